Source: an optimization exercise on an open RTL-to-GDS flow (aim: small area, a short achievable clock period and few clock cycles per item). Production flows keep margins and buffers that such runs may drop. In this exercise RTL edits were held to simulation tests only and were not proved equivalent to the original. The runs stand in the order in which they began. Some may have run side by side, so a run need not build on the results above it, and the first need not be the original design. Some runs may be left out. An edit can pass the tests and still lose a function that they never use.

File: flow/design.v
package ppq_pkg;
   typedef struct packed {
      logic [15:0] id;
      logic [15:0] arrival;
      logic [15:0] burst;
      logic [7:0]  prio;
   } rec_type;
   typedef enum logic [1:0] {
      FUNC_INSERT = 2'd0,
      FUNC_APPEND = 2'd1,
      FUNC_POP    = 2'd2,
      FUNC_REMOVE = 2'd3
   } func_type;
   typedef enum logic [1:0] {
      STATUS_OK        = 2'd0,
      STATUS_EMPTY     = 2'd1,
      STATUS_NOT_FOUND = 2'd2,
      STATUS_FULL      = 2'd3
   } status_type;
   typedef enum logic [1:0] {
      CMP_PRIO = 2'd0,
      CMP_ID   = 2'd1,
      CMP_ANY  = 2'd2
   } cmp_mode_type;
endpackage
module ppq_cmp (
   input  ppq_pkg::cmp_mode_type mode,
   input  ppq_pkg::rec_type      entry,
   input  ppq_pkg::rec_type      key,
   output logic                  hit
);
   always_comb begin
      case (mode)
         ppq_pkg::CMP_PRIO: hit = (entry.prio >= key.prio);
         ppq_pkg::CMP_ID:   hit = (entry.id == key.id);
         ppq_pkg::CMP_ANY:  hit = 1'b1;
         default:           hit = 1'b0;
      endcase
   end
endmodule
module ppq_ram #(
   parameter int WIDTH = 56,
   parameter int DEPTH = 16
) (
   input  logic                     clock,
   input  logic                     wr_en,
   input  logic [$clog2(DEPTH)-1:0] wr_addr,
   input  logic [WIDTH-1:0]         wr_data,
   input  logic [$clog2(DEPTH)-1:0] rd_addr,
   output logic [WIDTH-1:0]         rd_data
);
   logic [WIDTH-1:0] mem [DEPTH];
   logic [WIDTH-1:0] rd_data_ff;
   always_ff @(posedge clock) begin
      if (wr_en) begin
         mem[wr_addr] <= wr_data;
      end
      rd_data_ff <= mem[rd_addr];
   end
   assign rd_data = rd_data_ff;
endmodule
module process_priority_queue #(
   parameter int QUEUE_DEPTH = 16
) (
   input  logic            clock,
   input  logic            reset,
   input  logic            req_valid,
   output logic            req_ready,
   input  logic [1:0]      req_func,
   input  logic [15:0]     req_proc_id,
   input  logic [15:0]     req_arrival,
   input  logic [15:0]     req_burst,
   input  logic [7:0]      req_prio,
   output logic            rsp_valid,
   input  logic            rsp_ready,
   output logic [1:0]      rsp_status,
   output logic [15:0]     rsp_out_id,
   output logic [15:0]     rsp_out_arrival,
   output logic [15:0]     rsp_out_burst,
   output logic [7:0]      rsp_out_prio,
   output logic [4:0]      rsp_occupancy
);
   localparam int AW = $clog2(QUEUE_DEPTH);
   localparam int CW = $clog2(QUEUE_DEPTH + 1);
   localparam int RW = 56;   
   typedef enum logic [6:0] {
      S_IDLE     = 7'b0000001,
      S_SCAN_RD  = 7'b0000010,
      S_SCAN_CHK = 7'b0000100,
      S_SHIFT_RD = 7'b0001000,
      S_SHIFT_WR = 7'b0010000,
      S_PUT      = 7'b0100000,
      S_DONE     = 7'b1000000
   } state_type;
   state_type              state_ff, state_in;
   logic [CW-1:0]          count_ff, count_in;
   logic [CW-1:0]          idx_ff, idx_in;
   logic [CW-1:0]          pos_ff, pos_in;
   ppq_pkg::func_type      func_ff, func_in;
   ppq_pkg::rec_type       key_ff, key_in;
   ppq_pkg::status_type    res_status_ff, res_status_in;
   ppq_pkg::rec_type       res_rec_ff, res_rec_in;
   logic                   rsp_valid_ff, rsp_valid_in;
   ppq_pkg::status_type    rsp_status_ff, rsp_status_in;
   ppq_pkg::rec_type       rsp_rec_ff, rsp_rec_in;
   logic [CW-1:0]          rsp_occ_ff, rsp_occ_in;
   logic                   wr_en;
   logic [AW-1:0]          wr_addr;
   logic [RW-1:0]          wr_data;
   logic [AW-1:0]          rd_addr;
   logic [RW-1:0]          rd_data;
   ppq_pkg::rec_type       rd_rec;
   ppq_pkg::cmp_mode_type  cmp_mode;
   logic                   hit;
   logic [CW-1:0]          idx_p1;
   logic [CW-1:0]          idx_m1;
   logic [CW-1:0]          idx_p2;
   logic                   is_insert;
   logic                   req_accept;
   ppq_pkg::rec_type       req_rec;
   logic [CW+4:0]          occ_wide;
   ppq_ram #(
      .WIDTH (RW),
      .DEPTH (QUEUE_DEPTH)
   ) u_ram (
      .clock   (clock),
      .wr_en   (wr_en),
      .wr_addr (wr_addr),
      .wr_data (wr_data),
      .rd_addr (rd_addr),
      .rd_data (rd_data)
   );
   ppq_cmp u_cmp (
      .mode  (cmp_mode),
      .entry (rd_rec),
      .key   (key_ff),
      .hit   (hit)
   );
   assign rd_rec    = ppq_pkg::rec_type'(rd_data);
   assign idx_p1    = idx_ff + CW'(1);
   assign idx_m1    = idx_ff - CW'(1);
   assign idx_p2    = idx_ff + CW'(2);
   assign is_insert = (func_ff == ppq_pkg::FUNC_INSERT);
   assign req_ready      = (state_ff == S_IDLE);
   assign req_accept     = req_valid && (state_ff == S_IDLE);
   assign req_rec.id      = req_proc_id;
   assign req_rec.arrival = req_arrival;
   assign req_rec.burst   = req_burst;
   assign req_rec.prio    = req_prio;
   always_comb begin
      case (func_ff)
         ppq_pkg::FUNC_INSERT: cmp_mode = ppq_pkg::CMP_PRIO;
         ppq_pkg::FUNC_REMOVE: cmp_mode = ppq_pkg::CMP_ID;
         default:              cmp_mode = ppq_pkg::CMP_ANY;
      endcase
   end
   always_comb begin
      state_in      = state_ff;
      count_in      = count_ff;
      idx_in        = idx_ff;
      pos_in        = pos_ff;
      func_in       = func_ff;
      key_in        = key_ff;
      res_status_in = res_status_ff;
      res_rec_in    = res_rec_ff;
      rsp_valid_in  = rsp_valid_ff && !rsp_ready;
      rsp_status_in = rsp_status_ff;
      rsp_rec_in    = rsp_rec_ff;
      rsp_occ_in    = rsp_occ_ff;
      wr_en         = 1'b0;
      wr_addr       = idx_ff[AW-1:0];
      wr_data       = rd_data;
      rd_addr       = idx_ff[AW-1:0];
      case (state_ff)
         S_IDLE: begin
            if (req_accept) begin
               func_in = ppq_pkg::func_type'(req_func);
               key_in  = req_rec;
               idx_in  = '0;
               if (req_func == ppq_pkg::FUNC_INSERT ||
                   req_func == ppq_pkg::FUNC_APPEND) begin
                  if (count_ff == CW'(QUEUE_DEPTH)) begin
                     res_status_in = ppq_pkg::STATUS_FULL;
                     res_rec_in    = '0;
                     state_in      = S_DONE;
                  end else if (req_func == ppq_pkg::FUNC_APPEND ||
                               count_ff == '0) begin
                     pos_in   = count_ff;
                     state_in = S_PUT;
                  end else begin
                     state_in = S_SCAN_RD;
                  end
               end else if (count_ff == '0) begin
                  res_status_in = ppq_pkg::STATUS_EMPTY;
                  res_rec_in    = '0;
                  state_in      = S_DONE;
               end else begin
                  state_in = S_SCAN_RD;
               end
            end
         end
         S_SCAN_RD: begin
            state_in = S_SCAN_CHK;
         end
         S_SCAN_CHK: begin
            if (hit) begin
               if (is_insert) begin
                  pos_in   = idx_ff;
                  idx_in   = count_ff;
                  state_in = S_SHIFT_RD;
               end else begin
                  res_rec_in    = rd_rec;
                  res_status_in = ppq_pkg::STATUS_OK;
                  if (idx_p1 == count_ff) begin
                     count_in = count_ff - CW'(1);
                     state_in = S_DONE;
                  end else begin
                     state_in = S_SHIFT_RD;
                  end
               end
            end else if (idx_p1 == count_ff) begin
               if (is_insert) begin
                  pos_in   = count_ff;
                  state_in = S_PUT;
               end else begin
                  res_status_in = ppq_pkg::STATUS_NOT_FOUND;
                  res_rec_in    = '0;
                  state_in      = S_DONE;
               end
            end else begin
               idx_in   = idx_p1;
               state_in = S_SCAN_RD;
            end
         end
         S_SHIFT_RD: begin
            rd_addr  = is_insert ? idx_m1[AW-1:0] : idx_p1[AW-1:0];
            state_in = S_SHIFT_WR;
         end
         S_SHIFT_WR: begin
            wr_en   = 1'b1;
            wr_addr = idx_ff[AW-1:0];
            wr_data = rd_data;
            if (is_insert) begin
               idx_in   = idx_m1;
               state_in = (idx_m1 == pos_ff) ? S_PUT : S_SHIFT_RD;
            end else begin
               idx_in = idx_p1;
               if (idx_p2 == count_ff) begin
                  count_in = count_ff - CW'(1);
                  state_in = S_DONE;
               end else begin
                  state_in = S_SHIFT_RD;
               end
            end
         end
         S_PUT: begin
            wr_en         = 1'b1;
            wr_addr       = pos_ff[AW-1:0];
            wr_data       = key_ff;
            count_in      = count_ff + CW'(1);
            res_status_in = ppq_pkg::STATUS_OK;
            res_rec_in    = key_ff;
            state_in      = S_DONE;
         end
         S_DONE: begin
            if (!rsp_valid_ff || rsp_ready) begin
               rsp_valid_in  = 1'b1;
               rsp_status_in = res_status_ff;
               rsp_rec_in    = res_rec_ff;
               rsp_occ_in    = count_ff;
               state_in      = S_IDLE;
            end
         end
         default: begin
            state_in = S_IDLE;
         end
      endcase
   end
   always_ff @(posedge clock) begin
      if (reset) begin
         state_ff     <= S_IDLE;
         count_ff     <= '0;
         rsp_valid_ff <= 1'b0;
      end else begin
         state_ff     <= state_in;
         count_ff     <= count_in;
         rsp_valid_ff <= rsp_valid_in;
      end
   end
   always_ff @(posedge clock) begin
      idx_ff        <= idx_in;
      pos_ff        <= pos_in;
      func_ff       <= func_in;
      key_ff        <= key_in;
      res_status_ff <= res_status_in;
      res_rec_ff    <= res_rec_in;
      rsp_status_ff <= rsp_status_in;
      rsp_rec_ff    <= rsp_rec_in;
      rsp_occ_ff    <= rsp_occ_in;
   end
   assign occ_wide = (CW + 5)'(rsp_occ_ff);
   assign rsp_valid       = rsp_valid_ff;
   assign rsp_status      = rsp_status_ff;
   assign rsp_out_id      = rsp_rec_ff.id;
   assign rsp_out_arrival = rsp_rec_ff.arrival;
   assign rsp_out_burst   = rsp_rec_ff.burst;
   assign rsp_out_prio    = rsp_rec_ff.prio;
   assign rsp_occupancy   = occ_wide[4:0];
endmodule
File: flow/run.sh
#!/bin/bash
# synth_recipe.tcl (not shown) runs the flow's synth.tcl, then flattens the netlist and writes it again
# the make line also repeats each setting of config.mk as NAME=value (left out here)
make -C /OpenROAD-flow-scripts/flow DESIGN_CONFIG=/design/flow/config.mk WORK_HOME=/design/flow/orfs CLKGATE_MAP_FILE= SYNTH_SCRIPT=/design/flow/synth_recipe.tcl finish
File: flow/config.mk
export PLATFORM = sky130hd
export DESIGN_NAME = process_priority_queue
export DESIGN_NICKNAME = process_priority_queue
export VERILOG_FILES = /design/flow/design.v
export SDC_FILE = /design/flow/constraint.sdc
export NUM_CORES = 4
export LEC_CHECK = 0
export CAP_MARGIN = 20
export CORE_MARGIN = 2
export CORE_UTILIZATION = 40
export SLEW_MARGIN = 20
File: flow/constraint.sdc
create_clock -name core_clock -period 7.0 [get_ports {clock}]
set_input_delay 1.4000 -clock core_clock [delete_from_list [all_inputs] [get_ports {clock}]]
set_output_delay 1.4000 -clock core_clock [all_outputs]
set_load 0.01 [all_outputs]
==> metrics.yaml, run 1 <==
relSlewSlack_pct: 26.1
synth_nets: 2601
placed_area_um2: 47200
viasPerCell: 5.57
place.gp.congestion: 0.833
die_area_um2: 113000
rows: 121
fin_crit_ps: 4430
crit_fanout: 87
worst_pin_slew_ps: 1100
startpoint_type: "register"
skew_ps: 27.9
cts-root-buf: "clkbuf_16"
fin_area_um2: 51000
dr.pass1.iters: 6
ys_seq_area_share_pct: 77.1
synth_area_um2: 44000
ctsHtreeMaxLevel: 3
path_clk_slew_ps: 60
max_freq_ghz: 0.226
syn_inst: 2522
slew_viol_final: 0
setup_viol: 0
hold_violations: 0
dp.cells: 3981
status: "no timing/DRC/antenna violations"
fin_cells: 4201
syn2layout_area_growth_pct: 15.8
antenna_cells: 0
cts_tree: "built"
wl_mm: 106
rrSetupSlack_ps: 2570
initial_utilization_pct: 40.4
grt_antenna_before_repair: 3
dp_hpwl_mm: 59.3
crit_chain: "inv_1 -> ha_1 -> a21boi_0 -> o211a_1 -> o32a_4 -> buf_12 -> mux4_2 -> a22oi_1 -> nand3_1"
final_nets: 2765
gr-total-overflow: 0
die_width_um: 336
holdBufCountCts: 0
final.period_utilization_pct: 63.3
cts_made_buffers: 114
finalSetupTns_ps: 0
holdCritPathClass: "reg -> reg"
crit_slowest_cell: "edfxtp_1"
ios: 127
ant_nets: 0
end_kind: "register"
ys_ff_latch: 1154
portBuffers: 126
async_reset_ff_share_pct: 0
path_delay_family: "compound AO/OA/AOI/OAI gates"
wl_per_cell_um: 25.2
synth_area_per_cell_um2: 17.5
rsz0062_at_grt: "false"
drc: 0
path_buf_inv: 2
cp.required_ps: 7540
synth_edf_count: 1085
grt_usage_pct: 18.6
synthFlopType: "edfxtp_1"
final_cell_mix: "edfxtp_1 (1085), nor2_1 (247), nand2_1 (220)"
cp.arrival_ps: 4970
drive_above_1_share_pct: 14.1
cts_sinks: 1154
final_common_cell: "edfxtp_1"
vias: 23402
core_area_um2: 109000
die_h_um: 336
ys_types: 70
cts_buffer_depth: 3
worstSetupPathType: "reg -> reg"
grt_pass1_wl_mm: 157
grt_max_degree: 88
cts_resized: 0
yosys_warnings: 3
cts_setup_buffers: 0
first_global_vias: 23685
cpPeakStageDelay_ps: 780
insertion_delay_ps: 700
initialDrtViolationCount: 2642
cap_violations: 0
## cell usage after synthesis (all sizes together), types with 22 or more instances
cell | n | area share [%]
nor2 | 266 | 2.3
o32a | 113 | 2.6
edfxtp | 1085 | 74
o21ai | 30 | 0.34
dfxtp | 69 | 3.1
nand3 | 60 | 0.68
clkbuf | 93 | 0.79
nor3 | 22 | 0.26
a22oi | 60 | 1.0
buf | 46 | 0.56
mux2i | 113 | 2.6
nand2 | 220 | 1.9
xor2 | 25 | 0.50
a22o | 27 | 0.54
mux4 | 112 | 5.7
## flip-flops by register name (all words and copies together), names as in the netlist
| signal | cells |
|---|---|
| key_ff | 56 |
| u_ram.rd_data_ff | 56 |
| res_rec_ff | 56 |
| rsp_status_ff | 2 |
| rsp_valid_ff | 1 |
| state_ff | 7 |
| func_ff | 2 |
| u_ram.mem | 896 |
| pos_ff | 5 |
| res_status_ff | 2 |
| count_ff | 5 |
| rsp_occ_ff | 5 |
| rsp_rec_ff | 56 |
| idx_ff | 5 |
## through the flow
stage               hold WS [ps]  util [%]  setup WS [ps]
finish                       416      46.8           2570
detailed placement           405      43.3           2540
global placement             403      43.3           2670
global route                 422      46.8           2340
CTS                          419      46.7           2520
floorplan                    400         -            826
## logic make-up (layout without fill, tap and decap cells)
family / after synthesis / in the layout / synth area share (%)
AOI/OAI and AO/OA: 297 / 297 / 5.57
xor gates and xnor gates: 39 / 39 / 0.810
adders and majority gates: 17 / 17 / 0.500
buffers and inverters: 157 / 422 / 1.51
DFF: 1154 / 1154 / 77.1
muxes: 233 / 233 / 8.50
and+or+nand+nor: 625 / 625 / 6.02
## cell type report
class	count	area, um2
Clock inverter	64	567
Fill cell	9128	58000
Timing Repair Buffer	187	1800
Multi-Input combinational cell	1211	9660
Sequential cell	1154	34000
Tap cell	1414	1770
Clock buffer	153	3170
Inverter	18	68.8
## routing by layer
metal / share of wire [%] / routed length [um] / vias to the layer above / global-route usage, %
met5: 0 / 0 / - / 0
met4: 1.8 / 1910 / 0 / 4.96
met3: 6.5 / 6880 / 130 / 3.27
met2: 47 / 49700 / 816 / 29.7
met1: 45 / 47400 / 12167 / 26.6
li1: - / - / 10289 / -
## path summary, 6_finish.rpt
kind                                      from  cells after the start             endpoint
worst max-delay path                 idx_ff[2]                      9  u_ram.rd_data_ff[9]
worst min-delay path            res_rec_ff[39]                      0       rsp_rec_ff[39]
worst max register to register       idx_ff[2]                      9  u_ram.rd_data_ff[9]
worst min register to register  res_rec_ff[39]                      0       rsp_rec_ff[39]
Testbench counts, summed over its fixed seeds: cycles 143,789, items 9,600.
Power of run 1 is not shown: the default activity estimate is doubtful for this run.
==> run 2, diff against run 1 <==
==> flow/design.v (replaced) <==
package ppq_pkg;
   typedef struct packed {
      logic [15:0] id;
      logic [15:0] arrival;
      logic [15:0] burst;
      logic [7:0]  prio;
   } rec_type;
   typedef enum logic [1:0] {
      FUNC_INSERT = 2'd0,
      FUNC_APPEND = 2'd1,
      FUNC_POP    = 2'd2,
      FUNC_REMOVE = 2'd3
   } func_type;
   typedef enum logic [1:0] {
      STATUS_OK        = 2'd0,
      STATUS_EMPTY     = 2'd1,
      STATUS_NOT_FOUND = 2'd2,
      STATUS_FULL      = 2'd3
   } status_type;
   typedef enum logic [1:0] {
      CMP_PRIO = 2'd0,
      CMP_ID   = 2'd1,
      CMP_ANY  = 2'd2
   } cmp_mode_type;
endpackage
module ppq_cmp (
   input  ppq_pkg::cmp_mode_type mode,
   input  ppq_pkg::rec_type      entry,
   input  ppq_pkg::rec_type      key,
   output logic                  hit
);
   always_comb begin
      case (mode)
         ppq_pkg::CMP_PRIO: hit = (entry.prio >= key.prio);
         ppq_pkg::CMP_ID:   hit = (entry.id == key.id);
         ppq_pkg::CMP_ANY:  hit = 1'b1;
         default:           hit = 1'b0;
      endcase
   end
endmodule
module ppq_ram #(
   parameter int WIDTH = 56,
   parameter int DEPTH = 16
) (
   input  logic                     clock,
   input  logic                     wr_en,
   input  logic [$clog2(DEPTH)-1:0] wr_addr,
   input  logic [WIDTH-1:0]         wr_data,
   input  logic [$clog2(DEPTH)-1:0] rd_addr,
   output logic [WIDTH-1:0]         rd_data
);
   logic [WIDTH-1:0] mem [DEPTH];
   logic [WIDTH-1:0] rd_data_ff;
   always_ff @(posedge clock) begin
      if (wr_en) begin
         mem[wr_addr] <= wr_data;
      end
      rd_data_ff <= mem[rd_addr];
   end
   assign rd_data = rd_data_ff;
endmodule
module process_priority_queue #(
   parameter int QUEUE_DEPTH = 16
) (
   input  logic            clock,
   input  logic            reset,
   input  logic            req_valid,
   output logic            req_ready,
   input  logic [1:0]      req_func,
   input  logic [15:0]     req_proc_id,
   input  logic [15:0]     req_arrival,
   input  logic [15:0]     req_burst,
   input  logic [7:0]      req_prio,
   output logic            rsp_valid,
   input  logic            rsp_ready,
   output logic [1:0]      rsp_status,
   output logic [15:0]     rsp_out_id,
   output logic [15:0]     rsp_out_arrival,
   output logic [15:0]     rsp_out_burst,
   output logic [7:0]      rsp_out_prio,
   output logic [4:0]      rsp_occupancy
);
   localparam int N  = QUEUE_DEPTH;
   localparam int CW = $clog2(QUEUE_DEPTH + 1);
   localparam int RW = 56;   
   logic [RW-1:0]     slot_ff [N];
   logic [N-1:0]      v_ff;              
   logic [N-1:0]      ord_ff [N];        
   logic [CW-1:0]     cnt_ff;
   logic              a_valid_ff;
   logic [1:0]        a_func_ff;
   logic [RW-1:0]     a_rec_ff;
   logic [N-1:0]      c_ff;              
   logic              b_valid_ff;        
   logic [1:0]        b_func_ff;
   logic [RW-1:0]     b_rec_ff;
   logic              p_valid_ff;
   logic [1:0]        p_st_ff;
   logic [CW-1:0]     p_occ_ff;
   logic [N-1:0]      p_sel_ff;          
   logic              r_valid_ff;
   logic [1:0]        r_st_ff;
   logic [CW-1:0]     r_occ_ff;
   logic [RW-1:0]     r_rec_ff;
   logic [RW-1:0]     req_rec;
   assign req_rec = {req_proc_id, req_arrival, req_burst, req_prio};
   logic r_free, p_free, exec, a_free, accept;
   logic [1:0]    in_func;
   logic [RW-1:0] in_rec;
   assign r_free    = !r_valid_ff || rsp_ready;
   assign p_free    = !p_valid_ff || r_free;
   assign exec      = a_valid_ff && p_free;
   assign a_free    = !a_valid_ff || p_free;
   assign req_ready = !b_valid_ff;
   assign accept    = req_valid && !b_valid_ff;
   assign in_func   = b_valid_ff ? b_func_ff : req_func;
   assign in_rec    = b_valid_ff ? b_rec_ff : req_rec;
   logic              f_put;
   logic              full, empty;
   logic [N-1:0]      hit, hb, first, aoa, alloc;
   logic              found, do_ins, do_rem;
   assign f_put = !a_func_ff[1];
   assign full  = cnt_ff[CW-1];
   assign empty = (cnt_ff == '0);
   logic [N-1:0] ahead [N];
   always_comb begin
      for (int t = 0; t < N; t++)
         for (int s = 0; s < N; s++)
            ahead[t][s] = (t < s) ? ord_ff[t][s] : (t > s) ? !ord_ff[s][t] : 1'b0;
   end
   always_comb begin
      for (int s = 0; s < N; s++)
         hit[s] = v_ff[s] && c_ff[s];
      for (int s = 0; s < N; s++) begin
         hb[s] = 1'b0;
         for (int t = 0; t < N; t++)
            hb[s] = hb[s] | (hit[t] & ahead[t][s]);
         first[s] = hit[s] & !hb[s];
         aoa[s]   = hit[s] | hb[s];
      end
      for (int s = 0; s < N; s++) begin
         alloc[s] = !v_ff[s];
         for (int t = 0; t < s; t++)
            if (!v_ff[t]) alloc[s] = 1'b0;
      end
   end
   assign found  = |hit;
   assign do_ins = exec && f_put && !full;
   assign do_rem = exec && !f_put && found;
   logic [1:0]    ex_st;
   logic [N-1:0]  ex_sel;
   logic [CW-1:0] ex_occ;
   always_comb begin
      if (f_put) begin
         ex_st  = full ? ppq_pkg::STATUS_FULL : ppq_pkg::STATUS_OK;
         ex_sel = full ? '0 : alloc;
         ex_occ = full ? cnt_ff : cnt_ff + CW'(1);
      end else begin
         ex_st  = empty ? ppq_pkg::STATUS_EMPTY :
                  !found ? ppq_pkg::STATUS_NOT_FOUND : ppq_pkg::STATUS_OK;
         ex_sel = first;
         ex_occ = found ? cnt_ff - CW'(1) : cnt_ff;
      end
   end
   logic          req_is_ins, req_is_app, req_is_pop;
   logic [N-1:0]  cmp_s, c_next;
   logic          cmp_a;
   assign req_is_ins = (in_func == ppq_pkg::FUNC_INSERT);
   assign req_is_app = (in_func == ppq_pkg::FUNC_APPEND);
   assign req_is_pop = (in_func == ppq_pkg::FUNC_POP);
   always_comb begin
      for (int s = 0; s < N; s++)
         cmp_s[s] = req_is_ins ? (slot_ff[s][7:0] >= in_rec[7:0])
                               : (slot_ff[s][55:40] == in_rec[55:40]);
      cmp_a = req_is_ins ? (a_rec_ff[7:0] >= in_rec[7:0])
                         : (a_rec_ff[55:40] == in_rec[55:40]);
      for (int s = 0; s < N; s++)
         c_next[s] = req_is_pop || (!req_is_app &&
                     ((do_ins && alloc[s]) ? cmp_a : cmp_s[s]));
   end
   logic [RW-1:0] rd_rec;
   always_comb begin
      rd_rec = '0;
      for (int s = 0; s < N; s++)
         rd_rec = rd_rec | ({RW{p_sel_ff[s]}} & slot_ff[s]);
   end
   always_ff @(posedge clock) begin
      if (reset) begin
         a_valid_ff <= 1'b0;
         b_valid_ff <= 1'b0;
         p_valid_ff <= 1'b0;
         r_valid_ff <= 1'b0;
         v_ff       <= '0;
         cnt_ff     <= '0;
      end else begin
         if (a_free) begin
            a_valid_ff <= b_valid_ff || accept;
            b_valid_ff <= 1'b0;
         end else if (accept) begin
            b_valid_ff <= 1'b1;
         end
         if (p_free)    p_valid_ff <= exec;
         if (r_free)    r_valid_ff <= p_valid_ff;
         if (do_ins) begin
            v_ff   <= v_ff | alloc;
            cnt_ff <= cnt_ff + CW'(1);
         end else if (do_rem) begin
            v_ff   <= v_ff & ~first;
            cnt_ff <= cnt_ff - CW'(1);
         end
      end
   end
   always_ff @(posedge clock) begin
      if (a_free) begin
         a_func_ff <= in_func;
         a_rec_ff  <= in_rec;
         c_ff      <= c_next;
      end
      if (!b_valid_ff) begin
         b_func_ff <= req_func;
         b_rec_ff  <= req_rec;
      end
      for (int s = 0; s < N; s++) begin
         if (do_ins && alloc[s]) slot_ff[s] <= a_rec_ff;
      end
      for (int s = 0; s < N; s++) begin
         for (int t = s + 1; t < N; t++) begin
            if (do_ins && alloc[s])      ord_ff[s][t] <= aoa[t];
            else if (do_ins && alloc[t]) ord_ff[s][t] <= !aoa[s];
         end
      end
      if (p_free) begin
         p_st_ff  <= ex_st;
         p_occ_ff <= ex_occ;
         p_sel_ff <= ex_sel;
      end
      if (r_free) begin
         r_st_ff  <= p_st_ff;
         r_occ_ff <= p_occ_ff;
         r_rec_ff <= rd_rec;
      end
   end
   assign rsp_valid       = r_valid_ff;
   assign rsp_status      = r_st_ff;
   assign rsp_out_id      = r_rec_ff[55:40];
   assign rsp_out_arrival = r_rec_ff[39:24];
   assign rsp_out_burst   = r_rec_ff[23:8];
   assign rsp_out_prio    = r_rec_ff[7:0];
   assign rsp_occupancy   = r_occ_ff;
endmodule
--- a/flow/config.mk
+++ b/flow/config.mk
@@ -6,6 +6,8 @@
 export NUM_CORES = 4
 export LEC_CHECK = 0
+export ABC_CLOCK_PERIOD_IN_PS = 3000
 export CAP_MARGIN = 20
 export CORE_MARGIN = 2
 export CORE_UTILIZATION = 40
+export SETUP_SLACK_MARGIN = 4.0
 export SLEW_MARGIN = 20
==> metrics.yaml, run 2 <==
ys_types: 68  # -2.9%
synthTopCellsByCount: "edfxtp_1 (1175), xnor2_1 (258), a221oi_1 (230)"
first_global_vias: 34714  # +47%
finalSetupTns_ps: 0  # unchanged
vias: 36154  # +54%
startpoint_type: "primary input"
synthFlopType: "edfxtp_1"
holdBufCountCts: 0  # unchanged
relSlewSlack_pct: 17.1  # -9.0 points
insertion_delay_ps: 790  # +90 ps
path_clk_slew_ps: 60  # about the same
die_h_um: 367  # +9.3%
viasPerCell: 6.35  # +14%
grt_pass1_wl_mm: 262  # +68%
ys_seq_area_share_pct: 70.0  # -7.1 points
reg.largest.list: "slot_ff (896), ord_ff (120)"
dp_hpwl_mm: 105  # +78%
yosysTopAreaCell: "edfxtp_1"
grt_usage_pct: 27.1  # +8.5 points
die_area_um2: 135000  # +20%
synth_top_area_share_pct: 66.9  # -7.1 points
holdCritPathClass: "reg -> reg"
final_common_cell: "edfxtp_1"
synth_edf_count: 1175  # +8.3%
portBuffers: 126  # unchanged
worstSetupPathType: "in -> reg"
cpPeakStageDelay_ps: 460  # -320 ps
wl_met2_mm: 84.2  # +69%
crit_fanout: 4  # -95%
yosys_warnings: 4  # +1
rsz0062_at_grt: "true"
final_cell_mix: "edfxtp_1 (1175), xnor2_1 (251), a221oi_1 (230)"
ctsHtreeMaxLevel: 4  # +1
gr-total-overflow: 0  # unchanged
largest_register: "slot_ff"
setup_viol: 0  # unchanged
path_buf_inv: 2  # unchanged
ys_ff_latch: 1258  # +9.0%
path_delay_family: "simple AND/OR/NAND/NOR gates"
wl_mm: 189  # +78%
die_width_um: 367  # +9.3%
slew_viol_final: 0  # unchanged
ios: 127  # unchanged
cp.required_ps: 7610  # +70 ps
drc: 0  # unchanged
ant_nets: 0  # unchanged
synth_area_per_cell_um2: 15.2  # -13%
dr_wl_met3_mm: 21.3  # +210%
cts_tree: "built"
synth_area_um2: 52800  # +20%
drive_above_1_share_pct: 21.8  # +7.6 points
core_area_um2: 131000  # +20%
dr.pass1.iters: 6  # unchanged
crit_chain: "dlygate4sd2_1 -> mux2i_4 -> bufbuf_16 -> xnor2_1 -> nor4_1 -> nand4_1 -> o31ai_1 -> a21oi_1 -> a211oi_2"
hold_violations: 0  # unchanged
largest_reg_flops: 896  # unchanged
max_freq_ghz: 0.327  # +45%
worst_pin_slew_ps: 1240  # +140 ps
initial_utilization_pct: 40.2  # -0.18 points
place.gp.congestion: 0.977  # +17%
status: "no timing/DRC/antenna violations"
cts_sinks: 1258  # +9.0%
wl_per_cell_um: 33.1  # +31%
top_layer: "met5"
synth_nets: 3681  # +42%
end_kind: "register"
cp.arrival_ps: 3670  # -1300 ps
cap_violations: 0  # unchanged
cts_made_buffers: 136  # +19%
cts-root-buf: "clkbuf_16"
skew_ps: 34.0  # +6.13 ps
fin_crit_ps: 3060  # -1380 ps
crit_slowest_cell: "nor4_1"
cts_buffer_depth: 3  # unchanged
final_nets: 4027  # +46%
syn_inst: 3480  # +38%
syn2layout_area_growth_pct: 22.7
grt_antenna_before_repair: 4  # +1
synth_area_leaders: "edfxtp_1 (67%), xnor2_1 (4.3%), a221oi_1 (3.8%), a22o_1 (3.8%), ha_1 (3.3%)"
grt_max_degree: 59  # -33%
async_reset_ff_share_pct: 0  # unchanged
rows: 133  # +9.9%
yosysMostFrequentCell: "edfxtp_1"
initialDrtViolationCount: 5403  # +100%
routedLengthMet1_mm: 73.8  # +56%
final.period_utilization_pct: 43.7  # -20 points
-- run 2: cell types whose count changed in the layout (fill, tap and decap cells not counted), sizes merged, moves of 123 or more --
cell / before / now
nor2: 266 / 78
a22o: 27 / 229
a221oi: 2 / 230
ha: 16 / 139
buf: 61 / 289
xnor2: 13 / 258
-- run 2: cell type report --
type | count | area [um2]
diodes | 1 | 2.50
clock buffers | 180 | 3770
clock inverters | 67 | 782
fillers | 11193 | 66400
inverters | 67 | 350
multi-input cells | 1939 | 16100
flip-flops and latches | 1258 | 37000
well taps | 1755 | 2200
repair buffers | 421 | 4510
repair inverters | 3 | 26.3
-- run 2: layer usage --
layer / track usage [%] / up-vias
met5: 0 / -
li1: - / 14702
met1: 37.4 / 18388
met4: 11.3 / 2
met3: 5.96 / 516
met2: 41.6 / 2546
-- run 2: path summary, 6_finish.rpt --
kind                   start          end  slack (ps)  cells past startpoint
max          req_proc_id[14]      c_ff[0]        3940                      9
min              p_occ_ff[4]  r_occ_ff[4]         420                      0
max reg2reg       b_valid_ff      c_ff[1]        3970                     11
min reg2reg      p_occ_ff[4]  r_occ_ff[4]         420                      0
-- run 2: kinds of logic after synthesis --
family	Yosys count	synth area share, %
AOI/OAI and AO/OA	893	13.1
xor gates and xnor gates	280	4.65
adders and majority gates	139	3.30
buffers and inverters	294	2.37
DFF	1258	70.0
muxes	59	1.22
and+or+nand+nor	557	5.36
-- run 2: per-stage QoR --
stage / util (%) / cells / cell area [um2] / setup WS [ps] / hold WS, ps
final: 49.4 / 5691 / 64700 / 3940 / 418
after global routing: 49.4 / 5690 / 64700 / 3900 / 424
after CTS: 48.8 / 5653 / 64000 / 3860 / 421
after detailed placement: 43.2 / 5224 / 56700 / 1710 / 407
after global placement: 43.2 / 5224 / 56700 / 1720 / 402
after floorplan: - / 3480 / 53800 / 2500 / 400
-- run 2: worst reg2reg max path: cells and delay by family, from the launching register on --
kind	cells	cell delay, ps
AND/OR/NAND/NOR	2	810
buffers and inverters	4	660
AO/OA/AOI/OAI	3	650
flip-flops	1	370
multiplexers	1	240
XOR/XNOR	1	110
-- run 2: repair_timing --
| item | 4_1_cts | 5_1_grt |
|---|---|---|
| endpoints found under the setup margin | 1241 | 442 |
| gates resized for setup | 315 | 75 |
| pin swaps | 59 | 45 |
| cloned | 29 | 5 |
| setup buffers | 153 | 32 |
Testbench counts for the RTL of run 2, summed over its fixed seeds: cycles 9,624, items 9,600.
Power of run 2 is not shown: the default activity estimate is doubtful for this run.
==> run 3, diff against run 2 <==
--- a/flow/design.v
+++ b/flow/design.v
@@ -95,12 +95,17 @@
    logic [1:0]        b_func_ff;
    logic [RW-1:0]     b_rec_ff;
+   logic [N-1:0]      b_c_ff;            
+   logic              b_ca_ff;           
    logic              p_valid_ff;
    logic [1:0]        p_st_ff;
    logic [CW-1:0]     p_occ_ff;
    logic [N-1:0]      p_sel_ff;          
+   localparam int OW = 1 + 2 + CW + RW;
    logic              r_valid_ff;
    logic [1:0]        r_st_ff;
    logic [CW-1:0]     r_occ_ff;
    logic [RW-1:0]     r_rec_ff;
+   logic [OW-1:0]     r_cur, r_new, r_next;
+   logic              req_ready_ff;
    logic [RW-1:0]     req_rec;
    assign req_rec = {req_proc_id, req_arrival, req_burst, req_prio};
@@ -112,5 +117,5 @@
    assign exec      = a_valid_ff && p_free;
    assign a_free    = !a_valid_ff || p_free;
-   assign req_ready = !b_valid_ff;
+   assign req_ready = req_ready_ff;
    assign accept    = req_valid && !b_valid_ff;
    assign in_func   = b_valid_ff ? b_func_ff : req_func;
@@ -119,4 +124,6 @@
    logic              full, empty;
    logic [N-1:0]      hit, hb, first, aoa, alloc;
+   logic [N-1:0]      alloc_ff;          
+   logic [N-1:0]      next_free;         
    logic              found, do_ins, do_rem;
    assign f_put = !a_func_ff[1];
@@ -140,9 +147,10 @@
       end
       for (int s = 0; s < N; s++) begin
-         alloc[s] = !v_ff[s];
+         next_free[s] = !v_ff[s] && !alloc_ff[s];
          for (int t = 0; t < s; t++)
-            if (!v_ff[t]) alloc[s] = 1'b0;
-      end
-   end
+            if (!v_ff[t] && !alloc_ff[t]) next_free[s] = 1'b0;
+      end
+   end
+   assign alloc  = alloc_ff;
    assign found  = |hit;
    assign do_ins = exec && f_put && !full;
@@ -166,16 +174,28 @@
    logic [N-1:0]  cmp_s, c_next;
    logic          cmp_a;
-   assign req_is_ins = (in_func == ppq_pkg::FUNC_INSERT);
-   assign req_is_app = (in_func == ppq_pkg::FUNC_APPEND);
-   assign req_is_pop = (in_func == ppq_pkg::FUNC_POP);
-   always_comb begin
-      for (int s = 0; s < N; s++)
-         cmp_s[s] = req_is_ins ? (slot_ff[s][7:0] >= in_rec[7:0])
-                               : (slot_ff[s][55:40] == in_rec[55:40]);
-      cmp_a = req_is_ins ? (a_rec_ff[7:0] >= in_rec[7:0])
-                         : (a_rec_ff[55:40] == in_rec[55:40]);
-      for (int s = 0; s < N; s++)
-         c_next[s] = req_is_pop || (!req_is_app &&
-                     ((do_ins && alloc[s]) ? cmp_a : cmp_s[s]));
+   logic [N:0]    ge;                
+   logic [RW-1:0] cmp_rec [N+1];
+   assign req_is_ins = (req_func == ppq_pkg::FUNC_INSERT);
+   assign req_is_app = (req_func == ppq_pkg::FUNC_APPEND);
+   assign req_is_pop = (req_func == ppq_pkg::FUNC_POP);
+   always_comb begin
+      for (int s = 0; s < N; s++) cmp_rec[s] = slot_ff[s];
+      cmp_rec[N] = a_rec_ff;
+      for (int s = 0; s <= N; s++) begin
+         ge[s] = 1'b1;
+         for (int i = 0; i < 8; i++)
+            ge[s] = (cmp_rec[s][i] & !req_prio[i]) |
+                    (!(cmp_rec[s][i] ^ req_prio[i]) & ge[s]);
+      end
+   end
+   always_comb begin
+      for (int s = 0; s < N; s++)
+         cmp_s[s] = req_is_pop || (!req_is_app &&
+                    (req_is_ins ? ge[s] : (slot_ff[s][55:40] == req_proc_id)));
+      cmp_a  = req_is_pop || (!req_is_app &&
+               (req_is_ins ? ge[N] : (a_rec_ff[55:40] == req_proc_id)));
+      for (int s = 0; s < N; s++)
+         c_next[s] = (do_ins && alloc[s]) ? (b_valid_ff ? b_ca_ff : cmp_a)
+                                          : (b_valid_ff ? b_c_ff[s] : cmp_s[s]);
    end
    logic [RW-1:0] rd_rec;
@@ -189,23 +209,27 @@
          a_valid_ff <= 1'b0;
          b_valid_ff <= 1'b0;
+         req_ready_ff <= 1'b1;
          p_valid_ff <= 1'b0;
-         r_valid_ff <= 1'b0;
          v_ff       <= '0;
          cnt_ff     <= '0;
+         alloc_ff   <= N'(1);
       end else begin
          if (a_free) begin
             a_valid_ff <= b_valid_ff || accept;
             b_valid_ff <= 1'b0;
+            req_ready_ff <= 1'b1;
          end else if (accept) begin
             b_valid_ff <= 1'b1;
+            req_ready_ff <= 1'b0;
          end
          if (p_free)    p_valid_ff <= exec;
-         if (r_free)    r_valid_ff <= p_valid_ff;
          if (do_ins) begin
-            v_ff   <= v_ff | alloc;
-            cnt_ff <= cnt_ff + CW'(1);
+            v_ff     <= v_ff | alloc;
+            cnt_ff   <= cnt_ff + CW'(1);
+            alloc_ff <= next_free;
          end else if (do_rem) begin
             v_ff   <= v_ff & ~first;
             cnt_ff <= cnt_ff - CW'(1);
+            if (full) alloc_ff <= first;
          end
       end
@@ -220,4 +244,6 @@
          b_func_ff <= req_func;
          b_rec_ff  <= req_rec;
+         b_c_ff    <= cmp_s;
+         b_ca_ff   <= cmp_a;
       end
       for (int s = 0; s < N; s++) begin
@@ -235,9 +261,10 @@
          p_sel_ff <= ex_sel;
       end
-      if (r_free) begin
-         r_st_ff  <= p_st_ff;
-         r_occ_ff <= p_occ_ff;
-         r_rec_ff <= rd_rec;
-      end
+      {r_valid_ff, r_st_ff, r_occ_ff, r_rec_ff} <= r_next;
+   end
+   assign r_cur  = {r_valid_ff, r_st_ff, r_occ_ff, r_rec_ff};
+   assign r_new  = {p_valid_ff, p_st_ff, p_occ_ff, rd_rec};
+   always_comb begin
+      r_next = reset ? '0 : r_free ? r_new : r_cur;
    end
    assign rsp_valid       = r_valid_ff;
--- a/flow/config.mk
+++ b/flow/config.mk
@@ -6,8 +6,10 @@
 export NUM_CORES = 4
 export LEC_CHECK = 0
-export ABC_CLOCK_PERIOD_IN_PS = 3000
+export ABC_CLOCK_PERIOD_IN_PS = 2700
 export CAP_MARGIN = 20
 export CORE_MARGIN = 2
-export CORE_UTILIZATION = 40
-export SETUP_SLACK_MARGIN = 4.0
+export CORE_UTILIZATION = 50
+export CTS_CLUSTER_DIAMETER = 100
+export CTS_CLUSTER_SIZE = 20
+export SETUP_SLACK_MARGIN = 4.35
 export SLEW_MARGIN = 20
==> metrics.yaml, run 3 <==
core_area_um2: 108000  # -17%
ant_nets: 0  # unchanged
fin_crit_ps: 2790  # -268 ps
grt_pass1_wl_mm: 275  # +4.8%
final_cell_mix: "edfxtp_1 (1128), a22oi_1 (237), nand2_1 (228)"
whs_endpoint: "r_occ_ff[0]"
synthTopCellsByCount: "edfxtp_1 (1128), nand2_1 (254), a22oi_1 (247)"
grt_antenna_before_repair: 4  # unchanged
crit_slowest_cell: "nand4_1"
setup_viol: 0  # unchanged
ys_seq_area_share_pct: 68.3  # -1.8 points
top_layer: "met5"
cap_violations: 0  # unchanged
cts-root-buf: "clkbuf_16"
crit_fanout: 6  # +2
cts_made_buffers: 74  # -46%
crit_chain: "buf_6 -> buf_12 -> buf_8 -> buf_4 -> xor2_1 -> nor3_2 -> nand4_1 -> nor3_4 -> inv_1 -> a221oi_2"
drive_above_1_share_pct: 22.3  # +0.57 points
die_area_um2: 111000  # -17%
yosysMostFrequentCell: "edfxtp_1"
async_reset_ff_share_pct: 0  # unchanged
worstSetupPathType: "in -> reg"
die_h_um: 334  # -9.1%
ctsHtreeMaxLevel: 3  # -1
final_common_cell: "edfxtp_1"
grt_usage_pct: 34.6  # +7.4 points
cpPeakStageDelay_ps: 350  # -110 ps
routedLengthMet1_mm: 76.3  # +3.4%
cts_tree: "built"
placed_area_um2: 57800  # +1.9%
gr-total-overflow: 0  # unchanged
startpoint_type: "primary input"
finalSetupTns_ps: 0  # unchanged
reg.largest.list: "slot_ff (896), ord_ff (120)"
synth_area_leaders: "edfxtp_1 (62%), dfxtp_1 (6.0%), xor2_1 (3.8%), a22oi_1 (3.4%), ha_1 (2.8%)"
cts_sinks: 1291  # +2.6%
path_clk_slew_ps: 90  # +30 ps
wl_met2_mm: 87.5  # +4.0%
r2r_start: "p_sel_ff[12]"
insertion_delay_ps: 710  # -80 ps
dr.pass1.iters: 8  # +2
vias: 38825  # +7.4%
yosys_warnings: 5  # +1
reg2regPathDepth: 5  # -6
hold_depth: 2  # +2
grt_max_degree: 64  # +8.5%
worst_pin_slew_ps: 1070  # -173 ps
synth_nets: 4069  # +11%
ys_types: 78  # +15%
synth_area_per_cell_um2: 14.0  # -7.6%
holdBufCountCts: 0  # unchanged
die_width_um: 334  # -9.1%
hold_start: "r_occ_ff[0]"
first_global_vias: 36866  # +6.2%
ys_ff_latch: 1291  # +2.6%
portBuffers: 126  # unchanged
place.gp.congestion: 0.985  # +0.76%
holdCritPathClass: "reg -> reg"
hold_violations: 0  # unchanged
synth_area_um2: 54400  # +3.1%
rrSetupSlack_ps: 4280  # +310 ps
initial_utilization_pct: 50.2  # +10 points
skew_ps: 40.2  # +6.16 ps
drc: 0  # unchanged
relSlewSlack_pct: 28.7  # +12 points
slew_viol_final: 0  # unchanged
fin_area_um2: 64800  # +0.12%
largest_reg_flops: 896  # unchanged
final.period_utilization_pct: 39.8  # -3.8 points
viasPerCell: 6.86  # +8.0%
ios: 127  # unchanged
status: "no timing/DRC/antenna violations"
final_nets: 4370  # +8.5%
initialDrtViolationCount: 5975  # +11%
largest_register: "slot_ff"
timing.rr.end: "r_rec_ff[46]"
hold-worst-slack_ps: 449  # +31.0 ps
end_kind: "register"
synthFlopType: "edfxtp_1"
yosysTopAreaCell: "edfxtp_1"
dr_wl_met3_mm: 23.4  # +9.7%
cp.arrival_ps: 3310  # -360 ps
wl_per_cell_um: 34.9  # +5.4%
wl_mm: 197  # +4.7%
rows: 121  # -9.0%
dp_hpwl_mm: 109  # +3.6%
syn_inst: 3885  # +12%
fin_util_pct: 59.8  # +10 points
max_freq_ghz: 0.359  # +9.6%
syn2layout_area_growth_pct: 19.1
cts_buffer_depth: 3  # unchanged
synth_top_area_share_pct: 62.3  # -4.6 points
synth_edf_count: 1128  # -4.0%
rsz0062_at_grt: "true"
cp.required_ps: 7530  # -80 ps
## run 3: cell types whose count changed after synthesis, sizes merged, moves of 74 or more
cell / before / now
a22oi: 25 / 247
xnor2: 258 / 45
xor2: 22 / 233
nand3: 17 / 191
a221oi: 230 / 66
a22o: 229 / 68
dfxtp: 83 / 163
nand2: 186 / 260
## run 3: layer usage
| metal | up-vias | GRT usage (%) |
|---|---|---|
| li1 | 15916 | - |
| met1 | 19651 | 48.0 |
| met2 | 2737 | 52.8 |
| met3 | 517 | 7.54 |
| met4 | 4 | 14.8 |
| met5 | - | 0 |
## run 3: worst max-delay path by stage
| stage | depth (start not counted) | start | to | slack, ps |
|---|---|---|---|---|
| finish | 10 | req_proc_id[10] | b_c_ff[4] | 4210 |
| global route | 11 | req_prio[2] | c_ff[10] | 4200 |
| CTS | 10 | req_prio[1] | c_ff[10] | 4230 |
| detailed placement | 6 | rsp_ready | slot_ff[12][28] | 1490 |
| global placement | 6 | rsp_ready | slot_ff[12][12] | 1560 |
| floorplan | 8 | rsp_ready | c_ff[6] | 3190 |
## run 3: layout make-up
type / count / area (um2)
fillers: 8468 / 43600
inverters: 41 / 259
clock inverters: 8 / 131
repair buffers: 473 / 5070
well taps: 1414 / 1770
multi-input cells: 2296 / 18200
flip-flops and latches: 1291 / 37200
clock buffers: 124 / 2060
diodes: 1 / 2.50
repair inverters: 9 / 71.3
## run 3: kinds of logic after synthesis
group	synth area share (%)
DFF	68.3
muxes	1.03
adders and majority gates	2.81
and+or+nand+nor	8.40
xor gates and xnor gates	4.48
AOI/OAI and AO/OA	12.6
buffers and inverters	2.39
## run 3: critical path: cells and delay by family
kind                   cells  cell delay, ps
XOR/XNOR                   1             160
buffers and inverters      5             580
AO/OA/AOI/OAI              1             210
AND/OR/NAND/NOR            3             960
## run 3: metrics by stage
step	cells	worst slack, ps
global placement	5271	1560
finish	5657	4210
global route	5656	4200
CTS	5602	4230
detailed placement	5271	1490
floorplan	3885	3190
## run 3: timing repair
action / 4_1_cts / 5_1_grt
endpoints found under the hold margin: 0 / 0
setup buffers: 161 / 49
setup endpoints to repair: 1395 / 594
pin swaps: 89 / 78
resized for setup: 774 / 147
gates cloned: 38 / 5
Testbench counts for the RTL of run 3, summed over its fixed seeds: cycles 9,624, items 9,600.
Power of run 3 is not shown: the default activity estimate is doubtful for this run.
==> run 4, diff against run 3 <==
--- a/flow/config.mk
+++ b/flow/config.mk
@@ -6,5 +6,5 @@
 export NUM_CORES = 4
 export LEC_CHECK = 0
-export ABC_CLOCK_PERIOD_IN_PS = 2700
+export ABC_CLOCK_PERIOD_IN_PS = 2800
 export CAP_MARGIN = 20
 export CORE_MARGIN = 2
@@ -12,4 +12,4 @@
 export CTS_CLUSTER_DIAMETER = 100
 export CTS_CLUSTER_SIZE = 20
-export SETUP_SLACK_MARGIN = 4.35
+export SETUP_SLACK_MARGIN = 4.2
 export SLEW_MARGIN = 20
==> metrics.yaml, run 4 <==
synthFlopType: "edfxtp_1"
cts_tree: "built"
die_area_um2: 111000  # unchanged
grt_max_degree: 64  # unchanged
path_delay_family: "simple AND/OR/NAND/NOR gates"
yosysMostFrequentCell: "edfxtp_1"
skew_ps: 36.8  # -3.38 ps
dr.pass1.iters: 9  # +1
ys_types: 78  # unchanged
worst_pin_slew_ps: 1080  # +10.4 ps
holdCritPathClass: "reg -> reg"
portBuffers: 126  # unchanged
worstSetupPathType: "in -> reg"
synth_edf_count: 1128  # unchanged
die_width_um: 334  # unchanged
rows: 121  # unchanged
crit_fanout: 6  # unchanged
cp.arrival_ps: 3370  # +60 ps
hold_violations: 0  # unchanged
largest_register: "slot_ff"
cp.required_ps: 7520  # about the same
path_clk_slew_ps: 90  # about the same
cts_buffer_depth: 3  # unchanged
grt_antenna_before_repair: 2  # -2
largest_reg_flops: 896  # unchanged
final.period_utilization_pct: 40.7  # +0.86 points
path_buf_inv: 4  # -1
fin_area_um2: 63500  # -2.1%
hold_depth: 2  # unchanged
first_global_vias: 36143  # -2.0%
fillers: 8629  # +1.9%
synth_area_um2: 54400  # unchanged
yosysTopAreaCell: "edfxtp_1"
ctsHtreeMaxLevel: 3  # unchanged
grt_usage_pct: 33.8  # -0.78 points
synth_area_per_cell_um2: 14.0  # unchanged
viasPerCell: 6.81  # -0.72%
antenna_cells: 0  # -1
reg2regPathDepth: 6  # +1
syn2layout_area_growth_pct: 16.7
synth_top_area_share_pct: 62.3  # unchanged
rsz0062_at_grt: "true"
reg.largest.list: "slot_ff (896), ord_ff (120)"
cts-root-buf: "clkbuf_16"
async_reset_ff_share_pct: 0  # unchanged
holdBufCountCts: 0  # unchanged
dp_hpwl_mm: 110  # +1.0%
drc: 0  # unchanged
cts_sinks: 1291  # unchanged
final_cell_mix: "edfxtp_1 (1128), a22oi_1 (242), nand2_1 (233)"
drive_above_1_share_pct: 17.0  # -5.3 points
place.gp.congestion: 0.980  # -0.48%
synth_area_leaders: "edfxtp_1 (62%), dfxtp_1 (6.0%), xor2_1 (3.8%), a22oi_1 (3.4%), ha_1 (2.8%)"
crit_slowest_cell: "nor4_4"
final_common_cell: "edfxtp_1"
gr-total-overflow: 0  # unchanged
final_nets: 4312  # -1.3%
startpoint_type: "primary input"
syn_inst: 3885  # unchanged
initialDrtViolationCount: 5800  # -2.9%
hold-worst-slack_ps: 455  # +5.98 ps
vias: 38171  # -1.7%
ios: 127  # unchanged
ys_seq_area_share_pct: 68.3  # unchanged
crit_chain: "buf_2 -> buf_12 -> buf_4 -> xor2_2 -> nor4_4 -> nand4_1 -> nor3_4 -> inv_1 -> a221oi_2"
cts_made_buffers: 75  # +1.4%
status: "no timing/DRC/antenna violations"
fin_crit_ps: 2850  # +60.0 ps
cp.depth: 9  # -1
placed_area_um2: 57700  # -0.10%
setup_viol: 0  # unchanged
wl_per_cell_um: 34.4  # -1.5%
ant_nets: 0  # unchanged
synthTopCellsByCount: "edfxtp_1 (1128), nand2_1 (254), a22oi_1 (247)"
insertion_delay_ps: 690  # -20 ps
max_freq_ghz: 0.351  # -2.1%
yosys_warnings: 5  # unchanged
slew_viol_final: 0  # unchanged
ys_ff_latch: 1291  # unchanged
cap_violations: 0  # unchanged
cpPeakStageDelay_ps: 460  # +110 ps
synth_nets: 4069  # unchanged
grt_pass1_wl_mm: 269  # -2.1%
die_h_um: 334  # unchanged
end_kind: "register"
finalSetupTns_ps: 0  # unchanged
core_area_um2: 108000  # unchanged
initial_utilization_pct: 50.2  # unchanged
wl_mm: 193  # -2.4%
relSlewSlack_pct: 28.0  # -0.69 points
==> run 4: cell families (layout without fill, tap and decap cells) <==
kind of cell / count (synthesis) / count (layout) / share of synthesized area (%)
multiplexers: 50 / 50 / 1.03
AO/OA/AOI/OAI: 937 / 937 / 12.6
flip-flops: 1291 / 1291 / 68.3
XOR/XNOR: 278 / 278 / 4.48
adder cells (fa/ha/maj): 122 / 122 / 2.81
buffers and inverters: 305 / 600 / 2.39
AND/OR/NAND/NOR: 902 / 910 / 8.40
==> run 4: timing repair <==
item / in CTS / in global routing
gates resized for setup: 405 / 109
setup endpoints to repair: 1374 / 430
gates cloned: 27 / 3
hold endpoints to repair: 0 / 0
pin swaps: 43 / 52
setup buffers: 132 / 27
==> run 4: tightest hold or removal path, stage by stage (launching register included) <==
cell and delay (ps):
dfxtp_1 310, nand2_1 50, a21oi_1 50
==> run 4: layout make-up <==
| cell class | instances | area, um2 | share of cell area (%) |
|---|---|---|---|
| Tap cell | 1414 | 1770 | 2.79 |
| Multi-Input combinational cell | 2297 | 17600 | 27.8 |
| Timing Repair Buffer | 417 | 4400 | 6.94 |
| Clock buffer | 130 | 2110 | 3.33 |
| Timing Repair inverter | 5 | 38.8 | 0.0611 |
| Sequential cell | 1291 | 37100 | 58.5 |
| Inverter | 41 | 249 | 0.392 |
| Clock inverter | 7 | 111 | 0.175 |
==> run 4: worst paths after layout <==
path	startpoint	end	slack, ps
worst min-delay path	r_occ_ff[3]	r_occ_ff[3]	450
worst max register to register	c_ff[10]	alloc_ff[4]	4180
worst min register to register	r_occ_ff[3]	r_occ_ff[3]	450
worst max-delay path	req_proc_id[6]	b_c_ff[8]	4150
==> run 4: per-stage QoR <==
step	worst slack, ps	util [%]	instances
floorplan	3190	-	3885
global placement	1660	53.2	5275
detailed placement	1660	53.2	5275
CTS	4080	57.9	5571
global route	4130	58.6	5602
finish	4150	58.6	5602
==> run 4: layer usage <==
metal	track usage (%)	wire (um)	up-vias
met5	0	24	-
met1	48.0	76200	19312
met3	7.12	22100	435
li1	-	-	15818
met2	51.5	85700	2602
met4	12.4	8590	4
Power of run 4 is not shown: the default activity estimate is doubtful for this run.
==> run 5, diff against run 4 <==
--- a/flow/config.mk
+++ b/flow/config.mk
@@ -6,10 +6,10 @@
 export NUM_CORES = 4
 export LEC_CHECK = 0
-export ABC_CLOCK_PERIOD_IN_PS = 2800
+export ABC_CLOCK_PERIOD_IN_PS = 2700
 export CAP_MARGIN = 20
 export CORE_MARGIN = 2
-export CORE_UTILIZATION = 50
+export CORE_UTILIZATION = 60
 export CTS_CLUSTER_DIAMETER = 100
 export CTS_CLUSTER_SIZE = 20
-export SETUP_SLACK_MARGIN = 4.2
+export SETUP_SLACK_MARGIN = 4.3
 export SLEW_MARGIN = 20
==> metrics.yaml, run 5 <==
status: "no timing/DRC/antenna violations"
hold_depth: 2  # unchanged
fin_area_um2: 64600  # +1.8%
insertion_delay_ps: 730  # +40 ps
reg.largest.list: "slot_ff (896), ord_ff (120)"
yosysMostFrequentCell: "edfxtp_1"
drc: 0  # unchanged
holdCritPathClass: "reg -> reg"
synthFlopType: "edfxtp_1"
dp.cells: 5034  # -4.6%
slew_viol_final: 0  # unchanged
ant_nets: 0  # unchanged
grt_antenna_before_repair: 7  # +5
crit_slowest_cell: "o41ai_4"
max_freq_ghz: 0.346  # -1.3%
cts-root-buf: "clkbuf_16"
fin_ws_ps: 4110  # -38.6 ps
fin_crit_ps: 2890  # +38.6 ps
rsz0062_at_grt: "true"
final_cell_mix: "edfxtp_1 (1128), a22oi_1 (239), nand2_1 (230)"
synth_area_um2: 54400  # unchanged
holdBufCountCts: 0  # unchanged
cap_violations: 0  # unchanged
crit_chain: "buf_6 -> buf_12 -> buf_4 -> buf_4 -> buf_4 -> xnor2_1 -> nand4_1 -> o41ai_4 -> buf_4 -> nand4_1 -> a22oi_2"
cts_buffer_depth: 3  # unchanged
grt_pass1_wl_mm: 277  # +2.9%
synth_nets: 4069  # unchanged
worstSetupPathType: "in -> reg"
drive_above_1_share_pct: 21.4  # +4.4 points
ctsHtreeMaxLevel: 3  # unchanged
wl_per_cell_um: 36.5  # +6.3%
synth_area_per_cell_um2: 14.0  # unchanged
dp_hpwl_mm: 111  # +0.86%
fillers: 5721  # -34%
hold_violations: 0  # unchanged
rows: 110  # -9.1%
cts_sinks: 1291  # unchanged
setup_viol: 0  # unchanged
crit_fanout: 6  # unchanged
cp.required_ps: 7530  # about the same
async_reset_ff_share_pct: 0  # unchanged
synth_area_leaders: "edfxtp_1 (62%), dfxtp_1 (6.0%), xor2_1 (3.8%), a22oi_1 (3.4%), ha_1 (2.8%)"
reg2regPathDepth: 7  # +1
core_area_um2: 89900  # -17%
yosysTopAreaCell: "edfxtp_1"
synthTopCellsByCount: "edfxtp_1 (1128), nand2_1 (254), a22oi_1 (247)"
grt_usage_pct: 41.6  # +7.8 points
largest_register: "slot_ff"
cts_made_buffers: 74  # -1.3%
die_width_um: 305  # -8.6%
fin_cells: 5414  # -3.4%
final.period_utilization_pct: 41.2  # +0.55 points
synth_edf_count: 1128  # unchanged
place.gp.congestion: 1.06  # +8.1%
placed_area_um2: 57400  # -0.48%
skew_ps: 48.6  # +11.8 ps
cpPeakStageDelay_ps: 260  # -200 ps
cp.arrival_ps: 3420  # +50 ps
vias: 39940  # +4.6%
largest_reg_flops: 896  # unchanged
ios: 127  # unchanged
relSlewSlack_pct: 19.2  # -8.8 points
worst_pin_slew_ps: 1210  # +132 ps
gr-total-overflow: 0  # unchanged
final_common_cell: "edfxtp_1"
viasPerCell: 7.38  # +8.3%
yosys_warnings: 5  # unchanged
first_global_vias: 38478  # +6.5%
die_area_um2: 93100  # -16%
path_common_cell: "buf_4"
finalSetupTns_ps: 0  # unchanged
ys_types: 78  # unchanged
syn_inst: 3885  # unchanged
syn2layout_area_growth_pct: 18.7
initialDrtViolationCount: 7274  # +25%
synth_top_area_share_pct: 62.3  # unchanged
end_kind: "register"
die_h_um: 305  # -8.6%
ys_seq_area_share_pct: 68.3  # unchanged
cts_tree: "built"
dr.pass1.iters: 9  # unchanged
startpoint_type: "primary input"
wl_mm: 198  # +2.7%
grt_max_degree: 65  # +1.6%
final_nets: 4354  # +0.97%
initial_utilization_pct: 60.5  # +10 points
ys_ff_latch: 1291  # unchanged
portBuffers: 126  # unchanged
dpl_worst_slack_ps: 1970  # +319 ps
path_clk_slew_ps: 90  # about the same
==> run 5: cell counts after synthesis <==
No cell type changed its count.
==> run 5: area by class of cell <==
type	count	area (um2)	area share, %
Clock buffer	129	2060	3.19
Antenna cell	7	17.5	0.0271
Inverter	41	256	0.397
Multi-Input combinational cell	2295	18400	28.4
Clock inverter	8	135	0.209
Tap cell	1176	1470	2.28
Sequential cell	1291	37200	57.6
Timing Repair inverter	6	46.3	0.0717
Timing Repair Buffer	461	5070	7.84
==> run 5: layer usage <==
layer | vias to the layer above | GRT usage, % | routed length [um]
met3 | 735 | 11.6 | 29900
met5 | - | 0 | 0
met4 | 0 | 21.8 | 11900
met2 | 3717 | 61.6 | 87200
li1 | 15898 | - | -
met1 | 19590 | 56.4 | 68900
==> run 5: worst max-delay path: cells and delay by family <==
kind | cells | cell delay, ps
buffers and inverters | 6 | 910
AO/OA/AOI/OAI | 2 | 490
AND/OR/NAND/NOR | 2 | 370
XOR/XNOR | 1 | 240
==> run 5: path summary, 6_finish.rpt <==
check	startpoint	endpoint	slack (ps)
min reg2reg	r_st_ff[1]	r_st_ff[1]	450
max	req_proc_id[10]	c_ff[1]	4110
min	r_st_ff[1]	r_st_ff[1]	450
max reg2reg	p_sel_ff[1]	r_rec_ff[2]	4210
==> run 5: cell families after synthesis <==
logic type,count (synthesis),share of synthesized area (%)
flip-flops,1291,68.3
AO/OA/AOI/OAI,937,12.6
AND/OR/NAND/NOR,902,8.40
buffers and inverters,305,2.39
XOR/XNOR,278,4.48
adder cells (fa/ha/maj),122,2.81
multiplexers,50,1.03
==> run 5: what timing repair did <==
| item | 4_1_cts | 5_1_grt |
|---|---|---|
| pin swaps | 79 | 66 |
| cloned | 29 | 6 |
| setup buffers | 158 | 43 |
| resized for setup | 634 | 190 |
| setup endpoints to repair | 1356 | 710 |
==> run 5: stage by stage <==
step	utilization, %	hold slack, ps
global route	71.8	468
global placement	63.9	437
finish	71.9	454
detailed placement	63.9	445
CTS	70.5	456
floorplan	-	419
Power of run 5 is not shown: the default activity estimate is doubtful for this run.
==> run 6, diff against run 5 <==
--- a/flow/design.v
+++ b/flow/design.v
@@ -99,5 +99,4 @@
    logic              p_valid_ff;
    logic [1:0]        p_st_ff;
-   logic [CW-1:0]     p_occ_ff;
    logic [N-1:0]      p_sel_ff;          
    localparam int OW = 1 + 2 + CW + RW;
@@ -158,15 +157,12 @@
    logic [1:0]    ex_st;
    logic [N-1:0]  ex_sel;
-   logic [CW-1:0] ex_occ;
    always_comb begin
       if (f_put) begin
          ex_st  = full ? ppq_pkg::STATUS_FULL : ppq_pkg::STATUS_OK;
          ex_sel = full ? '0 : alloc;
-         ex_occ = full ? cnt_ff : cnt_ff + CW'(1);
       end else begin
          ex_st  = empty ? ppq_pkg::STATUS_EMPTY :
                   !found ? ppq_pkg::STATUS_NOT_FOUND : ppq_pkg::STATUS_OK;
          ex_sel = first;
-         ex_occ = found ? cnt_ff - CW'(1) : cnt_ff;
       end
    end
@@ -258,5 +254,4 @@
       if (p_free) begin
          p_st_ff  <= ex_st;
-         p_occ_ff <= ex_occ;
          p_sel_ff <= ex_sel;
       end
@@ -264,5 +259,5 @@
    end
    assign r_cur  = {r_valid_ff, r_st_ff, r_occ_ff, r_rec_ff};
-   assign r_new  = {p_valid_ff, p_st_ff, p_occ_ff, rd_rec};
+   assign r_new  = {p_valid_ff, p_st_ff, cnt_ff, rd_rec};
    always_comb begin
       r_next = reset ? '0 : r_free ? r_new : r_cur;
--- a/flow/config.mk
+++ b/flow/config.mk
@@ -6,10 +6,10 @@
 export NUM_CORES = 4
 export LEC_CHECK = 0
-export ABC_CLOCK_PERIOD_IN_PS = 2700
+export ABC_CLOCK_PERIOD_IN_PS = 2800
 export CAP_MARGIN = 20
 export CORE_MARGIN = 2
-export CORE_UTILIZATION = 60
+export CORE_UTILIZATION = 50
 export CTS_CLUSTER_DIAMETER = 100
 export CTS_CLUSTER_SIZE = 20
-export SETUP_SLACK_MARGIN = 4.3
+export SETUP_SLACK_MARGIN = 4.2
 export SLEW_MARGIN = 20
==> metrics.yaml, run 6 <==
cp.arrival_ps: 3510  # +90 ps
holdBufCountCts: 0  # unchanged
rows: 120  # +9.1%
largest_register: "slot_ff"
place.gp.congestion: 1.00  # -5.3%
ctsHtreeMaxLevel: 3  # unchanged
holdCritPathClass: "reg -> reg"
startpoint: "req_proc_id[6]"
final.period_utilization_pct: 42.0  # +0.76 points
viasPerCell: 6.84  # -7.3%
fillers: 8422  # +47%
synth_area_um2: 54100  # -0.63%
insertion_delay_ps: 720  # about the same
final_common_cell: "edfxtp_1"
cap_violations: 0  # unchanged
path_clk_slew_ps: 90  # about the same
async_reset_ff_share_pct: 0  # unchanged
grt_pass1_wl_mm: 279  # +0.59%
drc: 0  # unchanged
end_kind: "register"
fin_area_um2: 64200  # -0.59%
grt_usage_pct: 35.3  # -6.3 points
relSlewSlack_pct: 25.5  # +6.3 points
reg.largest.list: "slot_ff (896), ord_ff (120)"
finalSetupTns_ps: 0  # unchanged
cts_sinks: 1286  # -0.39%
initial_utilization_pct: 50.4  # -10 points
synthFlopType: "edfxtp_1"
skew_ps: 29.5  # -19.1 ps
synth_nets: 4049  # -0.49%
slew_viol_final: 0  # unchanged
worst_pin_slew_ps: 1120  # -95.2 ps
synth_top_area_share_pct: 62.4  # +0.12 points
ys_seq_area_share_pct: 68.4  # +0.15 points
first_global_vias: 36904  # -4.1%
multi_input_comb_area_um2: 17700  # -3.5%
final_cell_mix: "edfxtp_1 (1123), a22oi_1 (246), buf_4 (245)"
final_nets: 4360  # +0.14%
worstSetupPathType: "in -> reg"
r2r_start: "p_sel_ff[14]"
vias: 38577  # -3.4%
setup_viol: 0  # unchanged
dp_hpwl_mm: 113  # +1.5%
portBuffers: 126  # unchanged
timing.rr.end: "r_rec_ff[4]"
ff_latch_area_um2: 37000  # -0.47%
synth_area_leaders: "edfxtp_1 (62%), dfxtp_1 (6.0%), a22oi_1 (3.4%), ha_1 (2.8%), xnor2_1 (2.8%)"
placed_area_um2: 57700  # +0.41%
hold_start: "r_occ_ff[4]"
crit_fanout: 5  # -1
cts_buffer_depth: 3  # unchanged
startpoint_type: "primary input"
cpPeakStageDelay_ps: 510  # +250 ps
die_area_um2: 111000  # +19%
die_h_um: 333  # +9.1%
rsz0062_at_grt: "true"
path_delay_family: "simple AND/OR/NAND/NOR gates"
dr.pass1.iters: 8  # -1
status: "no timing/DRC/antenna violations"
synth_edf_count: 1123  # -0.44%
path_buf_inv: 3  # -3
die_width_um: 333  # +9.1%
ant_nets: 0  # unchanged
synth_area_per_cell_um2: 14.0  # about the same
hold-worst-slack_ps: 450  # -4.38 ps
core_area_um2: 107000  # +19%
yosysMostFrequentCell: "edfxtp_1"
wl_mm: 199  # +0.52%
crit_slowest_cell: "nand4_1"
hold_depth: 2  # unchanged
cp.required_ps: 7570  # +40 ps
wl_per_cell_um: 35.3  # -3.5%
ys_ff_latch: 1286  # -0.39%
drive_above_1_share_pct: 18.6  # -2.9 points
yosysTopAreaCell: "edfxtp_1"
ios: 127  # unchanged
cts-root-buf: "clkbuf_16"
syn2layout_area_growth_pct: 18.8  # about the same
max_freq_ghz: 0.340  # -1.8%
reg2regPathDepth: 5  # -2
grt_antenna_before_repair: 3  # -4
largest_reg_flops: 896  # unchanged
ys_types: 80  # +2.6%
cts_tree: "built"
hold_violations: 0  # unchanged
crit_chain: "buf_2 -> buf_12 -> buf_4 -> xnor2_1 -> nand4_1 -> nor4_2 -> and3_2 -> o221ai_1 -> o22ai_2"
fin_crit_ps: 2940  # +52.9 ps
synthTopCellsByCount: "edfxtp_1 (1123), a22oi_1 (246), nand2_1 (239)"
initialDrtViolationCount: 6277  # -14%
whs_endpoint: "r_occ_ff[4]"
yosys_warnings: 5  # unchanged
gr-total-overflow: 0  # unchanged
rrSetupSlack_ps: 4230  # +20 ps
syn_inst: 3864  # -0.54%
grt_max_degree: 64  # -1.5%
cts_made_buffers: 74  # unchanged
run 6: worst min-delay path: cells and delay by family, from the launching register on:
kind / cells / cell delay [ps]
flip-flops: 1 / 310
AND/OR/NAND/NOR: 1 / 50
AO/OA/AOI/OAI: 1 / 50
run 6: worst max-delay path by stage:
stage / end / depth (start not counted)
after floorplan: c_ff[12] / 8
after global placement: slot_ff[11][33] / 7
after detailed placement: slot_ff[11][43] / 7
after CTS: c_ff[3] / 8
after global routing: r_rec_ff[4] / 5
final: c_ff[2] / 9
run 6: cell type report:
cell class	count	area share, %
clock inverter	7	0.205
antenna	3	0.0117
clock buffer	129	3.21
tap	1403	2.73
sequential	1286	57.6
inverter	35	0.386
multi-input combinational	2287	27.6
timing repair inverter	10	0.140
timing repair buffer	481	8.10
run 6: per-layer routing:
| metal | share of wire (%) | global-route usage, % | vias up |
|---|---|---|---|
| li1 | - | - | 15849 |
| met1 | 39 | 49.3 | 19520 |
| met2 | 45 | 54.3 | 2686 |
| met4 | 5.2 | 15.0 | 8 |
| met3 | 11 | 6.83 | 514 |
| met5 | 0.027 | 0 | - |
run 6: cells by family (layout without fill, tap and decap cells):
| family | count (synthesis) | after routing | synth area share, % |
|---|---|---|---|
| DFF | 1286 | 1286 | 68.4 |
| xor gates and xnor gates | 275 | 275 | 4.46 |
| other | 0 | 3 | 0 |
| adders and majority gates | 123 | 123 | 2.86 |
| buffers and inverters | 298 | 662 | 2.30 |
| AOI/OAI and AO/OA | 919 | 919 | 12.3 |
| and+or+nand+nor | 903 | 910 | 8.40 |
| muxes | 60 | 60 | 1.23 |
run 6: repair_timing:
| item | CTS | global route |
|---|---|---|
| setup buffers | 171 | 39 |
| gates cloned | 33 | 3 |
| gates resized for setup | 451 | 78 |
| pin swaps | 75 | 49 |
| setup endpoints to repair | 1397 | 368 |
run 6: through the flow:
step | instances | util (%) | setup WS [ps]
2_1_floorplan | 3864 | - | 2720
3_3_place_gp | 5255 | 53.8 | 1510
3_5_place_dp | 5256 | 53.8 | 1460
4_1_cts | 5596 | 59.2 | 4180
5_1_grt | 5638 | 59.9 | 4110
6_report | 5641 | 59.9 | 4060
Testbench counts for the RTL of run 6, summed over its fixed seeds: cycles 9,624, items 9,600.
Power of run 6 is not shown: the default activity estimate is doubtful for this run.
==> run 7, diff against run 6 <==
--- a/flow/config.mk
+++ b/flow/config.mk
@@ -6,10 +6,10 @@
 export NUM_CORES = 4
 export LEC_CHECK = 0
-export ABC_CLOCK_PERIOD_IN_PS = 2800
+export ABC_CLOCK_PERIOD_IN_PS = 2700
 export CAP_MARGIN = 20
 export CORE_MARGIN = 2
-export CORE_UTILIZATION = 50
+export CORE_UTILIZATION = 45
 export CTS_CLUSTER_DIAMETER = 100
 export CTS_CLUSTER_SIZE = 20
-export SETUP_SLACK_MARGIN = 4.2
+export SETUP_SLACK_MARGIN = 4.3
 export SLEW_MARGIN = 20
==> metrics.yaml, run 7 <==
status: "no timing/DRC/antenna violations"
grt_antenna_before_repair: 1  # -2
max_freq_ghz: 0.356  # +4.6%
yosysMostFrequentCell: "edfxtp_1"
synth_area_um2: 54100  # unchanged
grt_pass1_wl_mm: 278  # -0.12%
fin_area_um2: 64600  # +0.65%
cts_tree: "built"
end_kind: "register"
dr.pass1.iters: 8  # unchanged
skew_ps: 39.6  # +10.1 ps
synth_edf_count: 1123  # unchanged
yosys.area_share.simple_pct: 8.40  # unchanged
path_buf_inv: 3  # unchanged
die_width_um: 351  # +5.3%
synth_comb_area_leader: "compound AO/OA/AOI/OAI gates"
final.period_utilization_pct: 40.2  # -1.8 points
yosysTopAreaCell: "edfxtp_1"
fin_util_pct: 54.1  # -5.8 points
largest_reg_flops: 896  # unchanged
largest_register: "slot_ff"
synth_top_area_share_pct: 62.4  # unchanged
initial_utilization_pct: 45.2  # -5.2 points
viasPerCell: 6.62  # -3.2%
grt_usage_pct: 32.1  # -3.2 points
synth_mux_area_share_pct: 1.23  # unchanged
syn2layout_area_growth_pct: 19.5
cp.depth: 8  # -1
async_reset_ff_share_pct: 0  # unchanged
relSlewSlack_pct: 31.5  # +6.0 points
wl_per_cell_um: 34.3  # -2.6%
vias: 38601  # +0.062%
grt_max_degree: 65  # +1.6%
cp.required_ps: 7530  # -40 ps
syn_inst: 3864  # unchanged
synth_nets: 4049  # unchanged
hold_depth: 2  # unchanged
initialDrtViolationCount: 6186  # -1.4%
rows: 127  # +5.8%
gr-total-overflow: 0  # unchanged
final_common_cell: "edfxtp_1"
rsz0062_at_grt: "true"
path_delay_family: "compound AO/OA/AOI/OAI gates"
dp_hpwl_mm: 114  # +1.2%
synth_area_per_cell_um2: 14.0  # unchanged
cp.arrival_ps: 3340  # -170 ps
ys_seq_area_share_pct: 68.4  # unchanged
place.gp.congestion: 0.972  # -3.1%
crit_slowest_cell: "o41ai_4"
antenna_cells: 0  # -3
portBuffers: 126  # unchanged
drive_above_1_share_pct: 21.9  # +3.3 points
setup_viol: 0  # unchanged
holdBufCountCts: 0  # unchanged
synthFlopType: "edfxtp_1"
insertion_delay_ps: 710  # about the same
ios: 127  # unchanged
synthTopCellsByCount: "edfxtp_1 (1123), a22oi_1 (246), nand2_1 (239)"
cts-root-buf: "clkbuf_16"
placed_area_um2: 57900  # +0.49%
fin_crit_ps: 2810  # -129 ps
ys_ff_latch: 1286  # unchanged
ys_types: 80  # unchanged
final_nets: 4349  # -0.25%
reg2regPathDepth: 6  # +1
hold_violations: 0  # unchanged
hold-worst-slack_ps: 452  # +1.90 ps
finalSetupTns_ps: 0  # unchanged
worstSetupPathType: "in -> reg"
crit_fanout: 8  # +3
die_h_um: 351  # +5.3%
ant_nets: 0  # unchanged
reg.largest.list: "slot_ff (896), ord_ff (120)"
synth_compound_area_share_pct: 12.3  # unchanged
first_global_vias: 36435  # -1.3%
crit_chain: "buf_6 -> buf_12 -> buf_4 -> xnor2_2 -> nand4_1 -> o41ai_4 -> a311oi_1 -> a221oi_1"
synth_area_leaders: "edfxtp_1 (62%), dfxtp_1 (6.0%), a22oi_1 (3.4%), ha_1 (2.8%), xnor2_1 (2.8%)"
final_cell_mix: "edfxtp_1 (1123), a22oi_1 (245), buf_4 (220)"
cpPeakStageDelay_ps: 460  # -50 ps
cts_made_buffers: 75  # +1.4%
ctsHtreeMaxLevel: 3  # unchanged
cts_buffer_depth: 3  # unchanged
synth_xor_area_share_pct: 4.46  # unchanged
core_area_um2: 119000  # +11%
holdCritPathClass: "reg -> reg"
worst_pin_slew_ps: 1030  # -89.7 ps
slew_viol_final: 0  # unchanged
startpoint_type: "primary input"
die_area_um2: 123000  # +11%
cap_violations: 0  # unchanged
cts_sinks: 1286  # unchanged
drc: 0  # unchanged
synth-adder-area-share_pct: 2.86  # unchanged
path_clk_slew_ps: 90  # about the same
wl_mm: 200  # +0.76%
yosys_warnings: 5  # unchanged
run 7: cell counts after synthesis:
No cell type changed its count.
run 7: kinds of logic after synthesis:
logic type / Yosys count
DFF: 1286
AOI/OAI and AO/OA: 919
and+or+nand+nor: 903
buffers and inverters: 298
xor gates and xnor gates: 275
adders and majority gates: 123
muxes: 60
run 7: layout make-up:
class                      instances  area [um2]
fill                           10045       54900
sequential                      1286       37000
multi-input combinational       2283       17900
timing repair buffer             471        5110
clock buffer                     126        2070
tap                             1612        2020
inverter                          35         249
clock inverter                     9         156
timing repair inverter            12         108
run 7: worst min-delay path, stage by stage (launching register included):
cell and delay [ps]:
dfxtp_1 320, nand2_1 50, a21oi_1 50
run 7: routing by layer:
| metal | vias up | routed length [um] | track usage, % |
|---|---|---|---|
| met5 | - | 0 | 0 |
| met4 | 0 | 11200 | 14.6 |
| met3 | 523 | 22700 | 6.02 |
| met2 | 2611 | 89300 | 49.3 |
| met1 | 19647 | 77100 | 44.4 |
| li1 | 15820 | - | - |
run 7: worst paths after layout:
kind,from,endpoint,slack (ps)
setup reg to reg,v_ff[5],ord_ff[2][14],4270
hold / removal,r_st_ff[1],r_st_ff[1],450
setup / recovery,req_proc_id[15],c_ff[4],4190
hold reg to reg,r_st_ff[1],r_st_ff[1],450
run 7: per-stage QoR:
| step | setup slack [ps] | cells |
|---|---|---|
| after global routing | 4160 | 5834 |
| after floorplan | 2720 | 3864 |
| after detailed placement | 1520 | 5458 |
| after CTS | 4170 | 5789 |
| final | 4190 | 5834 |
| after global placement | 1500 | 5457 |
run 7: repair_timing:
action / 4_1_cts / 5_1_grt
pin swaps: 86 / 71
setup endpoints to repair: 1360 / 368
gates resized for setup: 689 / 154
setup buffers: 165 / 42
gates cloned: 31 / 3
Power of run 7 is not shown: the default activity estimate is doubtful for this run.
==> run 8, diff against run 7 <==
--- a/flow/design.v
+++ b/flow/design.v
@@ -92,4 +92,6 @@
    logic [RW-1:0]     a_rec_ff;
    logic [N-1:0]      c_ff;              
+   logic [N-1:0]      wr_ff;             
+   logic              cw_ff;
    logic              b_valid_ff;        
    logic [1:0]        b_func_ff;
@@ -137,5 +139,5 @@
    always_comb begin
       for (int s = 0; s < N; s++)
-         hit[s] = v_ff[s] && c_ff[s];
+         hit[s] = v_ff[s] && (wr_ff[s] ? cw_ff : c_ff[s]);
       for (int s = 0; s < N; s++) begin
          hb[s] = 1'b0;
@@ -192,6 +194,5 @@
                (req_is_ins ? ge[N] : (a_rec_ff[55:40] == req_proc_id)));
       for (int s = 0; s < N; s++)
-         c_next[s] = (do_ins && alloc[s]) ? (b_valid_ff ? b_ca_ff : cmp_a)
-                                          : (b_valid_ff ? b_c_ff[s] : cmp_s[s]);
+         c_next[s] = b_valid_ff ? b_c_ff[s] : cmp_s[s];
    end
    logic [RW-1:0] rd_rec;
@@ -236,4 +237,6 @@
          a_rec_ff  <= in_rec;
          c_ff      <= c_next;
+         wr_ff     <= do_ins ? alloc : '0;
+         cw_ff     <= b_valid_ff ? b_ca_ff : cmp_a;
       end
       if (!b_valid_ff) begin
==> metrics.yaml, run 8 <==
status: "no timing/DRC/antenna violations"
synth_edf_count: 1140  # +1.5%
final_nets: 4546  # +4.5%
worstSetupPathType: "reg -> reg"
ys_ff_latch: 1303  # +1.3%
relSlewSlack_pct: 25.3  # -6.2 points
grt_max_degree: 64  # -1.5%
synthFlopType: "edfxtp_1"
synthTopCellsByCount: "edfxtp_1 (1140), nand2_1 (287), a22oi_1 (243)"
crit_fanout: 13  # +5
initialDrtViolationCount: 6230  # +0.71%
cpPeakStageDelay_ps: 480  # +20 ps
cp.required_ps: 7590  # +60 ps
initial_utilization_pct: 45.4  # +0.16 points
first_global_vias: 37936  # +4.1%
synth_area_leaders: "edfxtp_1 (62%), dfxtp_1 (5.9%), a22oi_1 (3.3%), ha_1 (2.8%), xnor2_1 (2.6%)"
ys_seq_area_share_pct: 67.8  # -0.65 points
drive_above_1_share_pct: 23.3  # +1.4 points
routedLengthMet1_mm: 82.6  # +7.1%
rows: 128  # +0.79%
async_reset_ff_share_pct: 0  # unchanged
vias: 40093  # +3.9%
slew_viol_final: 0  # unchanged
holdCritPathClass: "reg -> reg"
dr.pass1.iters: 9  # +1
grt_pass1_wl_mm: 293  # +5.4%
place.gp.congestion: 1.03  # +5.8%
yosysTopAreaCell: "edfxtp_1"
synth_nets: 4159  # +2.7%
worst_pin_slew_ps: 1120  # +91.4 ps
startpoint: "cw_ff"
grt_usage_pct: 32.8  # +0.73 points
die_h_um: 355  # +1.2%
reg.largest.list: "slot_ff (896), ord_ff (120)"
drc: 0  # unchanged
wl_mm: 214  # +6.9%
ios: 127  # unchanged
ys_types: 81  # +1.3%
synth_area_um2: 55300  # +2.3%
cts-root-buf: "clkbuf_16"
cts_buffer_depth: 3  # unchanged
core_area_um2: 122000  # +2.0%
dp_hpwl_mm: 122  # +6.4%
synth_top_area_share_pct: 61.9  # -0.51 points
max_freq_ghz: 0.349  # -1.9%
final_common_cell: "edfxtp_1"
final_cell_mix: "edfxtp_1 (1140), nand2_1 (261), buf_4 (257)"
wl_per_cell_um: 35.4  # +3.2%
synth_area_per_cell_um2: 13.9  # -0.49%
end_kind: "register"
fillers: 9957  # -0.88%
portBuffers: 126  # unchanged
wl_met2_mm: 95.1  # +6.5%
top_layer: "met4"
ctsHtreeMaxLevel: 3  # unchanged
cts_made_buffers: 75  # unchanged
r2r_start: "cw_ff"
setup_viol: 0  # unchanged
syn2layout_area_growth_pct: 22.4
cap_violations: 0  # unchanged
yosys_warnings: 5  # unchanged
cts_sinks: 1303  # +1.3%
finalSetupTns_ps: 0  # unchanged
dr_wl_met3_mm: 24.5  # +7.7%
largest_register: "slot_ff"
final.period_utilization_pct: 41.0  # +0.79 points
path_clk_slew_ps: 90  # about the same
insertion_delay_ps: 700  # about the same
yosysMostFrequentCell: "edfxtp_1"
skew_ps: 49.8  # +10.2 ps
gr-total-overflow: 0  # unchanged
ant_nets: 0  # unchanged
die_area_um2: 126000  # +2.3%
largest_reg_flops: 896  # unchanged
startpoint_type: "register"
grt_antenna_before_repair: 4  # +3
holdBufCountCts: 0  # unchanged
die_width_um: 355  # +1.2%
fin_crit_ps: 2870  # +55.6 ps
cp.arrival_ps: 3450  # +110 ps
hold_start: "r_occ_ff[4]"
cts_tree: "built"
crit_chain: "buf_6 -> clkbuf_16 -> mux2i_2 -> buf_4 -> o22ai_1 -> nor4_2 -> nand3_1 -> o32a_1 -> a221oi_1"
syn_inst: 3974  # +2.8%
hold_violations: 0  # unchanged
viasPerCell: 6.63  # +0.26%
crit_slowest_cell: "nor4_2"
rsz0062_at_grt: "true"
==> run 8: cell types whose count changed after synthesis, sizes merged, moves of 30 or more <==
cell and delta:
a21o +33, buf -32, clkbuf +41, inv +36, nand2 +42, nor3 -43, o32ai +30
==> run 8: logic make-up (layout without fill, tap and decap cells) <==
kind of cell	count (synthesis)	in the layout	synth area share [%]
flops	1303	1303	67.8
fa+ha+maj	123	123	2.80
other cells	0	1	0
compound gates	990	991	13.1
xor+xnor	274	274	4.34
simple gates	847	857	7.51
buf+inv	341	774	2.39
mux	96	96	2.05
==> run 8: final timing paths <==
| kind | endpoint | slack [ps] | depth (start not counted) |
|---|---|---|---|
| worst max register to register | alloc_ff[15] | 4130 | 9 |
| worst min-delay path | r_occ_ff[4] | 460 | 2 |
| worst max-delay path | alloc_ff[15] | 4130 | 9 |
| worst min register to register | r_occ_ff[4] | 460 | 2 |
==> run 8: routing by layer <==
metal  up-vias  track usage [%]
met2      2796             50.2
met5         -                0
met4         0             14.8
met1     20373             45.0
met3       556             6.91
li1      16368                -
==> run 8: what timing repair did <==
item / in CTS / in global routing
setup buffers: 198 / 76
endpoints found under the setup margin: 1432 / 486
gates cloned: 44 / 14
pin swaps: 66 / 98
resized for setup: 587 / 251
==> run 8: area by class of cell <==
| cell class | count | area, um2 | share of cell area (%) |
|---|---|---|---|
| sequential | 1303 | 37500 | 55.5 |
| multi-input combinational | 2341 | 18900 | 27.9 |
| timing repair buffer | 565 | 6650 | 9.82 |
| clock buffer | 128 | 2110 | 3.11 |
| tap | 1625 | 2030 | 3.00 |
| inverter | 69 | 352 | 0.519 |
| clock inverter | 6 | 83.8 | 0.124 |
| timing repair inverter | 6 | 45.0 | 0.0665 |
| antenna | 1 | 2.50 | 0.00370 |
==> run 8: per-stage QoR <==
stage          setup WS, ps  hold slack [ps]  utilization [%]  instance area, um2  instances
6_report               4130              457             55.5               67700       6044
3_3_place_gp           1870              433             48.6               59200       5577
5_1_grt                4150              483             55.5               67700       6043
2_1_floorplan          2580              424                -               56200       3974
4_1_cts                4160              462             54.0               65800       5953
3_5_place_dp           1820              444             48.6               59200       5577
==> run 8: worst max-delay path: cells and delay by family, from the launching register on <==
kind            cells  cell delay [ps]
simple gates        2              730
buf+inv             3              620
mux                 1              140
compound gates      3              860
flops               1              420
Testbench counts for the RTL of run 8, summed over its fixed seeds: cycles 9,624, items 9,600.
Power of run 8 is not shown: the default activity estimate is doubtful for this run.
==> run 9, diff against run 8 <==
--- a/flow/design.v
+++ b/flow/design.v
@@ -92,6 +92,4 @@
    logic [RW-1:0]     a_rec_ff;
    logic [N-1:0]      c_ff;              
-   logic [N-1:0]      wr_ff;             
-   logic              cw_ff;
    logic              b_valid_ff;        
    logic [1:0]        b_func_ff;
@@ -139,5 +137,5 @@
    always_comb begin
       for (int s = 0; s < N; s++)
-         hit[s] = v_ff[s] && (wr_ff[s] ? cw_ff : c_ff[s]);
+         hit[s] = v_ff[s] && c_ff[s];
       for (int s = 0; s < N; s++) begin
          hb[s] = 1'b0;
@@ -194,5 +192,6 @@
                (req_is_ins ? ge[N] : (a_rec_ff[55:40] == req_proc_id)));
       for (int s = 0; s < N; s++)
-         c_next[s] = b_valid_ff ? b_c_ff[s] : cmp_s[s];
+         c_next[s] = (do_ins && alloc[s]) ? (b_valid_ff ? b_ca_ff : cmp_a)
+                                          : (b_valid_ff ? b_c_ff[s] : cmp_s[s]);
    end
    logic [RW-1:0] rd_rec;
@@ -237,6 +236,4 @@
          a_rec_ff  <= in_rec;
          c_ff      <= c_next;
-         wr_ff     <= do_ins ? alloc : '0;
-         cw_ff     <= b_valid_ff ? b_ca_ff : cmp_a;
       end
       if (!b_valid_ff) begin
--- a/flow/config.mk
+++ b/flow/config.mk
@@ -6,5 +6,5 @@
 export NUM_CORES = 4
 export LEC_CHECK = 0
-export ABC_CLOCK_PERIOD_IN_PS = 2700
+export ABC_CLOCK_PERIOD_IN_PS = 2600
 export CAP_MARGIN = 20
 export CORE_MARGIN = 2
@@ -12,4 +12,4 @@
 export CTS_CLUSTER_DIAMETER = 100
 export CTS_CLUSTER_SIZE = 20
-export SETUP_SLACK_MARGIN = 4.3
+export SETUP_SLACK_MARGIN = 4.4
 export SLEW_MARGIN = 20
==> metrics.yaml, run 9 <==
die_h_um: 351  # -1.1%
fillers: 9589  # -3.7%
synth_area_leaders: "edfxtp_1 (62%), dfxtp_1 (6.0%), a22oi_1 (3.4%), ha_1 (2.8%), xnor2_1 (2.8%)"
ys_ff_latch: 1286  # -1.3%
cts_buffer_depth: 3  # unchanged
hold_violations: 0  # unchanged
worst_pin_slew_ps: 1200  # +81.2 ps
skew_ps: 51.1  # +1.25 ps
syn2layout_area_growth_pct: 24.8
synth_area_um2: 54100  # -2.3%
holdCritPathClass: "reg -> reg"
yosysTopAreaCell: "edfxtp_1"
holdBufCountCts: 0  # unchanged
cts_tree: "built"
ctsHtreeMaxLevel: 3  # unchanged
ant_nets: 0  # unchanged
cts_sinks: 1286  # -1.3%
synth_edf_count: 1123  # -1.5%
cp.arrival_ps: 3400  # -50 ps
synth_nets: 4049  # -2.6%
dp_hpwl_mm: 113  # -7.0%
ios: 127  # unchanged
synth_area_per_cell_um2: 14.0  # +0.49%
vias: 39804  # -0.72%
portBuffers: 126  # unchanged
first_global_vias: 36684  # -3.3%
grt_antenna_before_repair: 3  # -1
syn_inst: 3864  # -2.8%
path_clk_slew_ps: 90  # about the same
place.gp.congestion: 0.988  # -3.9%
largest_register: "slot_ff"
dp.cells: 5449  # -2.3%
fin_cells: 5972  # -1.2%
core_area_um2: 119000  # -2.0%
slew_viol_final: 0  # unchanged
synth_top_area_share_pct: 62.4  # +0.51 points
largest_reg_flops: 896  # unchanged
cp.required_ps: 7530  # -60 ps
rsz0062_at_grt: "true"
gr-total-overflow: 0  # unchanged
fin_crit_ps: 2860  # -3.49 ps
final_cell_mix: "edfxtp_1 (1123), buf_4 (267), a22oi_1 (244)"
synthTopCellsByCount: "edfxtp_1 (1123), a22oi_1 (246), nand2_1 (239)"
initialDrtViolationCount: 5784  # -7.2%
async_reset_ff_share_pct: 0  # unchanged
viasPerCell: 6.67  # +0.48%
multi_input_comb_area_um2: 18500  # -1.9%
initial_utilization_pct: 45.2  # -0.16 points
cap_violations: 0  # unchanged
synthFlopType: "edfxtp_1"
insertion_delay_ps: 720  # +20 ps
dr.pass1.iters: 9  # unchanged
relSlewSlack_pct: 20.0  # -5.3 points
ff_latch_area_um2: 37100  # -1.2%
grt_usage_pct: 32.4  # -0.38 points
drive_above_1_share_pct: 26.1  # +2.7 points
startpoint_type: "primary input"
ys_seq_area_share_pct: 68.4  # +0.65 points
reg.largest.list: "slot_ff (896), ord_ff (120)"
crit_fanout: 4  # -9
die_area_um2: 123000  # -2.3%
ys_types: 80  # -1.2%
drc: 0  # unchanged
grt_pass1_wl_mm: 282  # -3.8%
yosys_warnings: 5  # unchanged
rows: 127  # -0.78%
cts_made_buffers: 75  # unchanged
final_common_cell: "edfxtp_1"
setup_viol: 0  # unchanged
worstSetupPathType: "in -> reg"
finalSetupTns_ps: 0  # unchanged
die_width_um: 351  # -1.1%
cts-root-buf: "clkbuf_16"
grt_max_degree: 64  # unchanged
yosysMostFrequentCell: "edfxtp_1"
wl_mm: 208  # -2.7%
wl_per_cell_um: 34.9  # -1.5%
antenna_cells: 0  # -1
status: "no timing/DRC/antenna violations"
max_freq_ghz: 0.349  # +0.12%
end_kind: "register"
final_nets: 4483  # -1.4%
final.period_utilization_pct: 40.9  # -0.050 points
==> run 9: changes by cell type in the layout (fill, tap and decap cells not counted), moves of 28 or more <==
cell / change
nand2_1: -48
a21o_1: -32
clkdlybuf4s15_1: -28
inv_1: -34
nor3_1: +45
buf_6: +32
dfxtp_1: -45
dfxtp_2: +46
o21ai_0: +28
==> run 9: final timing paths <==
| check | start | end | slack (ps) | depth (start not counted) |
|---|---|---|---|---|
| max | req_proc_id[1] | c_ff[11] | 4140 | 9 |
| min | r_st_ff[1] | r_st_ff[1] | 450 | 2 |
| max reg2reg | v_ff[4] | v_ff[11] | 4360 | 7 |
| min reg2reg | r_st_ff[1] | r_st_ff[1] | 450 | 2 |
==> run 9: cells by family (layout without fill, tap and decap cells) <==
group | Yosys count | after routing | share of synthesized area [%]
xor gates and xnor gates | 275 | 275 | 4.46
buffers and inverters | 298 | 786 | 2.30
adders and majority gates | 123 | 123 | 2.86
DFF | 1286 | 1286 | 68.4
and+or+nand+nor | 903 | 910 | 8.40
AOI/OAI and AO/OA | 919 | 920 | 12.3
muxes | 60 | 60 | 1.23
==> run 9: timing repair <==
item,in CTS,in global routing
cloned,45,28
setup buffers,210,101
pin swaps,101,69
setup endpoints to repair,1400,661
gates resized for setup,851,254
==> run 9: metrics by stage <==
stage	setup WS (ps)	hold slack [ps]	instance area (um2)	util [%]
floorplan	2720	431	54900	-
global placement	1850	438	57900	48.4
detailed placement	1810	446	57900	48.4
CTS	4180	451	64700	54.2
global route	4100	467	67500	56.5
finish	4140	453	67500	56.5
==> run 9: layer usage <==
layer  track usage [%]  share of wire [%]  up-vias
li1                  -                  -    16104
met1              44.3                 37    20104
met2              50.2                 45     2943
met3              6.62                 12      651
met4              14.4                6.1        2
met5                 0             0.0096        -
==> run 9: critical path, cell delays in order <==
cell             delay, ps
clkdlybuf4s15_1        200
buf_12                 140
buf_12                 120
xnor2_1                360
nand3_1                210
nor4_4                 300
nand4_1                230
and4_1                 250
a221oi_2               170
==> run 9: cell type report <==
class                           count  area share, %
Timing Repair inverter             11          0.135
Clock inverter                     11          0.226
Inverter                           35          0.369
Clock buffer                      128           3.15
Tap cell                         1612           2.99
Sequential cell                  1286           55.0
Multi-Input combinational cell   2288           27.5
Timing Repair Buffer              601           10.7
Testbench counts for the RTL of run 9, summed over its fixed seeds: cycles 9,624, items 9,600.
Power of run 9 is not shown: the default activity estimate is doubtful for this run.
==> run 10, diff against run 9 <==
--- a/flow/config.mk
+++ b/flow/config.mk
@@ -6,10 +6,10 @@
 export NUM_CORES = 4
 export LEC_CHECK = 0
-export ABC_CLOCK_PERIOD_IN_PS = 2600
+export ABC_CLOCK_PERIOD_IN_PS = 2700
 export CAP_MARGIN = 20
 export CORE_MARGIN = 2
-export CORE_UTILIZATION = 45
+export CORE_UTILIZATION = 42
 export CTS_CLUSTER_DIAMETER = 100
 export CTS_CLUSTER_SIZE = 20
-export SETUP_SLACK_MARGIN = 4.4
+export SETUP_SLACK_MARGIN = 4.35
 export SLEW_MARGIN = 20
==> metrics.yaml, run 10 <==
status: "no timing/DRC/antenna violations"
synth_area_leaders: "edfxtp_1 (62%), dfxtp_1 (6.0%), a22oi_1 (3.4%), ha_1 (2.8%), xnor2_1 (2.8%)"
worstSetupEndpoint: "c_ff[2]"
ys_ff_latch: 1286  # unchanged
setup_viol: 0  # unchanged
ys_types: 80  # unchanged
dr.pass1.iters: 9  # unchanged
cp.required_ps: 7560  # +30 ps
synthFlopType: "edfxtp_1"
rsz0062_at_grt: "true"
final.period_utilization_pct: 40.4  # -0.50 points
fin_util_pct: 51.3  # -5.1 points
synth_area_um2: 54100  # unchanged
grt_max_degree: 61  # -4.7%
hold_start: "r_occ_ff[3]"
crit_chain: "buf_6 -> buf_12 -> buf_4 -> xnor2_1 -> nand3_1 -> nor4_4 -> and3_1 -> o221ai_1 -> o22ai_2"
synth_edf_count: 1123  # unchanged
r2r_start: "v_ff[8]"
finalSetupTns_ps: 0  # unchanged
rows: 131  # +3.1%
startpoint_type: "primary input"
die_h_um: 363  # +3.5%
async_reset_ff_share_pct: 0  # unchanged
cpPeakStageDelay_ps: 410  # +50 ps
wl_mm: 206  # -1.1%
end_kind: "register"
final_cell_mix: "edfxtp_1 (1123), buf_4 (253), a22oi_1 (244)"
ff_latch_area_um2: 37100  # about the same
grt_antenna_before_repair: 2  # -1
largest_reg_flops: 896  # unchanged
slew_viol_final: 0  # unchanged
final_common_cell: "edfxtp_1"
drc: 0  # unchanged
grt_usage_pct: 30.4  # -2.1 points
yosys_warnings: 5  # unchanged
cts_made_buffers: 75  # unchanged
cap_violations: 0  # unchanged
cts-root-buf: "clkbuf_16"
fillers: 10600  # +11%
dp_hpwl_mm: 116  # +2.8%
max_freq_ghz: 0.353  # +1.2%
final_nets: 4411  # -1.6%
syn2layout_area_growth_pct: 21.3
skew_ps: 31.7  # -19.4 ps
crit_fanout: 7  # +3
initialDrtViolationCount: 6285  # +8.7%
yosysMostFrequentCell: "edfxtp_1"
fin_crit_ps: 2830  # -34.7 ps
crit_slowest_cell: "xnor2_1"
startpoint: "req_proc_id[9]"
hold_violations: 0  # unchanged
cp.arrival_ps: 3390  # about the same
ant_nets: 0  # unchanged
place.gp.congestion: 1.01  # +1.9%
first_global_vias: 36958  # +0.75%
gr-total-overflow: 0  # unchanged
cts_sinks: 1286  # unchanged
die_width_um: 363  # +3.5%
reg.largest.list: "slot_ff (896), ord_ff (120)"
holdCritPathClass: "reg -> reg"
synth_top_area_share_pct: 62.4  # unchanged
path_clk_slew_ps: 90  # about the same
multi_input_comb_area_um2: 17800  # -3.7%
ctsHtreeMaxLevel: 3  # unchanged
ys_seq_area_share_pct: 68.4  # unchanged
viasPerCell: 6.59  # -1.1%
synth_nets: 4049  # unchanged
insertion_delay_ps: 710  # about the same
largest_register: "slot_ff"
synthTopCellsByCount: "edfxtp_1 (1123), a22oi_1 (246), nand2_1 (239)"
worstSetupPathType: "in -> reg"
initial_utilization_pct: 42.3  # -2.9 points
drive_above_1_share_pct: 22.9  # -3.2 points
worst_pin_slew_ps: 987  # -213 ps
syn_inst: 3864  # unchanged
rrSetupSlack_ps: 4310  # -50 ps
wl_per_cell_um: 34.6  # -0.75%
ios: 127  # unchanged
synth_area_per_cell_um2: 14.0  # unchanged
core_area_um2: 128000  # +6.9%
vias: 39246  # -1.4%
portBuffers: 126  # unchanged
timing.rr.end: "alloc_ff[12]"
cts_buffer_depth: 3  # unchanged
cts_tree: "built"
yosysTopAreaCell: "edfxtp_1"
reg2regPathDepth: 8  # +1
grt_pass1_wl_mm: 284  # +0.76%
die_area_um2: 132000  # +7.1%
relSlewSlack_pct: 34.2  # +14 points
run 10: logic make-up (layout without fill, tap and decap cells):
family                   Yosys count  count (layout)  share of synthesized area, %
AND/OR/NAND/NOR                  903             908                          8.40
flip-flops                      1286            1286                          68.4
other                              0               3                             0
buffers and inverters            298             717                          2.30
multiplexers                      60              60                          1.23
adder cells (fa/ha/maj)          123             123                          2.86
XOR/XNOR                         275             275                          4.46
AO/OA/AOI/OAI                    919             919                          12.3
run 10: layout make-up:
class | count | area share [%]
timing repair inverter | 12 | 0.151
clock buffer | 131 | 3.28
clock inverter | 8 | 0.261
antenna | 3 | 0.0115
multi-input combinational | 2285 | 27.2
timing repair buffer | 531 | 8.99
inverter | 35 | 0.380
tap | 1662 | 3.17
sequential | 1286 | 56.5
run 10: worst min path at each step:
stage / endpoint / depth (start not counted)
global route: r_occ_ff[0] / 2
global placement: r_occ_ff[0] / 2
finish: r_occ_ff[3] / 2
detailed placement: r_occ_ff[0] / 2
CTS: r_occ_ff[0] / 2
floorplan: b_rec_ff[1] / 2
run 10: repair_timing:
item	4_1_cts	5_1_grt
endpoints found under the hold margin	0	0
hold buffers	0	0
setup buffers	201	50
gates resized for setup	802	119
setup endpoints to repair	1414	600
pin swaps	94	61
gates cloned	45	9
run 10: stage by stage:
stage | std cells | hold slack (ps) | setup WS (ps) | instance area (um2)
after floorplan | 3864 | 431 | 2720 | 54900
after global placement | 5504 | 440 | 1930 | 57900
after detailed placement | 5506 | 447 | 1880 | 58000
after CTS | 5891 | 453 | 4240 | 64400
after global routing | 5950 | 473 | 4130 | 65600
final | 5953 | 449 | 4170 | 65600
run 10: worst max-delay path, delay by kind of cell:
family	cells	cell delay, ps
compound gates	2	290
xor+xnor	1	410
buf+inv	3	440
simple gates	3	810
run 10: routing by layer:
layer / GRT usage [%] / share of wire, % / up-vias
li1: - / - / 15958
met3: 6.56 / 12 / 596
met1: 41.3 / 38 / 19769
met2: 46.5 / 44 / 2923
met4: 14.0 / 5.8 / 0
met5: 0 / 0 / -
Power of run 10 is not shown: the default activity estimate is doubtful for this run.
==> run 11, diff against run 10 <==
--- a/flow/config.mk
+++ b/flow/config.mk
@@ -9,7 +9,7 @@
 export CAP_MARGIN = 20
 export CORE_MARGIN = 2
-export CORE_UTILIZATION = 42
+export CORE_UTILIZATION = 45
 export CTS_CLUSTER_DIAMETER = 100
 export CTS_CLUSTER_SIZE = 20
-export SETUP_SLACK_MARGIN = 4.35
+export SETUP_SLACK_MARGIN = 4.25
 export SLEW_MARGIN = 20
==> metrics.yaml, run 11 <==
grt_max_degree: 64  # +4.9%
ys_seq_area_share_pct: 68.4  # unchanged
largest_register: "slot_ff"
startpoint_type: "primary input"
initial_utilization_pct: 45.2  # +2.9 points
setup_viol: 0  # unchanged
largest_reg_flops: 896  # unchanged
wl_per_cell_um: 33.3  # -3.8%
drive_above_1_share_pct: 19.7  # -3.1 points
worst_pin_slew_ps: 1050  # +62.6 ps
ios: 127  # unchanged
first_global_vias: 36249  # -1.9%
status: "no timing/DRC/antenna violations"
hold_violations: 0  # unchanged
final_cell_mix: "edfxtp_1 (1123), a22oi_1 (246), nand2_1 (218)"
skew_ps: 40.2  # +8.55 ps
cts_buffer_depth: 3  # unchanged
crit_fanout: 5  # -2
slew_viol_final: 0  # unchanged
finalSetupTns_ps: 0  # unchanged
worstSetupPathType: "in -> reg"
synth_area_leaders: "edfxtp_1 (62%), dfxtp_1 (6.0%), a22oi_1 (3.4%), ha_1 (2.8%), xnor2_1 (2.8%)"
synth_edf_count: 1123  # unchanged
dp.cells: 5453  # -0.96%
synth_area_per_cell_um2: 14.0  # unchanged
synth_top_area_share_pct: 62.4  # unchanged
core_area_um2: 119000  # -6.4%
fin_cells: 5815  # -2.3%
yosysMostFrequentCell: "edfxtp_1"
yosysTopAreaCell: "edfxtp_1"
path_clk_slew_ps: 90  # about the same
cts-root-buf: "clkbuf_16"
die_h_um: 351  # -3.4%
synthTopCellsByCount: "edfxtp_1 (1123), a22oi_1 (246), nand2_1 (239)"
final.period_utilization_pct: 41.8  # +1.4 points
cp.required_ps: 7530  # -30 ps
final_common_cell: "edfxtp_1"
ctsHtreeMaxLevel: 3  # unchanged
cts_tree: "built"
viasPerCell: 6.59  # about the same
fin_crit_ps: 2930  # +97.2 ps
ys_ff_latch: 1286  # unchanged
grt_pass1_wl_mm: 271  # -4.6%
synthFlopType: "edfxtp_1"
dr.pass1.iters: 7  # -2
async_reset_ff_share_pct: 0  # unchanged
grt_usage_pct: 31.0  # +0.65 points
wl_mm: 194  # -6.0%
rows: 127  # -3.1%
ant_nets: 0  # unchanged
vias: 38304  # -2.4%
die_area_um2: 123000  # -6.6%
holdCritPathClass: "reg -> reg"
place.gp.congestion: 1.04  # +3.1%
ys_types: 80  # unchanged
fin_area_um2: 64500  # -1.6%
synth_nets: 4049  # unchanged
drc: 0  # unchanged
gr-total-overflow: 0  # unchanged
cts_made_buffers: 75  # unchanged
initialDrtViolationCount: 6513  # +3.6%
end_kind: "register"
cap_violations: 0  # unchanged
yosys_warnings: 5  # unchanged
portBuffers: 126  # unchanged
syn2layout_area_growth_pct: 19.3
dp_hpwl_mm: 111  # -4.3%
rsz0062_at_grt: "true"
cp.arrival_ps: 3450  # +60 ps
relSlewSlack_pct: 30.0  # -4.2 points
insertion_delay_ps: 710  # about the same
die_width_um: 351  # -3.4%
cts_sinks: 1286  # unchanged
grt_antenna_before_repair: 4  # +2
reg.largest.list: "slot_ff (896), ord_ff (120)"
final_nets: 4324  # -2.0%
max_freq_ghz: 0.342  # -3.3%
synth_area_um2: 54100  # unchanged
placed_area_um2: 57800  # -0.25%
holdBufCountCts: 0  # unchanged
syn_inst: 3864  # unchanged
==> run 11: cell counts after synthesis <==
Identical to the previous run, type by type.
==> run 11: cells by family after synthesis <==
kind of cell	count (synthesis)	share of synthesized area, %
compound gates	919	12.3
xor+xnor	275	4.46
buf+inv	298	2.30
flops	1286	68.4
mux	60	1.23
simple gates	903	8.40
fa+ha+maj	123	2.86
==> run 11: path summary, 6_finish.rpt <==
path | end | slack, ps | from | cells after the start
worst min register to register | r_occ_ff[4] | 450 | r_occ_ff[4] | 2
worst max-delay path | c_ff[3] | 4070 | req_proc_id[10] | 9
worst min-delay path | r_occ_ff[4] | 450 | r_occ_ff[4] | 2
worst max register to register | r_rec_ff[43] | 4240 | p_sel_ff[8] | 8
==> run 11: repair_timing <==
item	in CTS	in global routing
pin swaps	89	57
setup buffers	153	33
gates resized for setup	545	146
cloned	32	3
setup endpoints to repair	1384	338
==> run 11: per-stage QoR <==
stage               hold slack (ps)  utilization, %  setup WS (ps)
detailed placement              446            48.4           1500
floorplan                       431               -           2720
global placement                439            48.4           1580
global route                    470            54.0           4060
CTS                             454            53.3           4180
finish                          452            54.0           4070
==> run 11: layout make-up <==
cell class	instances	area (um2)
Fill cell	9887	55000
Sequential cell	1286	37000
Multi-Input combinational cell	2285	17900
Timing Repair Buffer	444	4890
Clock buffer	129	2080
Tap cell	1612	2020
Inverter	35	249
Clock inverter	11	196
Timing Repair inverter	12	105
Antenna cell	1	2.50
==> run 11: routing by layer <==
layer	wire length, um	share of wire, %	global-route usage (%)
met1	75000	39	43.3
met2	86700	45	48.2
met3	21500	11	5.20
met4	10600	5.5	12.9
met5	24	0.012	0
==> run 11: critical path, stage by stage <==
cell and delay, ps:
buf_6 100, buf_12 130, buf_12 140, xor2_4 180, nor4_4 330, nand4_1 280
o41ai_4 500, a311oi_2 180, a221oi_2 210
Power of run 11 is not shown: the default activity estimate is doubtful for this run.

-- what the ideal ports hide --
No port has a modelled driver above. Below, the same layouts with a new extraction and two added sets of constraints.
Step 1: set_driving_cell puts a clkbuf_16 on clock and a buf_2 on each other input, an assumption about the parent block.
Step 2 adds t to the input delays and takes it off the output delays; t is the mean of the earliest and latest rising clock arrival at the registers after step 1. Input paths then give back, and output paths get back, about the clock's delay inside the block.
Three values: ideal ports, drivers, drivers and shift; two values: the first two.
run | shift t [ns] | setup slack, ns | latest minus earliest clock arrival (ns)
run 1 | 0.754 | 2.567 / 2.567 / 2.567 | 0.029 / 0.029
run 2 | 0.849 | 3.943 / 3.967 / 3.146 | 0.037 / 0.037
run 3 | 0.770 | 4.211 / 4.257 / 3.486 | 0.049 / 0.049
run 4 | 0.746 | 4.151 / 4.177 / 3.446 | 0.039 / 0.039
run 5 | 0.776 | 4.113 / 4.153 / 3.377 | 0.051 / 0.051
run 6 | 0.776 | 4.060 / 4.114 / 3.337 | 0.033 / 0.033
run 7 | 0.772 | 4.188 / 4.227 / 3.455 | 0.044 / 0.044
run 8 | 0.746 | 4.133 / 4.133 / 3.472 | 0.051 / 0.051
run 9 | 0.774 | 4.136 / 4.191 / 3.417 | 0.052 / 0.052
run 10 | 0.770 | 4.171 / 4.215 / 3.445 | 0.036 / 0.036
run 11 | 0.766 | 4.074 / 4.112 / 3.347 | 0.047 / 0.047
After both steps setup and hold are still met in every run listed. The setup slack of run 2, which loses most, moves by +0.024 ns with the drivers and by -0.797 ns with both steps.
